This design comes from an exercise in tuning for a short achievable clock period and few clock cycles on the open sky130 flow, not from production work. The RTL was checked by simulation tests, not by an equivalence proof against the original design. Runs are listed by start time; runs that overlapped did not see each other's results, and the first one shown may already differ from the original design. Not every run is shown, and edits may drop behaviour that the tests do not exercise. No activity file was given, so power comes from the tool's default toggle rates.

$ cat design/flow/config.mk
export PLATFORM = sky130hd
export DESIGN_NAME = sha1_hash_engine_unit
export DESIGN_NICKNAME = sha1_hash_engine_unit
export VERILOG_FILES = /design/flow/design.v
export SDC_FILE = /design/flow/constraint.sdc
export NUM_CORES = 4
export LEC_CHECK = 0
export CAP_MARGIN = 20
export CORE_MARGIN = 2
export CORE_UTILIZATION = 40
export SLEW_MARGIN = 20
$ cat design/flow/constraint.sdc
create_clock -name core_clock -period 6.0 [get_ports {clk}]
set_input_delay 1.2000 -clock core_clock [delete_from_list [all_inputs] [get_ports {clk}]]
set_output_delay 1.2000 -clock core_clock [all_outputs]
set_load 0.01 [all_outputs]
$ cat design/flow/design.v
`default_nettype none
package sha1_pkg;
    localparam int RoundW     = 7;
    localparam int LastRound  = 79;
    localparam int LenBytePos = 56;
    localparam logic [7:0] PadByte = 8'h80;
    typedef logic [31:0] word_t;
    typedef word_t [4:0] chain_t;
    typedef enum logic [2:0] {
        ST_IDLE,
        ST_PAD,
        ST_ROUND,
        ST_FOLD,
        ST_EMIT
    } state_t;
    typedef struct packed {
        logic              push;
        logic [7:0]        byte_val;
        logic [1:0]        byte_pos;
        logic              step;
        logic              load;
        logic              fold;
        logic              reinit;
        logic [RoundW-1:0] round;
    } ctrl_t;
endpackage
`default_nettype wire
`default_nettype none
module sha1_sched (
    input  wire logic           clk,
    input  wire sha1_pkg::ctrl_t ctrl,
    output sha1_pkg::word_t      w0
);
    logic [23:0] acc_reg;
    sha1_pkg::word_t       win_reg [0:15];
    sha1_pkg::word_t       mix;
    sha1_pkg::word_t       new_word;
    always_comb
    begin
        mix = win_reg[13] ^ win_reg[8] ^ win_reg[2] ^ win_reg[0];
        if (ctrl.step)
        begin
            new_word = {mix[30:0], mix[31]};
        end
        else
        begin
            new_word = {acc_reg, ctrl.byte_val};
        end
    end
    always_ff @(posedge clk)
    begin
        if (ctrl.push)
        begin
            acc_reg <= {acc_reg[15:0], ctrl.byte_val};
        end
        if (ctrl.step || (ctrl.push && ctrl.byte_pos == 2'd3))
        begin
            for (int i = 0; i < 15; i++)
            begin
                win_reg[i] <= win_reg[i+1];
            end
            win_reg[15] <= new_word;
        end
    end
    assign w0 = win_reg[0];
endmodule
`default_nettype wire
`default_nettype none
module sha1_core (
    input  wire logic            clk,
    input  wire logic            rst_n,
    input  wire sha1_pkg::ctrl_t ctrl,
    input  wire sha1_pkg::word_t w,
    output logic [159:0]         chain
);
    localparam sha1_pkg::word_t Iv0 = 32'h67452301;
    localparam sha1_pkg::word_t Iv1 = 32'hefcdab89;
    localparam sha1_pkg::word_t Iv2 = 32'h98badcfe;
    localparam sha1_pkg::word_t Iv3 = 32'h10325476;
    localparam sha1_pkg::word_t Iv4 = 32'hc3d2e1f0;
    localparam sha1_pkg::word_t K0 = 32'h5a827999;
    localparam sha1_pkg::word_t K1 = 32'h6ed9eba1;
    localparam sha1_pkg::word_t K2 = 32'h8f1bbcdc;
    localparam sha1_pkg::word_t K3 = 32'hca62c1d6;
    sha1_pkg::word_t  h0_reg, h1_reg, h2_reg, h3_reg, h4_reg;
    sha1_pkg::word_t  a_reg, b_reg, c_reg, d_reg, e_reg;
    sha1_pkg::word_t  f, k, t;
    always_comb
    begin
        if (ctrl.round < sha1_pkg::RoundW'(20))
        begin
            f = (b_reg & c_reg) | (~b_reg & d_reg);
            k = K0;
        end
        else if (ctrl.round < sha1_pkg::RoundW'(40))
        begin
            f = b_reg ^ c_reg ^ d_reg;
            k = K1;
        end
        else if (ctrl.round < sha1_pkg::RoundW'(60))
        begin
            f = (b_reg & c_reg) | (b_reg & d_reg) | (c_reg & d_reg);
            k = K2;
        end
        else
        begin
            f = b_reg ^ c_reg ^ d_reg;
            k = K3;
        end
        t = {a_reg[26:0], a_reg[31:27]} + f + e_reg + k + w;
    end
    always_ff @(posedge clk)
    begin
        if (ctrl.load)
        begin
            a_reg <= h0_reg;
            b_reg <= h1_reg;
            c_reg <= h2_reg;
            d_reg <= h3_reg;
            e_reg <= h4_reg;
        end
        else if (ctrl.step)
        begin
            e_reg <= d_reg;
            d_reg <= c_reg;
            c_reg <= {b_reg[1:0], b_reg[31:2]};
            b_reg <= a_reg;
            a_reg <= t;
        end
    end
    always_ff @(posedge clk or negedge rst_n)
    begin
        if (!rst_n)
        begin
            h0_reg <= Iv0;
            h1_reg <= Iv1;
            h2_reg <= Iv2;
            h3_reg <= Iv3;
            h4_reg <= Iv4;
        end
        else if (ctrl.reinit)
        begin
            h0_reg <= Iv0;
            h1_reg <= Iv1;
            h2_reg <= Iv2;
            h3_reg <= Iv3;
            h4_reg <= Iv4;
        end
        else if (ctrl.fold)
        begin
            h0_reg <= h0_reg + a_reg;
            h1_reg <= h1_reg + b_reg;
            h2_reg <= h2_reg + c_reg;
            h3_reg <= h3_reg + d_reg;
            h4_reg <= h4_reg + e_reg;
        end
    end
    assign chain = {h4_reg, h3_reg, h2_reg, h1_reg, h0_reg};
endmodule
`default_nettype wire
`default_nettype none
module sha1_hash_engine_unit (
    input  wire logic   clk,
    input  wire logic   rst_n,
    input  wire logic        msg_valid,
    output logic             msg_ready,
    input  wire logic        msg_kind,
    input  wire logic [7:0]  msg_data_byte,
    output logic             digest_valid,
    input  wire logic        digest_ready,
    output logic [31:0]      digest_word,
    output logic [2:0]       digest_word_index,
    output logic             digest_last_word
);
    sha1_pkg::state_t            state_reg, state_next;
    logic [5:0]        fill_reg, fill_next;
    logic [63:0]       len_reg, len_next;
    logic [sha1_pkg::RoundW-1:0] round_reg, round_next;
    logic [2:0]        idx_reg, idx_next;
    logic              pad_reg, pad_next;
    logic              len_ok_reg, len_ok_next;
    logic              last_reg, last_next;
    logic              wr;
    sha1_pkg::ctrl_t             ctrl;
    sha1_pkg::word_t             w0;
    logic [159:0]                chain;
    sha1_sched u_sched (
        .clk  (clk),
        .ctrl (ctrl),
        .w0   (w0)
    );
    sha1_core u_core (
        .clk   (clk),
        .rst_n (rst_n),
        .ctrl  (ctrl),
        .w     (w0),
        .chain (chain)
    );
    always_ff @(posedge clk or negedge rst_n)
    begin
        if (!rst_n)
        begin
            state_reg  <= sha1_pkg::ST_IDLE;
            fill_reg   <= '0;
            len_reg    <= '0;
            round_reg  <= '0;
            idx_reg    <= '0;
            pad_reg    <= 1'b0;
            len_ok_reg <= 1'b0;
            last_reg   <= 1'b0;
        end
        else
        begin
            state_reg  <= state_next;
            fill_reg   <= fill_next;
            len_reg    <= len_next;
            round_reg  <= round_next;
            idx_reg    <= idx_next;
            pad_reg    <= pad_next;
            len_ok_reg <= len_ok_next;
            last_reg   <= last_next;
        end
    end
    always_comb
    begin
        state_next    = state_reg;
        fill_next     = fill_reg;
        len_next      = len_reg;
        round_next    = round_reg;
        idx_next      = idx_reg;
        pad_next      = pad_reg;
        len_ok_next   = len_ok_reg;
        last_next     = last_reg;
        wr            = 1'b0;
        ctrl          = '0;
        ctrl.round    = round_reg;
        msg_ready     = 1'b0;
        digest_valid  = 1'b0;
        case (state_reg)
            sha1_pkg::ST_IDLE:
            begin
                msg_ready = 1'b1;
                if (msg_valid)
                begin
                    wr = 1'b1;
                    if (msg_kind == 1'b0)
                    begin
                        ctrl.byte_val = msg_data_byte;
                        len_next      = len_reg + 64'd8;
                    end
                    else
                    begin
                        ctrl.byte_val = sha1_pkg::PadByte;
                        pad_next      = 1'b1;
                        len_ok_next   = (fill_reg < 6'(sha1_pkg::LenBytePos));
                        state_next    = sha1_pkg::ST_PAD;
                    end
                end
            end
            sha1_pkg::ST_PAD:
            begin
                wr = 1'b1;
                if (len_ok_reg && fill_reg >= 6'(sha1_pkg::LenBytePos))
                begin
                    ctrl.byte_val = len_reg[{~fill_reg[2:0], 3'b000} +: 8];
                end
                else
                begin
                    ctrl.byte_val = 8'h00;
                end
            end
            sha1_pkg::ST_ROUND:
            begin
                ctrl.step  = 1'b1;
                round_next = round_reg + 1'b1;
                if (round_reg == sha1_pkg::RoundW'(sha1_pkg::LastRound))
                begin
                    state_next = sha1_pkg::ST_FOLD;
                end
            end
            sha1_pkg::ST_FOLD:
            begin
                ctrl.fold = 1'b1;
                if (!pad_reg)
                begin
                    state_next = sha1_pkg::ST_IDLE;
                end
                else if (last_reg)
                begin
                    idx_next   = '0;
                    state_next = sha1_pkg::ST_EMIT;
                end
                else
                begin
                    len_ok_next = 1'b1;
                    state_next  = sha1_pkg::ST_PAD;
                end
            end
            sha1_pkg::ST_EMIT:
            begin
                digest_valid = 1'b1;
                if (digest_ready)
                begin
                    idx_next = idx_reg + 1'b1;
                    if (idx_reg == 3'd4)
                    begin
                        ctrl.reinit = 1'b1;
                        len_next    = '0;
                        pad_next    = 1'b0;
                        len_ok_next = 1'b0;
                        last_next   = 1'b0;
                        state_next  = sha1_pkg::ST_IDLE;
                    end
                end
            end
            default:
            begin
                state_next = sha1_pkg::ST_IDLE;
            end
        endcase
        if (wr)
        begin
            ctrl.push     = 1'b1;
            ctrl.byte_pos = fill_reg[1:0];
            fill_next     = fill_reg + 1'b1;
            if (fill_reg == 6'd63)
            begin
                ctrl.load  = 1'b1;
                round_next = '0;
                last_next  = pad_next && len_ok_next;
                state_next = sha1_pkg::ST_ROUND;
            end
        end
    end
    assign digest_word = chain[{idx_reg, 5'd0} +: 32];
    assign digest_word_index  = idx_reg;
    assign digest_last_word   = (idx_reg == 3'd4);
endmodule
`default_nettype wire
$ cat design/flow/run.sh
#!/bin/bash
# synth_recipe.tcl (not shown) runs the flow's synth.tcl, then flattens the netlist and writes it again
# the make line also repeats each setting of config.mk as NAME=value (left out here)
make -C /OpenROAD-flow-scripts/flow DESIGN_CONFIG=/design/flow/config.mk WORK_HOME=/design/flow/orfs CLKGATE_MAP_FILE= SYNTH_SCRIPT=/design/flow/synth_recipe.tcl finish
==> results by group, run 1 <==
Clocking
  – Clock Pin Slew Worst Setup and Hold Paths: 60 ps
  – Hold Buf Count CTS: 0
  – CTS max path bufs: 3
  – Htree depth: 3
  – Clock root buffer: clkbuf_16
  – Num CTS Buffers: ~100
  – # clock sinks: ~940
  – Clock Latency Late Sink: approximately 700 ps
  – CTS tree: built
  – # Post-CTS Setup Buffers: 0

Routing
  – 1st-iter DRT viols: roughly 3000
  – Drt drc: 0
  – Routed Antenna Nets: 0
  – Drt total wl: 129 mm
  – Via count: roughly 32000
  – Drt pass-1 iters: 5
  – Vias per inst: ~5.4
  – Routed wire length per instance: between 20 and 25 um

Cells and area
  – Post-Layout Cell Count: ~5900
  – Layout cell share with drive strength beyond 1: 10.3%
  – Layout Nets: 4517
  – Largest register FFs: ~500
  – Finished Cell Area: ~55000 um2
  – Synth-to-Final Area Change: 13.4%

Job
  – Maxcap violations: 0

Run status
  – Status: finished clean

Placement
  – Placed insts: 5687
  – Port Buffer Count: 50
  – Final HPWL from detailed placement: slightly above 90 mm
  – Post-DP Area: 51100 um2
  – Gpl congestion: a little over 0.9

STA
  – Fmax achieved: roughly 180 MHz
  – Hold Vio Cnt, Final: 0
  – Hold slack: roughly 400 ps
  – Clock skew: approximately 37 ps
  – Worst-Margin Slew: approximately 1100 ps
  – RSZ-0062 raised after global routing: no
  – Tmin final: between 5000 and 6000 ps
  – Slew Limit Fails: 0
  – Fin crit share: between 90 and 100%
  – Slew headroom: between 20 and 30%
  – Count of final setup violators: 0

Power and ir drop
  – Combinational share of power: between 40% and 50%
  – Sw frac: just under 40%
  – Sequential share of power: about a third
  – Switching power: around 14 mW
  – Total Power: 35.9 mW
  – Peak VDD IR: slightly above 0.6 mV
  – Leakage: between 20 and 25 nW
  – Clock power frac: 18.5%
  – Pwr/cell area: 657 nW/um2
  – Internal: 22.1 mW

Synthesis
  – Number of synthesized flops with an enable pin: 696
  – Sequential area share after synthesis: 56.1%
  – Synth Register Bits: ~940
  – Main synth FF type: edfxtp_1
  – Yosys cell types: between 90 and 100
  – Mean Syn Cell Area: between 10 and 15 um2
  – Asr flop ratio synth: approximately a quarter
  – Mapped Cells: 4080
  – Syn Nets: about 4400
  – Synth Cell Area: a little under 50000 um2
  – Yosys warnings: 4

Floorplan
  – Number of I/O pins: 51
  – Die H: around 350 um
  – Initial Util: between 40% and 50%
  – Die X: ~350 um
  – Die footprint: 123000 um2
  – Core area: between 100000 and 150000 um2
  – Rows: around 130

Worst setup path
  – CP Launch Type: flop
  – CP max-delay cell: fa_1
  – Crit Path Category: flop to flop
  – CP Max Fanout: 17
  – Critical Path Max Stage Delay: around 530 ps
  – Critical-path cell list: nand4_1, nor2b_2, nand2_1, nand2_1, buf_6, o221ai_1, fa_1, inv_1, fa_1, inv_1, fa_1, inv_1, ha_1, a21o_1, nand2_1, a21oi_1, o211a_1, a311o_1, a221oi_2, o21ai_1, a21oi_1, xor2_1, o21ai_0
  – Crit path arrival time: just over 6000 ps
  – Setup crit end kind: flop
  – Worst EP required: roughly 6400 ps

Global routing
  – First-pass GRT wire length: just under 200 mm
  – Largest net degree at the start of global routing: ~140
  – Total gr overflow: 0
  – GRT Total Usage: 20.9%
  – Initial antenna violation count: 1
  – Vias in the first global route: between 30000 and 40000

Hold path
  – Worst min-delay path class: flop to flop
==> cells by family (layout without fill, tap and decap cells) <==
kind of cell | Yosys count | after routing | share of synthesized area [%]
XOR/XNOR | 320 | 320 | 5.81
buffers and inverters | 394 | 583 | 3.10
other | 0 | 1 | 0
adder cells (fa/ha/maj) | 325 | 325 | 10.3
flip-flops | 939 | 939 | 56.1
AO/OA/AOI/OAI | 863 | 863 | 11.1
AND/OR/NAND/NOR | 1149 | 1149 | 10.6
multiplexers | 90 | 90 | 3.04
==> final cells by class <==
cell class / instances / area [um2]
Clock inverter: 47 / 598
Clock buffer: 147 / 3000
Timing Repair Buffer: 136 / 1290
Multi-Input combinational cell: 2747 / 19800
Tap cell: 1612 / 2020
Antenna cell: 1 / 2.50
Sequential cell: 939 / 27100
Fill cell: 11000 / 65100
Inverter: 253 / 952
==> cells in the mapped netlist (87+ instances only) <==
library cell    n  area, um2
edfxtp_1      696      20900
nand2_1       580       2180
o21ai_0       306       1530
inv_1         252        946
nor2_1        226        848
a21oi_1       215       1080
ha_1          206       2580
xnor2_1       186       1630
dfrtp_1       163       4080
xor2_1        134       1170
clkbuf_1      124        465
fa_1          119       2380
a21o_1         96        721
nand3_1        87        435
==> power by group through the flow <==
stage	Combinational (mW)	Sequential [mW]	Clock, mW
after detailed placement	17.2	12.1	0
after floorplan	12.2	11.5	0
after global routing	19.3	12.2	7.05
after global placement	16.8	12.0	0
after CTS	17.3	12.0	6.79
final	17.3	12.0	6.65
==> per-stage QoR <==
step / TNS [ps] / worst slack, ps / utilization (%)
finish: 0 / 363 / 45.7
global route: 0 / 31.8 / 45.7
CTS: 0 / 155 / 45.7
detailed placement: -44.7 / -44.7 / 42.7
global placement: 0 / 115 / 42.7
floorplan: 0 / 21.3 / -
==> what timing repair did <==
item | in CTS | in global routing
endpoints found under the setup margin | 1 | 4
pin swaps | 0 | 2
cloned | 0 | 0
gates resized for setup | 1 | 11
==> worst max-delay path: cells and delay by family (launching register included) <==
family / cells / cell delay, ps
adders and majority gates: 4 / 1920
AOI/OAI and AO/OA: 9 / 1700
and+or+nand+nor: 5 / 680
buffers and inverters: 4 / 470
DFF: 1 / 430
xor gates and xnor gates: 1 / 160
==> final timing paths <==
path	startpoint	endpoint	slack [ps]	cells past startpoint
min	u_sched.win_reg[1][15]	u_sched.win_reg[0][15]	400	0
max	round_reg[5]	u_core.a_reg[30]	360	23
min in group asynchronous	rst_n	u_core.h3_reg[8]	550	1
max in group asynchronous	rst_n	round_reg[5]	4090	2
min reg2reg	u_sched.win_reg[1][15]	u_sched.win_reg[0][15]	400	0
max reg2reg	round_reg[5]	u_core.a_reg[30]	360	23
==> placed cells by master (no fill, tap or decap), drive strengths merged, types with 119 or more instances in the layout <==
| master | Yosys | layout |
|---|---|---|
| a21oi | 215 | 215 |
| nor2 | 228 | 228 |
| clkbuf | 125 | 147 |
| xor2 | 134 | 134 |
| edfxtp | 696 | 696 |
| ha | 206 | 206 |
| dfrtp | 163 | 163 |
| fa | 119 | 119 |
| nand2 | 583 | 583 |
| o21ai | 313 | 313 |
| xnor2 | 186 | 186 |
| inv | 252 | 256 |
==> layer usage <==
| metal | global-route usage [%] | up-vias | part of all wire (%) |
|---|---|---|---|
| met1 | 30.1 | 16100 | 46 |
| met3 | 2.65 | 168 | 5.5 |
| met2 | 33.0 | 963 | 46 |
| met5 | 0 | - | 0.0085 |
| li1 | - | 14800 | - |
| met4 | 5.98 | 2 | 2.5 |
Testbench counts, summed over its fixed seeds: cycles 73,895.
==> run 2: changes to the inputs <==
==> design/flow/design.v (replaced) <==
`default_nettype none
package sha1_pkg;
    localparam int NumEng = 2;    
    localparam logic [31:0] Iv0 = 32'h67452301;
    localparam logic [31:0] Iv1 = 32'hefcdab89;
    localparam logic [31:0] Iv2 = 32'h98badcfe;
    localparam logic [31:0] Iv3 = 32'h10325476;
    localparam logic [31:0] Iv4 = 32'hc3d2e1f0;
    localparam logic [31:0] K0 = 32'h5a827999;
    localparam logic [31:0] K1 = 32'h6ed9eba1;
    localparam logic [31:0] K2 = 32'h8f1bbcdc;
    localparam logic [31:0] K3 = 32'hca62c1d6;
    localparam logic [7:0] PadByte = 8'h80;
endpackage
`default_nettype wire
`default_nettype none
module sha1_sched (
    input  wire logic         clk,
    input  wire logic         rst_n,
    input  wire logic         push,
    input  wire logic [511:0] push_blk,
    input  wire logic         push_first,
    input  wire logic         push_last,
    input  wire logic         pop,
    output logic              full,
    output logic              nonempty,
    output logic [511:0]      head_blk,
    output logic              head_first,
    output logic              head_last
);
    logic [511:0] blk0, blk1;
    logic         fst0, fst1, lst0, lst1;
    logic [1:0]   cnt;
    always_ff @(posedge clk)
    begin
        if (pop || (push && cnt == 2'd0))
        begin
            if (pop && cnt == 2'd2)
            begin
                blk0 <= blk1;
                fst0 <= fst1;
                lst0 <= lst1;
            end
            else
            begin
                blk0 <= push_blk;
                fst0 <= push_first;
                lst0 <= push_last;
            end
        end
        if (push && cnt == 2'd1 && !pop)
        begin
            blk1 <= push_blk;
            fst1 <= push_first;
            lst1 <= push_last;
        end
    end
    always_ff @(posedge clk or negedge rst_n)
    begin
        if (!rst_n)
            cnt <= 2'd0;
        else
            cnt <= cnt + {1'b0, push} - {1'b0, pop};
    end
    assign full       = cnt[1];
    assign nonempty   = (cnt != 2'd0);
    assign head_blk   = blk0;
    assign head_first = fst0;
    assign head_last  = lst0;
endmodule
`default_nettype wire
`default_nettype none
module sha1_core (
    input  wire logic         clk,
    input  wire logic         rst_n,
    input  wire logic         push,
    input  wire logic [511:0] push_blk,
    input  wire logic         push_first,
    input  wire logic         push_last,
    output logic              q_full,
    output logic              dvalid,
    output logic [159:0]      dig,
    input  wire logic         dtake
);
    localparam logic [2:0] S_IDLE = 3'd0;
    localparam logic [2:0] S_PRE1 = 3'd1;
    localparam logic [2:0] S_PRE2 = 3'd2;
    localparam logic [2:0] S_RND  = 3'd3;
    localparam logic [2:0] S_FOLD = 3'd4;
    logic         q_nonempty, q_pop;
    logic [511:0] q_blk;
    logic         q_first, q_last;
    sha1_sched u_q (
        .clk        (clk),
        .rst_n      (rst_n),
        .push       (push),
        .push_blk   (push_blk),
        .push_first (push_first),
        .push_last  (push_last),
        .pop        (q_pop),
        .full       (q_full),
        .nonempty   (q_nonempty),
        .head_blk   (q_blk),
        .head_first (q_first),
        .head_last  (q_last)
    );
    logic [2:0]  st, st_next;
    logic        s_pre1, s_pre2, s_rnd, s_fold;    
    logic [6:0]  rr, rr_next;        
    logic        pch, pmaj;          
    logic        cur_last;
    logic [31:0] win [0:15];         
    logic [31:0] a, b, c, d, e;
    logic [31:0] ab;                 
    logic [31:0] y, z, kw, kc, fp, fr;
    logic [31:0] h0, h1, h2, h3, h4;
    logic [31:0] t, mix, mix0, px, pw, np, nr, zsrc;
    logic [31:0] ysum_pre, ysum_pre2, ysum_rnd, zsum, kwsum, kwload;
    logic [31:0] n0, n1, n2, n3, n4;
    logic        fold_ok, load;
    sha1_add2 u_t    (.x ({a[26:0], a[31:27]}), .y (z), .s (t));
    sha1_add2 u_z    (.x (zsrc), .y (y), .s (zsum));
    sha1_add2 u_ypre (.x (e), .y (kw), .s (ysum_pre));
    sha1_add2 u_ypr2 (.x (d), .y (kw), .s (ysum_pre2));
    sha1_add2 u_yrnd (.x (c), .y (kw), .s (ysum_rnd));
    sha1_add2 u_kw   (.x (kc), .y (win[0]), .s (kwsum));
    sha1_add2 u_kwld (.x (sha1_pkg::K0), .y (q_blk[511:480]), .s (kwload));
    sha1_add2 u_n0 (.x (h0), .y (a), .s (n0));
    sha1_add2 u_n1 (.x (h1), .y (b), .s (n1));
    sha1_add2 u_n2 (.x (h2), .y (c), .s (n2));
    sha1_add2 u_n3 (.x (h3), .y (d), .s (n3));
    sha1_add2 u_n4 (.x (h4), .y (e), .s (n4));
    always_comb
    begin
        zsrc = (a & fp) | (~a & fr);
        if (s_pre1)
        begin
            px = c;
            pw = d;
        end
        else if (s_pre2)
        begin
            px = {b[1:0], b[31:2]};
            pw = c;
        end
        else
        begin
            px = {a[1:0], a[31:2]};
            pw = {b[1:0], b[31:2]};
        end
        if (pch)
        begin
            np = px;
            nr = pw;
        end
        else if (pmaj)
        begin
            np = px | pw;
            nr = px & pw;
        end
        else
        begin
            np = ~(px ^ pw);
            nr = px ^ pw;
        end
        mix  = win[13] ^ win[8] ^ win[2] ^ win[0];
        mix0 = q_blk[511-32*13 -: 32] ^ q_blk[511-32*8 -: 32] ^ q_blk[511-32*2 -: 32] ^ q_blk[511:480];
    end
    always_comb
    begin
        fold_ok = !cur_last || !dvalid;
        load    = 1'b0;
        st_next = st;
        rr_next = rr;
        case (st)
            S_IDLE:
            begin
                if (q_nonempty) load = 1'b1;
            end
            S_PRE1:
            begin
                st_next = S_PRE2;
                rr_next = rr + 7'd1;
            end
            S_PRE2:
            begin
                st_next = S_RND;
                rr_next = rr + 7'd1;
            end
            S_RND:
            begin
                rr_next = rr + 7'd1;
                if (rr == 7'd81) st_next = S_FOLD;
            end
            default:
            begin
                if (fold_ok)
                begin
                    if (q_nonempty) load = 1'b1;
                    else st_next = S_IDLE;
                end
            end
        endcase
        if (load)
        begin
            st_next = S_PRE1;
            rr_next = 7'd0;
        end
        q_pop = load;
    end
    always_ff @(posedge clk or negedge rst_n)
    begin
        if (!rst_n)
        begin
            st     <= S_IDLE;
            s_pre1 <= 1'b0;
            s_pre2 <= 1'b0;
            s_rnd  <= 1'b0;
            s_fold <= 1'b0;
            rr     <= 7'd0;
            dvalid <= 1'b0;
        end
        else
        begin
            st     <= st_next;
            s_pre1 <= (st_next == S_PRE1);
            s_pre2 <= (st_next == S_PRE2);
            s_rnd  <= (st_next == S_RND);
            s_fold <= (st_next == S_FOLD);
            rr     <= rr_next;
            if (s_fold && fold_ok && cur_last)
                dvalid <= 1'b1;
            else if (dtake)
                dvalid <= 1'b0;
        end
    end
    always_ff @(posedge clk)
    begin
        pch  <= (rr_next < 7'd20);
        pmaj <= (rr_next >= 7'd40) && (rr_next < 7'd60);
        if (rr_next < 7'd19)
            kc <= sha1_pkg::K0;
        else if (rr_next < 7'd39)
            kc <= sha1_pkg::K1;
        else if (rr_next < 7'd59)
            kc <= sha1_pkg::K2;
        else
            kc <= sha1_pkg::K3;
        if (s_fold && fold_ok)
        begin
            h0 <= n0;
            h1 <= n1;
            h2 <= n2;
            h3 <= n3;
            h4 <= n4;
            if (cur_last)
                dig <= {n0, n1, n2, n3, n4};
        end
        if (load)
        begin
            cur_last <= q_last;
            for (int i = 0; i < 15; i++)
                win[i] <= q_blk[511-32*(i+1) -: 32];
            win[15] <= {mix0[30:0], mix0[31]};
            kw <= kwload;
            if (q_first)
            begin
                h0 <= sha1_pkg::Iv0;
                h1 <= sha1_pkg::Iv1;
                h2 <= sha1_pkg::Iv2;
                h3 <= sha1_pkg::Iv3;
                h4 <= sha1_pkg::Iv4;
                ab <= sha1_pkg::Iv0;
                a  <= sha1_pkg::Iv1;
                b  <= sha1_pkg::Iv1;
                c  <= sha1_pkg::Iv2;
                d  <= sha1_pkg::Iv3;
                e  <= sha1_pkg::Iv4;
            end
            else if (s_fold)
            begin
                ab <= n0;
                a <= n1;
                b <= n1;
                c <= n2;
                d <= n3;
                e <= n4;
            end
            else
            begin
                ab <= h0;
                a <= h1;
                b <= h1;
                c <= h2;
                d <= h3;
                e <= h4;
            end
        end
        if (s_pre1 || s_pre2 || s_rnd)
        begin
            kw <= kwsum;
            fp <= np;
            fr <= nr;
            for (int i = 0; i < 15; i++)
                win[i] <= win[i+1];
            win[15] <= {mix[30:0], mix[31]};
        end
        if (s_pre1)
            y <= ysum_pre;
        if (s_pre2)
            y <= ysum_pre2;
        if (s_rnd)
            y <= ysum_rnd;
        if (s_pre2 || s_rnd)
            z <= zsum;
        if (s_pre2)
            a <= ab;
        if (s_rnd)
        begin
            e <= d;
            d <= c;
            c <= {b[1:0], b[31:2]};
            b <= a;
            a <= t;
        end
    end
endmodule
module sha1_add2 (
    input  wire logic [31:0] x,
    input  wire logic [31:0] y,
    output logic [31:0]      s
);
    logic [31:0] g [0:5];
    logic [31:0] p [0:5];
    always_comb
    begin
        g[0] = x & y;
        p[0] = x ^ y;
        for (int l = 1; l <= 5; l++)
        begin
            for (int i = 0; i < 32; i++)
            begin
                if (i >= (1 << (l - 1)))
                begin
                    g[l][i] = g[l-1][i] | (p[l-1][i] & g[l-1][i - (1 << (l - 1))]);
                    p[l][i] = p[l-1][i] & p[l-1][i - (1 << (l - 1))];
                end
                else
                begin
                    g[l][i] = g[l-1][i];
                    p[l][i] = p[l-1][i];
                end
            end
        end
        s = p[0] ^ {g[5][30:0], 1'b0};
    end
endmodule
`default_nettype wire
`default_nettype none
module sha1_hash_engine_unit (
    input  wire logic   clk,
    input  wire logic   rst_n,
    input  wire logic        msg_valid,
    output logic             msg_ready,
    input  wire logic        msg_kind,
    input  wire logic [7:0]  msg_data_byte,
    output logic             digest_valid,
    input  wire logic        digest_ready,
    output logic [31:0]      digest_word,
    output logic [2:0]       digest_word_index,
    output logic             digest_last_word
);
    localparam int NE = sha1_pkg::NumEng;
    logic [8:0] iq0, iq1;
    logic [1:0] iq_cnt, iq_cnt_next;
    logic       iq_push, iq_pop;
    assign iq_push     = msg_valid && msg_ready;
    assign iq_cnt_next = iq_cnt + {1'b0, iq_push} - {1'b0, iq_pop};
    always_ff @(posedge clk)
    begin
        if (iq_pop && iq_cnt == 2'd2)
            iq0 <= iq1;
        else if (iq_push && (iq_cnt == 2'd0 || (iq_pop && iq_cnt == 2'd1)))
            iq0 <= {msg_kind, msg_data_byte};
        if (iq_push && (iq_cnt == 2'd2 || (!iq_pop && iq_cnt == 2'd1)))
            iq1 <= {msg_kind, msg_data_byte};
    end
    always_ff @(posedge clk or negedge rst_n)
    begin
        if (!rst_n)
        begin
            iq_cnt    <= 2'd0;
            msg_ready <= 1'b0;
        end
        else
        begin
            iq_cnt    <= iq_cnt_next;
            msg_ready <= !iq_cnt_next[1];
        end
    end
    logic [7:0]  bbuf [0:63];
    logic [5:0]  fill;
    logic [54:0] blkcnt;
    logic [63:0] lenbits;
    logic        hp, hp_last, hp_len, hp_extra, mfirst;
    logic [6:0]  mlim;
    logic [1:0]  ein;
    logic [511:0] cblk;
    logic        copy_ok, take;
    logic [NE-1:0] e_full, e_push, e_dvalid, e_dtake;
    logic [159:0]  e_dig [0:NE-1];
    always_comb
    begin
        for (int i = 0; i < 64; i++)
            cblk[511-8*i -: 8] = (7'(i) < mlim) ? bbuf[i] : 8'h00;
        if (hp_len)
            cblk[63:0] = lenbits;
        copy_ok = hp && !e_full[ein];
        take    = (iq_cnt != 2'd0) && (!hp || (copy_ok && !hp_extra));
        iq_pop  = take;
        for (int k = 0; k < NE; k++)
            e_push[k] = copy_ok && (ein == 2'(k));
    end
    always_ff @(posedge clk)
    begin
        if (take)
        begin
            bbuf[fill] <= iq0[8] ? sha1_pkg::PadByte : iq0[7:0];
            if (iq0[8])
                lenbits <= {blkcnt, fill, 3'b000};
        end
    end
    always_ff @(posedge clk or negedge rst_n)
    begin
        if (!rst_n)
        begin
            fill     <= '0;
            blkcnt   <= '0;
            hp       <= 1'b0;
            hp_last  <= 1'b0;
            hp_len   <= 1'b0;
            hp_extra <= 1'b0;
            mfirst   <= 1'b1;
            mlim     <= '0;
            ein      <= '0;
        end
        else
        begin
            if (copy_ok)
            begin
                mfirst <= 1'b0;
                if (hp_extra)
                begin
                    hp_extra <= 1'b0;
                    hp_len   <= 1'b1;
                    hp_last  <= 1'b1;
                    mlim     <= '0;
                end
                else
                begin
                    hp <= 1'b0;
                    if (hp_last)
                    begin
                        mfirst <= 1'b1;
                        ein    <= (ein == 2'(NE - 1)) ? 2'd0 : ein + 2'd1;
                    end
                end
            end
            if (take)
            begin
                if (!iq0[8])
                begin
                    fill <= fill + 6'd1;
                    if (fill == 6'd63)
                    begin
                        blkcnt   <= blkcnt + 55'd1;
                        hp       <= 1'b1;
                        hp_last  <= 1'b0;
                        hp_len   <= 1'b0;
                        hp_extra <= 1'b0;
                        mlim     <= 7'd64;
                    end
                end
                else
                begin
                    fill     <= '0;
                    blkcnt   <= '0;
                    hp       <= 1'b1;
                    mlim     <= {1'b0, fill} + 7'd1;
                    hp_last  <= (fill < 6'd56);
                    hp_len   <= (fill < 6'd56);
                    hp_extra <= (fill >= 6'd56);
                end
            end
        end
    end
    for (genvar k = 0; k < NE; k++)
    begin : g_eng
        sha1_core u_core (
            .clk        (clk),
            .rst_n      (rst_n),
            .push       (e_push[k]),
            .push_blk   (cblk),
            .push_first (mfirst),
            .push_last  (hp_last),
            .q_full     (e_full[k]),
            .dvalid     (e_dvalid[k]),
            .dig        (e_dig[k]),
            .dtake      (e_dtake[k])
        );
    end
    logic [1:0]   optr;
    logic [2:0]   oidx;
    logic         oload;
    logic [159:0] odig;
    always_comb
    begin
        odig  = e_dig[0];
        for (int k = 1; k < NE; k++)
            if (optr == 2'(k)) odig = e_dig[k];
        oload = (!digest_valid || digest_ready) && e_dvalid[optr];
        for (int k = 0; k < NE; k++)
            e_dtake[k] = oload && (oidx == 3'd4) && (optr == 2'(k));
    end
    logic [31:0] oword_q;
    logic [2:0]  oindex_q;
    logic        olast_q;
    always_ff @(posedge clk)
    begin
        if (oload)
        begin
            oword_q  <= odig[159 - 32*oidx -: 32];
            oindex_q <= oidx;
            olast_q  <= (oidx == 3'd4);
        end
        digest_word       <= oload ? odig[159 - 32*oidx -: 32] : oword_q;
        digest_word_index <= oload ? oidx : oindex_q;
        digest_last_word  <= oload ? (oidx == 3'd4) : olast_q;
    end
    always_ff @(posedge clk or negedge rst_n)
    begin
        if (!rst_n)
        begin
            digest_valid <= 1'b0;
            optr         <= '0;
            oidx         <= '0;
        end
        else
        begin
            if (!digest_valid || digest_ready)
                digest_valid <= e_dvalid[optr];
            if (oload)
            begin
                if (oidx == 3'd4)
                begin
                    oidx <= '0;
                    optr <= (optr == 2'(NE - 1)) ? 2'd0 : optr + 2'd1;
                end
                else
                begin
                    oidx <= oidx + 3'd1;
                end
            end
        end
    end
endmodule
`default_nettype wire
--- a/design/flow/config.mk
+++ b/design/flow/config.mk
@@ -6,6 +6,10 @@
 export NUM_CORES = 4
 export LEC_CHECK = 0
+export ABC_CLOCK_PERIOD_IN_PS = 2500
 export CAP_MARGIN = 20
+export CELL_PAD_IN_SITES_DETAIL_PLACEMENT = 1
+export CELL_PAD_IN_SITES_GLOBAL_PLACEMENT = 2
 export CORE_MARGIN = 2
 export CORE_UTILIZATION = 40
+export SETUP_SLACK_MARGIN = 3.3
 export SLEW_MARGIN = 20
==> run 2 against run 1 <==
- synthesized cell count increased to 5.4 times the previous value
- first-iteration DRC count grew to 5.8 times the previous value
- maximum frequency up 59%
- design area grew to 5.7 times the previous value
- critical path depth shrank 9
==> results by group, run 2 <==
Run status
  – Status: finished clean

Cells and area
  – FF/Latch Area: around 150000 um2
  – Layout Nets: 24700
  – Finished Cell Area: roughly 310000 um2
  – Multi-input combinational cell area: 100000 um2
  – Final core utilization: around half
  – Synth-to-Final Area Change: 27.9%
  – Fill count: roughly 63000
  – Layout cell share with drive strength beyond 1: between 20 and 25%
  – Most common cell after layout, fill and taps aside: nand2_1
  – Commonest cells after routing, fill and taps aside: 5287 x nand2_1, 4733 x edfxtp_1, 1257 x o21ai_0

Synthesis
  – Sequential area share after synthesis: between 60% and 70%
  – Mean Syn Cell Area: about 11 um2
  – Mapped Cells: roughly 22000
  – Leading area contributor after synthesis: edfxtp_1
  – Cell with the most instances after synthesis: nand2_1
  – Yosys warnings: 9
  – Synth top area share: 58.0%
  – Asr flop ratio synth: between 2 and 2.5%
  – Synth Register Bits: between 5000 and 6000
  – Number of synthesized flops with an enable pin: approximately 4700
  – Syn Nets: ~23000
  – Largest cells by area after synthesis: edfxtp_1 58%, nand2_1 8.3%, ha_1 4.2%
  – Yosys cell types: about 120
  – Main synth FF type: edfxtp_1
  – Most common library cells after synthesis: 5452 x nand2_1, 4733 x edfxtp_1, 1595 x o21ai_0
  – Synth Cell Area: between 200000 and 250000 um2

STA
  – Setup TNS Final: 0 ps
  – Slew headroom: roughly 17%
  – Fmax achieved: 282 MHz
  – Slew Limit Fails: 0
  – Fin crit share: between 50% and 60%
  – Tmin final: 3550 ps
  – Count of final setup violators: 0
  – Final worst setup slack: roughly 2400 ps
  – Hold Vio Cnt, Final: 0
  – RSZ-0062 raised after global routing: yes
  – Worst-Margin Slew: between 1000 and 1500 ps
  – Clock skew: 79.3 ps

Hold path
  – Hold_sp: g_eng[0].u_core.u_q.lst0
  – Hold endpoint: g_eng[0].u_core.cur_last
  – Number of cells on the worst hold path: 0
  – Worst min-delay path class: flop to flop

Power and ir drop
  – Clock power frac: ~18%
  – Switching power: 83.1 mW
  – Peak VDD IR: between 0.4 and 0.5 mV
  – Sw frac: approximately two fifths
  – Internal: about 120 mW
  – Combinational share of power: a little over 50%
  – Total Power: about 200 mW
  – Pwr/cell area: 642 nW/um2
  – Leakage: between 100 and 150 nW
  – Sequential share of power: a little under a third

Clocking
  – Clock root buffer: clkbuf_16
  – CTS max path bufs: 4
  – Htree depth: 6
  – CTS tree: built
  – Clock Latency Late Sink: around 1200 ps
  – Num CTS Buffers: between 600 and 700
  – # clock sinks: between 5000 and 6000
  – Clock Pin Slew Worst Setup and Hold Paths: around 60 ps

Routing
  – Routed Antenna Nets: 0
  – Drt total wl: between 1000 and 1500 mm
  – Via count: approximately 180k
  – Routed wire length per instance: ~32 um
  – Vias per inst: 5.67
  – 1st-iter DRT viols: roughly 17000
  – Drt drc: 0
  – Drt pass-1 iters: 6

Global routing
  – First-pass GRT wire length: about 1400 mm
  – Initial antenna violation count: between 80 and 90
  – Total gr overflow: 0
  – Largest net degree at the start of global routing: 149
  – GRT Total Usage: ~30%
  – Vias in the first global route: ~180k

Worst setup path
  – Setup crit end kind: flop
  – Worst EP required: 6820 ps
  – Reg2reg start: g_eng[1].u_core.a[0]
  – CP Max Fanout: 4
  – FF-to-FF setup slack: ~2400 ps
  – Crit Path Category: flop to flop
  – CP Launch Type: flop
  – Critical-path cell list: mux2_4, ha_4, inv_2, fa_2, nor2b_2, o21ai_2, a21boi_2, o31ai_4, a2111oi_4, a211o_1, o211a_4, or2_4, o311ai_4, a2111oi_2
  – Critical Path Max Stage Delay: between 400 and 500 ps
  – Crit path arrival time: between 4000 and 5000 ps
  – Worst-case reg-to-reg path depth: 14
  – CP max-delay cell: edfxtp_1
  – R2r endpoint: g_eng[1].u_core.z[28]

Floorplan
  – Core area: between 600000 and 700000 um2
  – Die H: approximately 790 um
  – Die X: about 790 um
  – Initial Util: 40.1%
  – Die footprint: 619000 um2
  – Rows: 287
  – Number of I/O pins: 51

Placement
  – Setup WS pre-CTS: roughly 1600 ps
  – Gpl congestion: 0.899
  – Port Buffer Count: 50
  – Final HPWL from detailed placement: 636 mm
  – Post-DP Area: between 200000 and 300000 um2

Job
  – Maxcap violations: 0
run 2: cell count changes after synthesis, sizes merged, moves of 300 or more:
cell,before,now
nand2,583,5452
xnor2,186,721
edfxtp,696,4733
nor2,228,1117
a21oi,215,1359
o21ai,313,1659
clkbuf,125,849
ha,206,821
dfxtp,0,350
mux2i,43,343
inv,252,1016
run 2: kinds of logic (layout without fill, tap and decap cells):
family	count (synthesis)	count (layout)	synth area share [%]
and+or+nand+nor	7699	7713	12.9
DFF	5201	5201	62.0
AOI/OAI and AO/OA	4648	4649	11.4
buffers and inverters	2024	4419	3.14
xor gates and xnor gates	1064	1064	3.81
adders and majority gates	843	843	4.37
muxes	493	493	2.38
other	0	115	0
run 2: layer usage:
metal,share of wire (%),GRT usage (%),vias up
li1,-,-,82200
met1,41,40.4,95500
met2,48,52.2,5602
met3,5.4,2.89,1420
met4,5.3,13.0,4
met5,0.0026,0,-
run 2: per-stage QoR:
step	instances	hold WS (ps)
final	32600	422
after global routing	32600	427
after CTS	31700	424
after detailed placement	29500	409
after global placement	29500	405
after floorplan	22000	400
run 2: layout make-up:
| type | count | area share (%) |
|---|---|---|
| flip-flops and latches | 5201 | 48.5 |
| multi-input cells | 14800 | 31.9 |
| repair buffers | 2286 | 8.87 |
| clock buffers | 824 | 5.24 |
| well taps | 8092 | 3.23 |
| inverters | 1024 | 1.29 |
| clock inverters | 279 | 0.800 |
| diodes | 115 | 0.0918 |
| repair inverters | 6 | 0.0180 |
run 2: what timing repair did:
item	in CTS	in global routing
pin swaps	981	896
hold buffers	1	0
resized for setup	2663	1513
setup buffers	1064	531
cloned	69	201
endpoints found under the hold margin	3	0
endpoints found under the setup margin	8209	3472
run 2: worst max-delay path by stage:
| stage | start | endpoint | cells past startpoint |
|---|---|---|---|
| floorplan | g_eng[0].u_core.st[2] | g_eng[0].u_core.u_q.blk1[0] | 5 |
| global placement | g_eng[1].u_core.a[0] | g_eng[1].u_core.z[28] | 14 |
| detailed placement | g_eng[1].u_core.s_pre2 | g_eng[1].u_core.win[11][10] | 6 |
| CTS | g_eng[0].u_core.a[0] | g_eng[0].u_core.z[28] | 15 |
| global route | g_eng[1].u_core.a[0] | g_eng[1].u_core.z[28] | 14 |
| finish | g_eng[1].u_core.a[0] | g_eng[1].u_core.z[28] | 14 |
run 2: power by group through the flow:
stage	Clock, mW	Sequential, mW	Combinational [mW]
final	36.3	63.0	102
after floorplan	0	60.6	44.0
after CTS	36.8	62.9	89.9
after detailed placement	0	64.6	68.9
after global routing	38.1	63.7	109
after global placement	0	64.5	68.1
run 2: worst max-delay path: cells and delay by family, from the launching register on:
kind / cells / cell delay [ps]
AOI/OAI and AO/OA: 8 / 1700
DFF: 1 / 480
adders and majority gates: 2 / 360
muxes: 1 / 350
and+or+nand+nor: 2 / 330
buffers and inverters: 1 / 50
Testbench counts for the RTL of run 2, summed over its fixed seeds: cycles 28,332.
==> run 3: changes to the inputs <==
--- a/design/flow/design.v
+++ b/design/flow/design.v
@@ -1,5 +1,5 @@
 `default_nettype none
 package sha1_pkg;
-    localparam int NumEng = 2;    
+    localparam int NumEng = 3;    
     localparam logic [31:0] Iv0 = 32'h67452301;
     localparam logic [31:0] Iv1 = 32'hefcdab89;
@@ -127,11 +127,11 @@
     sha1_add2 u_kwld (.x (sha1_pkg::K0), .y (q_blk[511:480]), .s (kwload));
     sha1_add2 u_n0 (.x (h0), .y (a), .s (n0));
-    sha1_add2 u_n1 (.x (h1), .y (b), .s (n1));
-    sha1_add2 u_n2 (.x (h2), .y (c), .s (n2));
-    sha1_add2 u_n3 (.x (h3), .y (d), .s (n3));
-    sha1_add2 u_n4 (.x (h4), .y (e), .s (n4));
+    logic [31:0] m1, m2, m3, m4;
+    sha1_add2 u_n1 (.x (h1), .y (a), .s (m1));
+    sha1_add2 u_n2 (.x (h2), .y ({b[1:0], b[31:2]}), .s (m2));
+    sha1_add2 u_n3 (.x (h3), .y (c), .s (m3));
+    sha1_add2 u_n4 (.x (h4), .y (d), .s (m4));
     always_comb
     begin
-        zsrc = (a & fp) | (~a & fr);
         if (s_pre1)
         begin
@@ -164,4 +164,5 @@
             nr = px ^ pw;
         end
+        zsrc = (a & fp) | (~a & fr);
         mix  = win[13] ^ win[8] ^ win[2] ^ win[0];
         mix0 = q_blk[511-32*13 -: 32] ^ q_blk[511-32*8 -: 32] ^ q_blk[511-32*2 -: 32] ^ q_blk[511:480];
@@ -260,8 +261,4 @@
         begin
             cur_last <= q_last;
-            for (int i = 0; i < 15; i++)
-                win[i] <= q_blk[511-32*(i+1) -: 32];
-            win[15] <= {mix0[30:0], mix0[31]};
-            kw <= kwload;
             if (q_first)
             begin
@@ -297,21 +294,34 @@
             end
         end
-        if (s_pre1 || s_pre2 || s_rnd)
+        if (load)
+        begin
+            for (int i = 0; i < 15; i++)
+                win[i] <= q_blk[511-32*(i+1) -: 32];
+            win[15] <= {mix0[30:0], mix0[31]};
+            kw <= kwload;
+        end
+        else
         begin
-            kw <= kwsum;
-            fp <= np;
-            fr <= nr;
             for (int i = 0; i < 15; i++)
                 win[i] <= win[i+1];
             win[15] <= {mix[30:0], mix[31]};
+            kw <= kwsum;
+        end
+        fp <= np;
+        fr <= nr;
+        if (!s_fold)
+        begin
+            n1 <= m1;
+            n2 <= m2;
+            n3 <= m3;
+            n4 <= m4;
         end
         if (s_pre1)
             y <= ysum_pre;
-        if (s_pre2)
+        else if (s_pre2)
             y <= ysum_pre2;
-        if (s_rnd)
+        else
             y <= ysum_rnd;
-        if (s_pre2 || s_rnd)
-            z <= zsum;
+        z <= zsum;
         if (s_pre2)
             a <= ab;
@@ -326,4 +336,34 @@
     end
 endmodule
+module sha1_add2gp (
+    input  wire logic [31:0] g0,
+    input  wire logic [31:0] p0,
+    output logic [31:0]      s
+);
+    logic [31:0] g [0:5];
+    logic [31:0] p [0:5];
+    always_comb
+    begin
+        g[0] = g0;
+        p[0] = p0;
+        for (int l = 1; l <= 5; l++)
+        begin
+            for (int i = 0; i < 32; i++)
+            begin
+                if (i >= (1 << (l - 1)))
+                begin
+                    g[l][i] = g[l-1][i] | (p[l-1][i] & g[l-1][i - (1 << (l - 1))]);
+                    p[l][i] = p[l-1][i] & p[l-1][i - (1 << (l - 1))];
+                end
+                else
+                begin
+                    g[l][i] = g[l-1][i];
+                    p[l][i] = p[l-1][i];
+                end
+            end
+        end
+        s = p0 ^ {g[5][30:0], 1'b0};
+    end
+endmodule
 module sha1_add2 (
     input  wire logic [31:0] x,
==> run 3 against run 2 <==
- still clean on timing, DRC and antenna
- sequential power rose by 47%
- design area rose by 37%
- clock-buffer cell count rose by 432
- total power rose by 34%
- sequential share of layout area rose by 0.31 points
- synthesized area rose by 40%
- largest cell class unchanged
- largest power group unchanged
==> results by group, run 3 <==
Global routing
  – First-pass GRT wire length: between 2000 and 2500 mm
  – Initial antenna violation count: 129
  – Total gr overflow: 0
  – Largest net degree at the start of global routing: ~140
  – Vias in the first global route: around 260k
  – GRT Total Usage: about a third

Routing
  – Drt total wl: around 1500 mm
  – Via count: about 260k
  – 1st-iter DRT viols: about 25000
  – Vias per inst: 5.61
  – Drt drc: 0
  – Drt pass-1 iters: 6
  – Routed wire length per instance: 32.5 um
  – Routed Antenna Nets: 0

Clocking
  – Htree depth: 6
  – # clock sinks: between 7000 and 8000
  – CTS tree: built
  – CTS max path bufs: 4
  – Num CTS Buffers: 862
  – Clock root buffer: clkbuf_16
  – Clock Pin Slew Worst Setup and Hold Paths: approximately 60 ps
  – Clock Latency Late Sink: 1260 ps

STA
  – Slew headroom: between 10% and 20%
  – Fin crit share: between 60% and 70%
  – RSZ-0062 raised after global routing: yes
  – Count of final setup violators: 0
  – Clock skew: roughly 130 ps
  – Hold slack: approximately 370 ps
  – Hold Vio Cnt, Final: 0
  – Final worst setup slack: roughly 2100 ps
  – Worst-Margin Slew: ~1300 ps
  – Setup TNS Final: 0 ps
  – Slew Limit Fails: 0
  – Tmin final: 3890 ps
  – Fmax achieved: around 260 MHz

Power and ir drop
  – Leakage: about 170 nW
  – Total Power: ~270 mW
  – Pwr/cell area: around 630 nW/um2
  – Peak VDD IR: 0.369 mV

Hold path
  – Worst min-delay path class: flop to flop
  – Number of cells on the worst hold path: 2
  – Hold_sp: g_eng[0].u_core.win[15][11]
  – Hold endpoint: g_eng[0].u_core.win[14][11]

Synthesis
  – Asr flop ratio synth: 1.72%
  – Yosys warnings: 9
  – Yosys cell types: approximately 110
  – Mean Syn Cell Area: approximately 11 um2
  – Number of synthesized flops with an enable pin: slightly above 5000
  – Largest cells by area after synthesis: edfxtp_1 45%, dfxtp_1 15%, nand2_1 9.0%
  – Sequential area share after synthesis: a little over 60%
  – Most common library cells after synthesis: 8276 x nand2_1, 5154 x edfxtp_1, 2541 x dfxtp_1
  – Mapped Cells: 32200
  – Synth top area share: roughly 45%
  – Synth Register Bits: 7830
  – Main synth FF type: edfxtp_1
  – Cell with the most instances after synthesis: nand2_1
  – Syn Nets: about 33000
  – Synth Cell Area: between 300000 and 400000 um2
  – Leading area contributor after synthesis: edfxtp_1

Cells and area
  – Synth-to-Final Area Change: 24.8%
  – Final core utilization: about half
  – Layout cell share with drive strength beyond 1: between 10% and 20%
  – Post-Layout Cell Count: roughly 46000
  – Most common cell after layout, fill and taps aside: nand2_1
  – Finished Cell Area: 429000 um2
  – Commonest cells after routing, fill and taps aside: 8127 x nand2_1, 5154 x edfxtp_1, 2447 x dfxtp_1
  – Layout Nets: approximately 35000

Worst setup path
  – FF-to-FF setup slack: roughly 2100 ps
  – CP Max Fanout: 3
  – Worst EP required: 6920 ps
  – Crit Path Category: flop to flop
  – Setup crit end kind: flop
  – R2r endpoint: g_eng[2].u_core.n1[28]
  – Crit path arrival time: between 4000 and 5000 ps
  – Worst-case reg-to-reg path depth: 16
  – Reg2reg start: g_eng[2].u_core.a[0]
  – CP Launch Type: flop

Floorplan
  – Core area: approximately 860000 um2
  – Rows: 340
  – Number of I/O pins: between 50 and 60
  – Die H: ~930 um
  – Die footprint: between 800000 and 900000 um2
  – Die X: 931 um
  – Initial Util: roughly two fifths

Job
  – Maxcap violations: 0

Placement
  – Gpl congestion: just under 0.9
  – Placed insts: about 43000
  – Setup WS pre-CTS: ~1200 ps
  – Post-DP Area: about 360000 um2
  – Port Buffer Count: 50
  – Final HPWL from detailed placement: about 930 mm

Run status
  – Status: finished clean
-- run 3: layout make-up --
| cell class | count | area, um2 |
|---|---|---|
| Antenna cell | 43 | 108 |
| Clock buffer | 1256 | 24600 |
| Clock inverter | 390 | 4780 |
| Fill cell | 89100 | 428000 |
| Inverter | 1159 | 4500 |
| Multi-Input combinational cell | 21800 | 142000 |
| Sequential cell | 7830 | 209000 |
| Tap cell | 11500 | 14300 |
| Timing Repair Buffer | 2444 | 29400 |
| Timing Repair inverter | 8 | 96.3 |
-- run 3: worst max-delay path by stage --
stage	from	end	slack [ps]	depth (start not counted)
after global placement	g_eng[0].u_core.win[0][10]	g_eng[0].u_core.kw[15]	660	10
after detailed placement	g_eng[1].u_core.c[0]	g_eng[1].u_core.n3[30]	1150	15
after global routing	g_eng[0].u_core.a[1]	g_eng[0].u_core.z[31]	2100	14
after CTS	g_eng[2].u_core.a[0]	g_eng[2].u_core.n1[30]	2190	14
after floorplan	g_eng[2].u_core.u_q.cnt[1]	g_eng[1].u_core.u_q.blk1[0]	-11910	6
final	g_eng[2].u_core.a[0]	g_eng[2].u_core.n1[28]	2110	16
-- run 3: cell families after synthesis --
logic type	count (synthesis)	synth area share (%)
DFF	7830	60.8
xor gates and xnor gates	1635	4.17
adders and majority gates	1260	4.66
buffers and inverters	2611	2.86
muxes	889	2.67
AOI/OAI and AO/OA	6521	11.1
and+or+nand+nor	11500	13.7
-- run 3: power breakdown --
part | internal (mW) | total (mW) | switching [mW]
logic | 51.5 | 123 | 71.4
clock network | 31.5 | 55.2 | 23.7
registers | 77.2 | 92.4 | 15.2
total | 160 | 271 | 110
-- run 3: per-layer routing --
metal | vias up | wire (um) | GRT usage, %
li1 | 116000 | - | -
met1 | 135000 | 644000 | 44.7
met2 | 7778 | 695000 | 53.5
met3 | 2117 | 85400 | 3.74
met4 | 30 | 83400 | 14.6
met5 | - | 213 | 0
-- run 3: worst max-delay path, stage by stage (launching register included) --
cell and delay, ps:
edfxtp_1 440, buf_6 170, ha_4 160, inv_2 50
fa_2 240, nor2b_4 60, o2111ai_2 170, nand2_2 100
o211ai_1 570, o21ai_2 180, o31a_1 330, o31a_1 350
o41ai_4 290, buf_4 180, o21bai_1 50, a21oi_1 170
xnor2_1 90
-- run 3: what timing repair did --
action | CTS | global route
pin swaps | 1231 | 1077
hold endpoints to repair | 20 | 0
cloned | 126 | 88
gates resized for setup | 3232 | 1582
hold buffers | 1 | 0
endpoints found under the setup margin | 10200 | 4025
setup buffers | 1094 | 570
Testbench counts for the RTL of run 3, summed over its fixed seeds: cycles 26,570.
==> run 4: changes to the inputs <==
--- a/design/flow/design.v
+++ b/design/flow/design.v
@@ -1,5 +1,5 @@
 `default_nettype none
 package sha1_pkg;
-    localparam int NumEng = 3;    
+    localparam int NumEng = 2;    
     localparam logic [31:0] Iv0 = 32'h67452301;
     localparam logic [31:0] Iv1 = 32'hefcdab89;
==> run 4 against run 3 <==
- still clean
- sequential share of layout area grew 1.2 points
- sequential cell count shrank 2373
- sequential power shrank 31%
- core utilization shrank 0.77 points
- total power shrank 33%
- routed wire length shrank 37%
- critical path depth shrank 3
- register-to-register slack gained 320 ps
- die area shrank 30%
- via count shrank 33%
==> results by group, run 4 <==
Power and ir drop
  – Internal: 109 mW
  – Sequential share of power: 35.6%
  – Peak VDD IR: about 0.34 mV
  – Sw frac: around 40%
  – Pwr/cell area: around 620 nW/um2
  – Clock power frac: between 20% and 30%
  – Combinational share of power: a little over two fifths
  – Switching power: 70.9 mW
  – Leakage: 116 nW

Routing
  – Routed wire length per instance: ~30 um
  – 1st-iter DRT viols: around 13000
  – Drt drc: 0
  – Drt total wl: 951 mm
  – Routed Antenna Nets: 0
  – Drt pass-1 iters: 5
  – Vias per inst: 5.49
  – Via count: 174000

Floorplan
  – Die X: 777 um
  – Initial Util: 40.2%
  – Die H: a little under 800 um
  – Die footprint: about 600000 um2
  – Number of I/O pins: a little over 50
  – Core area: slightly below 600000 um2
  – Rows: ~280

Placement
  – Port Buffer Count: 50
  – Gpl congestion: a little under 0.9
  – Placed insts: between 20000 and 30000
  – Setup WS pre-CTS: 1440 ps
  – Post-DP Area: 249000 um2
  – Final HPWL from detailed placement: roughly 600 mm

STA
  – Hold slack: between 200 and 250 ps
  – RSZ-0062 raised after global routing: yes
  – Fin crit share: about three fifths
  – Slew headroom: 21.9%
  – Final worst setup slack: 2440 ps
  – Setup TNS Final: 0 ps
  – Slew Limit Fails: 0
  – Clock skew: around 93 ps
  – Count of final setup violators: 0
  – Tmin final: 3560 ps
  – Hold Vio Cnt, Final: 0
  – Worst-Margin Slew: around 1200 ps
  – Fmax achieved: between 200 and 300 MHz

Synthesis
  – Synth top area share: 45.8%
  – Simple-gate share of the synthesized area: a little over an eighth
  – Post-synthesis mux area share: around 3.2%
  – Leading area contributor after synthesis: edfxtp_1
  – Yosys warnings: 9
  – Yosys cell types: 110
  – Main synth FF type: edfxtp_1
  – Asr flop ratio synth: under 10%
  – Largest cells by area after synthesis: edfxtp_1 46%, dfxtp_1 14%, nand2_1 8.8%
  – Adder-Cell Fraction of Synth Area: 4.49%
  – Number of synthesized flops with an enable pin: ~3600
  – Synth Cell Area: approximately 240000 um2
  – Sequential area share after synthesis: approximately three fifths
  – Mean Syn Cell Area: 10.8 um2
  – Syn Nets: between 20000 and 25000
  – Largest family of logic cells by synthesized area: simple AND/OR/NAND/NOR gates
  – XOR/XNOR share of the synthesized area: 3.89%
  – Post-synthesis compound-gate area fraction: 10.5%
  – Mapped Cells: 22100
  – Most common library cells after synthesis: 5616 x nand2_1, 3645 x edfxtp_1, 1694 x dfxtp_1
  – Synth Register Bits: ~5500
  – Cell with the most instances after synthesis: nand2_1

Worst setup path
  – FF-to-FF setup slack: between 2000 and 2500 ps
  – Worst path buffer plus inverter count: 1
  – CP Max Fanout: 3
  – Crit path arrival time: 4490 ps
  – Worst EP required: about 6900 ps
  – Crit Path Category: flop to flop
  – Worst-case reg-to-reg path depth: 13
  – Setup crit end kind: flop
  – Critical Path Max Stage Delay: between 400 and 500 ps
  – Reg2reg start: g_eng[0].u_core.a[0]
  – Critical path's most frequent cell: a21oi_2
  – CP max-delay cell: edfxtp_1
  – Critical-path cell list: ha_4, fa_2, a211oi_4, o21ai_2, a21oi_2, o31ai_4, a2111o_1, a311oi_4, buf_6, o21ai_4, and3_4, or3_4, a21oi_2
  – Cell family with most CP delay: compound AO/OA/AOI/OAI gates
  – R2r endpoint: g_eng[0].u_core.ab[28]
  – CP Launch Type: flop

Clocking
  – CTS tree: built
  – Htree depth: 6
  – # clock sinks: 5457
  – Hold Buf Count CTS: 0
  – Num CTS Buffers: 629
  – Clock Latency Late Sink: about 1200 ps
  – Clock root buffer: clkbuf_16
  – Clock Pin Slew Worst Setup and Hold Paths: about 60 ps
  – CTS max path bufs: 4

Hold path
  – Worst min-delay path class: primary input to asynchronous set/reset pin

Run status
  – Status: finished clean

Global routing
  – GRT Total Usage: 30.2%
  – First-pass GRT wire length: approximately 1300 mm
  – Initial antenna violation count: 72
  – Largest net degree at the start of global routing: ~160
  – Vias in the first global route: 175000
  – Total gr overflow: 0

Cells and area
  – Finished Cell Area: around 290000 um2
  – Synth-to-Final Area Change: 22.7%
  – Commonest cells after routing, fill and taps aside: 5546 x nand2_1, 3645 x edfxtp_1, 1649 x dfxtp_1
  – Fill count: between 60000 and 70000
  – Layout Nets: about 24000
  – Layout cell share with drive strength beyond 1: about 17%
  – Post-Layout Cell Count: about 32000
  – Most common cell after layout, fill and taps aside: nand2_1

Job
  – Maxcap violations: 0
## run 4: cell count changes after synthesis, moves of 200 or more
cell,change
a21oi_1,-816
mux2i_1,-200
ha_1,-406
nor2_1,-403
clkbuf_1,-459
xnor2_1,-396
o21ai_0,-844
inv_1,-231
nand2_1,-2660
dfxtp_1,-847
edfxtp_1,-1509
## run 4: cells by family after synthesis
family                     count (synthesis)
and+or+nand+nor                         7925
DFF                                     5457
AOI/OAI and AO/OA                       4248
buffers and inverters                   1881
xor gates and xnor gates                1061
adders and majority gates                843
muxes                                    669
## run 4: layout make-up
| type | count | area (um2) | share of cell area (%) |
|---|---|---|---|
| Sequential cell | 5457 | 146000 | 50.0 |
| Multi-Input combinational cell | 14800 | 94800 | 32.4 |
| Clock buffer | 938 | 18300 | 6.24 |
| Timing Repair Buffer | 1450 | 17100 | 5.83 |
| Tap cell | 7837 | 9810 | 3.35 |
| Inverter | 926 | 3590 | 1.23 |
| Clock inverter | 242 | 2610 | 0.892 |
| Antenna cell | 93 | 233 | 0.0794 |
| Timing Repair inverter | 7 | 62.6 | 0.0214 |
## run 4: how the worst max path moves through the flow
stage	cells after the start	endpoint	start	slack, ps
finish	13	g_eng[0].u_core.ab[28]	g_eng[0].u_core.a[0]	2440
global route	14	g_eng[1].u_core.z[30]	g_eng[1].u_core.a[0]	2380
CTS	14	g_eng[1].u_core.z[30]	g_eng[1].u_core.a[0]	2470
detailed placement	13	g_eng[0].u_core.n1[28]	g_eng[0].u_core.a[0]	1440
global placement	13	g_eng[0].u_core.n1[28]	g_eng[0].u_core.a[0]	1400
floorplan	6	g_eng[0].u_core.u_q.blk1[0]	g_eng[0].u_core.u_q.cnt[1]	-11810
## run 4: power groups by stage
stage / sequential (mW) / clock (mW) / combinational (mW)
after global routing: 64.7 / 41.1 / 83.8
after global placement: 65.1 / 0 / 57.8
after floorplan: 59.0 / 0 / 41.1
after CTS: 64.1 / 39.6 / 71.8
final: 64.1 / 39.0 / 77.1
after detailed placement: 65.1 / 0 / 58.5
## run 4: what timing repair did
action                      CTS  global route
setup buffers               744           268
setup endpoints to repair  6673          2840
resized for setup          2002           669
pin swaps                   757           526
cloned                       89            41
## run 4: layer usage
layer | part of all wire [%] | wire length [um] | vias up | GRT usage, %
li1 | - | - | 79400 | -
met1 | 43 | 405000 | 89400 | 39.6
met2 | 49 | 461000 | 4026 | 51.4
met3 | 4.4 | 41400 | 1180 | 3.10
met4 | 4.5 | 42500 | 22 | 11.9
met5 | 0.017 | 166 | - | 0
## run 4: stage by stage
step	utilization (%)	power [mW]
3_5_place_dp	41.9	124
5_1_grt	49.3	190
6_report	49.3	180
4_1_cts	48.2	176
2_1_floorplan	-	100
3_3_place_gp	41.9	123
Testbench counts for the RTL of run 4, summed over its fixed seeds: cycles 28,332.
==> run 5: changes to the inputs <==
--- a/design/flow/design.v
+++ b/design/flow/design.v
@@ -115,10 +115,14 @@
     logic [31:0] y, z, kw, kc, fp, fr;
     logic [31:0] h0, h1, h2, h3, h4;
-    logic [31:0] t, mix, mix0, px, pw, np, nr, zsrc;
+    logic [31:0] t, mix, mix0, px, pw, np, nr;
     logic [31:0] ysum_pre, ysum_pre2, ysum_rnd, zsum, kwsum, kwload;
     logic [31:0] n0, n1, n2, n3, n4;
     logic        fold_ok, load;
     sha1_add2 u_t    (.x ({a[26:0], a[31:27]}), .y (z), .s (t));
-    sha1_add2 u_z    (.x (zsrc), .y (y), .s (zsum));
+    sha1_add2gp u_z  (
+        .g0 ((a & fp & y) | (~a & fr & y)),
+        .p0 ((a & (fp ^ y)) | (~a & (fr ^ y))),
+        .s  (zsum)
+    );
     sha1_add2 u_ypre (.x (e), .y (kw), .s (ysum_pre));
     sha1_add2 u_ypr2 (.x (d), .y (kw), .s (ysum_pre2));
@@ -164,5 +168,4 @@
             nr = px ^ pw;
         end
-        zsrc = (a & fp) | (~a & fr);
         mix  = win[13] ^ win[8] ^ win[2] ^ win[0];
         mix0 = q_blk[511-32*13 -: 32] ^ q_blk[511-32*8 -: 32] ^ q_blk[511-32*2 -: 32] ^ q_blk[511:480];
==> run 5 against run 4 <==
- still clean on timing, DRC and antenna
- die area is 0.27% lower
- critical path depth is 13 higher
- hold slack better by 150 ps
- routed wire length is 2.9% higher
- synthesized area is 0.27% lower
- sequential share of layout area is 0.13 points higher
- design area is 0.27% lower
- first-iteration DRC count is 3.3% lower
- core utilization is 0.075 points lower
- critical path type unchanged
- largest cell class unchanged
- largest power group unchanged
==> results by group, run 5 <==
Synthesis
  – Main synth FF type: edfxtp_1
  – Most common library cells after synthesis: 5592 x nand2_1, 3645 x edfxtp_1, 1694 x dfxtp_1
  – Yosys warnings: 12
  – Asr flop ratio synth: under 10%
  – Synth Register Bits: between 5000 and 6000
  – Synth top area share: a little under half
  – Synth Cell Area: ~240000 um2
  – Yosys cell types: 110
  – Number of synthesized flops with an enable pin: ~3600
  – Mean Syn Cell Area: about 11 um2
  – Leading area contributor after synthesis: edfxtp_1
  – Cell with the most instances after synthesis: nand2_1
  – Largest cells by area after synthesis: edfxtp_1 46%, dfxtp_1 14%, nand2_1 8.8%
  – Mapped Cells: between 20000 and 25000
  – Sequential area share after synthesis: ~60%
  – Syn Nets: about 23000

Worst setup path
  – Critical Path Max Stage Delay: a little under 400 ps
  – Cell family with most CP delay: buffers and inverters
  – R2r endpoint: g_eng[0].u_core.n3[4]
  – Crit Path Category: flop to flop
  – Worst-case reg-to-reg path depth: 26
  – CP max-delay cell: edfxtp_1
  – CP Max Fanout: 2
  – Critical path's most frequent cell: buf_4
  – Setup crit end kind: flop
  – CP Launch Type: flop
  – Worst EP required: between 6000 and 7000 ps
  – Reg2reg start: g_eng[0].u_core.c[0]
  – FF-to-FF setup slack: about 2300 ps
  – Critical Path Stages: 26
  – Crit path arrival time: around 4700 ps
  – Worst path buffer plus inverter count: 19

Clocking
  – Clock root buffer: clkbuf_16
  – Num CTS Buffers: about 620
  – # clock sinks: 5457
  – CTS max path bufs: 4
  – CTS tree: built
  – Clock Latency Late Sink: around 1200 ps
  – Htree depth: 6
  – Clock Pin Slew Worst Setup and Hold Paths: around 60 ps

Routing
  – Vias per inst: about 5.5
  – Drt total wl: between 900 and 1000 mm
  – Via count: between 150k and 200k
  – 1st-iter DRT viols: 13000
  – Routed wire length per instance: just over 30 um
  – Drt drc: 0
  – Routed Antenna Nets: 0
  – Drt pass-1 iters: 5

STA
  – RSZ-0062 raised after global routing: yes
  – Fin crit share: between 60 and 70%
  – Slew Limit Fails: 0
  – Count of final setup violators: 0
  – Hold slack: 378 ps
  – Hold Vio Cnt, Final: 0
  – Fmax achieved: roughly 270 MHz
  – Slew headroom: about 17%
  – Clock skew: between 90 and 100 ps
  – Worst-Margin Slew: between 1000 and 1500 ps
  – Tmin final: ~3700 ps
  – Setup TNS Final: 0 ps

Hold path
  – Hold_sp: g_eng[0].u_core.win[10][27]
  – Number of cells on the worst hold path: 2
  – Hold endpoint: g_eng[0].u_core.win[9][27]
  – Worst min-delay path class: flop to flop

Floorplan
  – Number of I/O pins: between 50 and 60
  – Core area: slightly below 600000 um2
  – Die X: between 700 and 800 um
  – Rows: about 280
  – Die H: between 700 and 800 um
  – Die footprint: 602000 um2
  – Initial Util: 40.1%

Global routing
  – First-pass GRT wire length: roughly 1300 mm
  – Initial antenna violation count: 70
  – Vias in the first global route: approximately 180k
  – Total gr overflow: 0
  – GRT Total Usage: 30.9%
  – Largest net degree at the start of global routing: between 100 and 150

Placement
  – Final HPWL from detailed placement: roughly 620 mm
  – Gpl congestion: 0.870
  – Port Buffer Count: 50

Cells and area
  – Commonest cells after routing, fill and taps aside: 5501 x nand2_1, 3645 x edfxtp_1, 1651 x dfxtp_1
  – Layout Nets: 24000
  – Fill count: about 62000
  – Most common cell after layout, fill and taps aside: nand2_1
  – Synth-to-Final Area Change: 22.7%
  – Layout cell share with drive strength beyond 1: roughly 18%

Power and ir drop
  – Pwr/cell area: slightly above 600 nW/um2
  – Peak VDD IR: 0.369 mV
  – Leakage: between 100 and 150 nW

Run status
  – Status: finished clean

Job
  – Maxcap violations: 0
run 5: power by group:
part / leakage (nW) / switching (mW) / internal [mW]
Clock: 10.1 / 16.7 / 22.1
Sequential: 50.1 / 10.8 / 53.6
Combinational: 55.8 / 44.7 / 32.6
run 5: worst min-delay path, stage by stage (launching register included):
cell	delay (ps)
dfxtp_1	300
nand2_1	40
nand2_1	50
run 5: stage by stage:
step | setup WS (ps) | cells | area (um2) | utilization (%) | total power, mW
finish | 2250 | 31600 | 292000 | 49.2 | 181
global route | 2130 | 31600 | 292000 | 49.2 | 189
floorplan | -11670 | 22000 | 238000 | - | 98.9
CTS | 2340 | 31300 | 286000 | 48.1 | 175
detailed placement | 1100 | 29200 | 249000 | 42.0 | 124
global placement | 1170 | 29200 | 249000 | 42.0 | 123
run 5: how the worst max path moves through the flow:
stage	startpoint	endpoint	slack, ps
floorplan	ein[0]	g_eng[0].u_core.u_q.blk1[0]	-11670
global placement	g_eng[1].u_core.a[0]	g_eng[1].u_core.ab[30]	1170
detailed placement	g_eng[1].u_core.a[0]	g_eng[1].u_core.ab[30]	1100
CTS	g_eng[0].u_core.a[1]	g_eng[0].u_core.z[28]	2340
global route	g_eng[0].u_core.a[1]	g_eng[0].u_core.ab[28]	2130
finish	g_eng[0].u_core.c[0]	g_eng[0].u_core.n3[4]	2250
run 5: area by class of cell:
class | count | area (um2) | area share [%]
Clock inverter | 265 | 3010 | 1.03
Timing Repair Buffer | 1562 | 17500 | 5.99
Inverter | 944 | 3660 | 1.25
Timing Repair inverter | 7 | 61.3 | 0.0210
Antenna cell | 34 | 85.1 | 0.0291
Clock buffer | 905 | 17800 | 6.08
Sequential cell | 5457 | 146000 | 50.1
Tap cell | 7837 | 9810 | 3.36
Multi-Input combinational cell | 14600 | 93800 | 32.1
run 5: cell families after synthesis:
logic type,Yosys count,synth area share [%]
AND/OR/NAND/NOR,7787,13.4
flip-flops,5457,61.4
AO/OA/AOI/OAI,4216,10.5
buffers and inverters,1893,2.99
XOR/XNOR,1125,4.14
adder cells (fa/ha/maj),831,4.38
multiplexers,657,3.17
run 5: metal layers:
metal  up-vias  GRT usage [%]  share of wire, %
met5         -         0.0474             0.016
met3      1316           3.46               4.8
met2      4392           52.7                48
li1      79100              -                 -
met4        18           11.6               4.4
met1     89700           40.7                42
run 5: what timing repair did:
| item | CTS | global route |
|---|---|---|
| pin swaps | 833 | 618 |
| cloned | 78 | 36 |
| hold endpoints to repair | 5 | 0 |
| hold buffers | 1 | 0 |
| setup buffers | 829 | 262 |
| setup endpoints to repair | 6536 | 2999 |
| gates resized for setup | 1868 | 789 |
Testbench counts for the RTL of run 5, summed over its fixed seeds: cycles 28,332.
==> run 6: changes to the inputs <==
--- a/design/flow/design.v
+++ b/design/flow/design.v
@@ -112,17 +112,12 @@
     logic [31:0] win [0:15];         
     logic [31:0] a, b, c, d, e;
-    logic [31:0] ab;                 
     logic [31:0] y, z, kw, kc, fp, fr;
     logic [31:0] h0, h1, h2, h3, h4;
-    logic [31:0] t, mix, mix0, px, pw, np, nr;
+    logic [31:0] t, mix, mix0, px, pw, np, nr, zsrc;
     logic [31:0] ysum_pre, ysum_pre2, ysum_rnd, zsum, kwsum, kwload;
     logic [31:0] n0, n1, n2, n3, n4;
     logic        fold_ok, load;
     sha1_add2 u_t    (.x ({a[26:0], a[31:27]}), .y (z), .s (t));
-    sha1_add2gp u_z  (
-        .g0 ((a & fp & y) | (~a & fr & y)),
-        .p0 ((a & (fp ^ y)) | (~a & (fr ^ y))),
-        .s  (zsum)
-    );
+    sha1_add2 u_z    (.x (zsrc), .y (y), .s (zsum));
     sha1_add2 u_ypre (.x (e), .y (kw), .s (ysum_pre));
     sha1_add2 u_ypr2 (.x (d), .y (kw), .s (ysum_pre2));
@@ -168,4 +163,5 @@
             nr = px ^ pw;
         end
+        zsrc = (a & fp) | (~a & fr);
         mix  = win[13] ^ win[8] ^ win[2] ^ win[0];
         mix0 = q_blk[511-32*13 -: 32] ^ q_blk[511-32*8 -: 32] ^ q_blk[511-32*2 -: 32] ^ q_blk[511:480];
@@ -271,5 +267,4 @@
                 h3 <= sha1_pkg::Iv3;
                 h4 <= sha1_pkg::Iv4;
-                ab <= sha1_pkg::Iv0;
                 a  <= sha1_pkg::Iv1;
                 b  <= sha1_pkg::Iv1;
@@ -280,5 +275,4 @@
             else if (s_fold)
             begin
-                ab <= n0;
                 a <= n1;
                 b <= n1;
@@ -289,5 +283,4 @@
             else
             begin
-                ab <= h0;
                 a <= h1;
                 b <= h1;
@@ -328,5 +321,5 @@
         z <= zsum;
         if (s_pre2)
-            a <= ab;
+            a <= h0;
         if (s_rnd)
         begin
==> run 6 against run 5 <==
- still clean
- design area decreased by 2.5%
- synthesized cell count shrank 1.7%
- clock power about the same
- total power shrank 2.8%
- global-route usage shrank 1.4 points
- clock-buffer cell count grew 16
- die area is 1.4% lower
==> results by group, run 6 <==
Synthesis
  – Largest cells by area after synthesis: edfxtp_1 46%, dfxtp_1 14%, nand2_1 8.8%
  – Synth top area share: between 40% and 50%
  – Leading area contributor after synthesis: edfxtp_1
  – Mapped Cells: about 22000
  – Asr flop ratio synth: between 2 and 2.5%
  – Synth Cell Area: around 230000 um2
  – Syn Nets: around 22000
  – Mean Syn Cell Area: ~11 um2
  – Main synth FF type: edfxtp_1
  – Synth Register Bits: 5393
  – Yosys cell types: 112
  – Number of synthesized flops with an enable pin: between 3000 and 4000
  – Sequential area share after synthesis: 61.5%
  – Most common library cells after synthesis: 5524 x nand2_1, 3581 x edfxtp_1, 1694 x dfxtp_1
  – Yosys warnings: 9
  – Cell with the most instances after synthesis: nand2_1

Routing
  – Routed Antenna Nets: 0
  – Drt drc: 0
  – Drt total wl: approximately 910 mm
  – Vias per inst: between 5 and 6
  – Drt pass-1 iters: 5
  – Routed wire length per instance: between 20 and 30 um
  – 1st-iter DRT viols: ~12000
  – Via count: approximately 170k

Power and ir drop
  – Clock power frac: between 20 and 25%
  – Leakage: ~110 nW
  – Pwr/cell area: ~620 nW/um2
  – Internal: around 110 mW
  – Combinational share of power: a little over two fifths
  – Total Power: between 150 and 200 mW
  – Peak VDD IR: about 0.34 mV
  – Sequential share of power: between 30 and 40%
  – Sw frac: between 30% and 40%
  – Switching power: between 60 and 70 mW

STA
  – Fmax achieved: between 200 and 300 MHz
  – Worst-Margin Slew: about 1200 ps
  – Fin crit share: 59.8%
  – Setup TNS Final: 0 ps
  – Hold slack: ~400 ps
  – Hold Vio Cnt, Final: 0
  – Tmin final: 3590 ps
  – Count of final setup violators: 0
  – RSZ-0062 raised after global routing: yes
  – Clock skew: roughly 90 ps
  – Slew Limit Fails: 0
  – Slew headroom: between 15 and 20%

Floorplan
  – Die X: slightly below 800 um
  – Number of I/O pins: 51
  – Die H: between 700 and 800 um
  – Core area: 585000 um2
  – Die footprint: between 500000 and 600000 um2
  – Rows: between 200 and 300
  – Initial Util: 40.1%

Clocking
  – Clock root buffer: clkbuf_16
  – CTS tree: built
  – # clock sinks: between 5000 and 6000
  – Num CTS Buffers: just over 600
  – Clock Latency Late Sink: between 1000 and 1500 ps
  – Clock Pin Slew Worst Setup and Hold Paths: roughly 60 ps
  – Htree depth: 6
  – CTS max path bufs: 4

Worst setup path
  – Critical-path cell list: mux2_4, ha_4, inv_2, fa_2, nor2b_1, o21a_1, o21ai_2, a311o_1, nand4_1, a31oi_4, o21ai_4, a311o_1, a221oi_4, o211ai_1, xor2_1
  – Cell family with most CP delay: compound AO/OA/AOI/OAI gates
  – Worst EP required: 6950 ps
  – Crit Path Category: flop to flop
  – CP max-delay cell: edfxtp_1
  – CP Max Fanout: 3
  – CP Launch Type: flop
  – Critical path's most frequent cell: a311o_1
  – Critical Path Max Stage Delay: 430 ps
  – Setup crit end kind: flop
  – Worst path buffer plus inverter count: 1
  – Crit path arrival time: 4540 ps

Placement
  – Gpl congestion: between 0.8 and 0.9
  – Final HPWL from detailed placement: 585 mm
  – Port Buffer Count: 50
  – Post-DP Area: 245000 um2

Run status
  – Status: finished clean

Cells and area
  – Commonest cells after routing, fill and taps aside: 5452 x nand2_1, 3581 x edfxtp_1, 1635 x dfxtp_1
  – Synth-to-Final Area Change: 21.3%
  – Layout cell share with drive strength beyond 1: ~16%
  – Fill count: between 60000 and 70000
  – Layout Nets: 23400
  – Finished Cell Area: about 280000 um2
  – Most common cell after layout, fill and taps aside: nand2_1

Global routing
  – First-pass GRT wire length: about 1300 mm
  – Initial antenna violation count: 65
  – Vias in the first global route: roughly 170k
  – Total gr overflow: 0
  – Largest net degree at the start of global routing: ~150
  – GRT Total Usage: approximately 30%

Hold path
  – Worst min-delay path class: flop to flop

Job
  – Maxcap violations: 0
==> run 6: what timing repair did <==
action	CTS	global route
setup buffers	586	283
hold buffers	1	0
endpoints found under the setup margin	6599	3021
resized for setup	1588	649
endpoints found under the hold margin	6	0
pin swaps	666	556
cloned	60	39
==> run 6: final timing paths <==
check,start,to,slack (ps),depth (start not counted)
worst max-delay path,g_eng[0].u_core.a[0],g_eng[0].u_core.z[30],2410,15
worst min-delay path,g_eng[0].u_core.win[10][17],g_eng[0].u_core.win[9][17],400,2
worst max register to register,g_eng[0].u_core.a[0],g_eng[0].u_core.z[30],2410,15
worst min register to register,g_eng[0].u_core.win[10][17],g_eng[0].u_core.win[9][17],400,2
max in group asynchronous,rst_n,g_eng[1].u_core.s_pre1,4250,3
min in group asynchronous,rst_n,msg_ready,530,2
==> run 6: final cells by class <==
cell class,count,area (um2),area share [%]
antenna,50,125,0.0439
clock buffer,921,17900,6.28
clock inverter,239,2740,0.963
inverter,891,3450,1.21
multi-input combinational,14400,91900,32.2
sequential,5393,145000,50.8
tap,7782,9740,3.42
timing repair buffer,1274,14500,5.07
timing repair inverter,6,52.6,0.0184
==> run 6: cell families after synthesis <==
family                   synth area share (%)
flip-flops                               61.5
AND/OR/NAND/NOR                          13.2
multiplexers                             2.98
buffers and inverters                    2.93
adder cells (fa/ha/maj)                  4.56
XOR/XNOR                                 4.12
AO/OA/AOI/OAI                            10.8
==> run 6: stage by stage <==
stage	utilization [%]	cells	setup WS (ps)
3_5_place_dp	41.9	28800	1760
6_report	48.7	30900	2410
4_1_cts	47.6	30600	2350
3_3_place_gp	41.9	28800	1750
5_1_grt	48.7	30900	2300
2_1_floorplan	-	21600	-11670
==> run 6: routing by layer <==
layer	track usage, %	part of all wire, %	vias up
met2	51.7	50	3532
met5	0	0.0065	-
met3	2.74	3.9	1118
met1	38.0	42	86400
met4	10.8	4.1	8
li1	-	-	77300
==> run 6: worst register-to-register path, cell delays in order (launching register included) <==
cell and delay (ps):
edfxtp_1 430, mux2_4 340, ha_4 170, inv_2 50, fa_2 190, nor2b_1 50, o21a_1 190, o21ai_2 170
a311o_1 270, nand4_1 200, a31oi_4 290, o21ai_4 90, a311o_1 380, a221oi_4 340, o211ai_1 160, xor2_1 160
==> run 6: power by group through the flow <==
stage | clock network (mW) | registers, mW | logic (mW)
2_1_floorplan | 0 | 58.6 | 40.5
3_3_place_gp | 0 | 64.1 | 57.0
3_5_place_dp | 0 | 64.2 | 57.5
4_1_cts | 39.2 | 63.2 | 68.6
5_1_grt | 40.5 | 63.9 | 80.3
6_report | 38.5 | 63.2 | 73.9
Testbench counts for the RTL of run 6, summed over its fixed seeds: cycles 28,332.

-- separate check: timing with driven ports --
The flow's constraints put no driver on any port. The routed layouts listed below were extracted and timed again, unchanged, in two steps.
Step 1 assumes that a clkbuf_16 drives the clock port and a buf_2 every other input.
Step 2 adds t to the input delays and takes it off the output delays; t is the mean of the earliest and latest rising clock arrival at the registers after step 1. Input paths then give back, and output paths get back, about the clock's delay inside the block.
Slacks: ideal ports / drivers / drivers and shift; pairs: ideal ports / drivers.
| run | t (ns) | setup slack, ns | hold slack, ns | worst register clock-pin slew, ns |
|---|---|---|---|---|
| run 1 | 0.752 | 0.363 / 0.363 / 0.363 | 0.399 / 0.399 / 0.399 | 0.07 / 0.07 |
| run 2 | 1.267 | 2.449 / 2.449 / 2.449 | 0.422 / 0.422 / 0.422 | 0.07 / 0.07 |
| run 3 | 1.354 | 2.114 / 2.114 / 2.114 | 0.367 / 0.239 / 0.367 | 0.07 / 0.07 |
| run 4 | 1.256 | 2.437 / 2.437 / 2.437 | 0.231 / 0.290 / 0.374 | 0.07 / 0.07 |
| run 5 | 1.238 | 2.251 / 2.251 / 2.251 | 0.378 / 0.378 / 0.378 | 0.07 / 0.07 |
| run 6 | 1.234 | 2.413 / 2.413 / 2.413 | 0.398 / 0.398 / 0.398 | 0.07 / 0.07 |
After both steps every run listed still meets setup and hold.
